This is an optimization exercise on Yosys and OpenROAD, whose aim is small area and a short achievable clock period, not a production implementation. Only simulation tests tie the RTL to the original design; equivalence was not proved. Runs are listed by start time; runs that overlapped did not see each other's results, and the first one shown may already differ from the original design. The series may have gaps, and a smaller design here may also do less where the tests do not look. No activity file was given, so power comes from the tool's default toggle rates.

`config.mk`:
```
export PLATFORM = sky130hd
export DESIGN_NAME = mesh_router
export DESIGN_NICKNAME = mesh_router
export VERILOG_FILES = /design/flow/design.v
export SDC_FILE = /design/flow/constraint.sdc
export NUM_CORES = 4
export LEC_CHECK = 0
export CAP_MARGIN = 20
export CORE_MARGIN = 2
export CORE_UTILIZATION = 40
export SLEW_MARGIN = 20
```
`design.v`:
```
`timescale 1ns/1ps
module input_buffer #(
	parameter int buffer_depth = 4,
	parameter int flit_w       = 28
) (
	input  logic              clk,
	input  logic              reset,
	input  logic [flit_w-1:0] flit_in,
	input  logic              write,
	input  logic              pop,
	output logic [flit_w-1:0] head,
	output logic              head_valid,
	output logic              full
);
	localparam int ptr_w = $clog2(buffer_depth);
	logic [flit_w-1:0] mem [buffer_depth];
	logic [ptr_w-1:0]  wr_ptr;
	logic [ptr_w-1:0]  rd_ptr;
	logic [ptr_w:0]    count;
	logic [ptr_w:0]    count_next;
	logic              do_write;
	logic              do_pop;
	assign do_write = write && !full;
	assign do_pop   = pop && head_valid;
	assign count_next = count + {{ptr_w{1'b0}}, do_write} - {{ptr_w{1'b0}}, do_pop};
	assign head = mem[rd_ptr];
	always_ff @(posedge clk) begin
		if (reset) begin
			wr_ptr     <= '0;
			rd_ptr     <= '0;
			count      <= '0;
			head_valid <= 1'b0;
			full       <= 1'b0;
		end else begin
			if (do_write)
				wr_ptr <= wr_ptr + 1'b1;
			if (do_pop)
				rd_ptr <= rd_ptr + 1'b1;
			count      <= count_next;
			head_valid <= (count_next != '0);
			full       <= (count_next == buffer_depth[ptr_w:0]);
		end
	end
	always_ff @(posedge clk) begin
		if (do_write)
			mem[wr_ptr] <= flit_in;
	end
endmodule
`timescale 1ns/1ps
module route_alloc #(
	parameter int route_alg = 0,	 
	parameter int num_ports = 5,
	parameter int flit_w    = 28
) (
	input  logic                        clk,
	input  logic                        reset,
	input  logic [3:0]                  router_id,
	input  logic [num_ports*flit_w-1:0] heads,
	input  logic [num_ports-1:0]        head_valid,
	input  logic [num_ports-1:0]        full_in,
	output logic [num_ports-1:0]        pop,
	output logic [num_ports*3-1:0]      out_sel,
	output logic [num_ports-1:0]        out_grant
);
	localparam logic [2:0] port_local = 3'd0;
	localparam logic [2:0] port_west  = 3'd1;
	localparam logic [2:0] port_south = 3'd2;
	localparam logic [2:0] port_east  = 3'd3;
	localparam logic [2:0] port_north = 3'd4;
	logic [1:0] cur_row;
	logic [1:0] cur_col;
	logic [2:0] route       [num_ports];
	logic [2:0] rr_ptr      [num_ports];
	logic [2:0] rr_ptr_next [num_ports];
	assign cur_row = router_id[3:2];
	assign cur_col = router_id[1:0];
	function automatic logic [2:0] dor_route(input logic [1:0] dest_row, input logic [1:0] dest_col,
		input logic [1:0] own_row, input logic [1:0] own_col);
		logic [2:0] col_port;
		logic [2:0] row_port;
		begin
			col_port = (dest_col < own_col) ? port_west : port_east;
			row_port = (dest_row < own_row) ? port_north : port_south;
			if (route_alg == 0) begin
				if (dest_col != own_col)
					dor_route = col_port;
				else if (dest_row != own_row)
					dor_route = row_port;
				else
					dor_route = port_local;
			end else begin
				if (dest_row != own_row)
					dor_route = row_port;
				else if (dest_col != own_col)
					dor_route = col_port;
				else
					dor_route = port_local;
			end
		end
	endfunction
	always_comb begin
		for (int i = 0; i < num_ports; i++)
			route[i] = dor_route(heads[i*flit_w+26 +: 2], heads[i*flit_w+24 +: 2], cur_row, cur_col);
	end
	always_comb begin
		logic [2:0] idx;
		logic [2:0] win;
		logic       found;
		pop       = '0;
		out_grant = '0;
		out_sel   = '0;
		for (int o = 0; o < num_ports; o++) begin
			found          = 1'b0;
			win            = 3'd0;
			rr_ptr_next[o] = rr_ptr[o];
			for (int k = 0; k < num_ports; k++) begin
				idx = 3'(({1'b0, rr_ptr[o]} + 4'(k)) % 4'(num_ports));
				if (!found && head_valid[idx] && route[idx] == 3'(o)) begin
					found = 1'b1;
					win   = idx;
				end
			end
			out_sel[o*3 +: 3] = win;
			if (found && !full_in[o]) begin
				out_grant[o]   = 1'b1;
				pop[win]       = 1'b1;
				rr_ptr_next[o] = 3'(({1'b0, win} + 4'd1) % 4'(num_ports));
			end
		end
	end
	always_ff @(posedge clk) begin
		if (reset) begin
			for (int o = 0; o < num_ports; o++)
				rr_ptr[o] <= port_local;
		end else begin
			for (int o = 0; o < num_ports; o++)
				rr_ptr[o] <= rr_ptr_next[o];
		end
	end
endmodule
`timescale 1ns/1ps
module switch_traversal #(
	parameter int num_ports = 5,
	parameter int flit_w    = 28
) (
	input  logic                        clk,
	input  logic                        reset,
	input  logic [num_ports*flit_w-1:0] heads,
	input  logic [num_ports*3-1:0]      out_sel,
	input  logic [num_ports-1:0]        out_grant,
	output logic [num_ports*flit_w-1:0] flit_out,
	output logic [num_ports-1:0]        valid_out
);
	logic [flit_w-1:0] head_arr [num_ports];
	for (genvar p = 0; p < num_ports; p++) begin : g_head
		assign head_arr[p] = heads[p*flit_w +: flit_w];
	end
	always_ff @(posedge clk) begin
		if (reset)
			valid_out <= '0;
		else
			valid_out <= out_grant;
	end
	always_ff @(posedge clk) begin
		for (int o = 0; o < num_ports; o++)
			flit_out[o*flit_w +: flit_w] <= head_arr[out_sel[o*3 +: 3]];
	end
endmodule
`timescale 1ns/1ps
module mesh_router #(
	parameter int buffer_depth = 4,
	parameter int route_alg    = 0	 
) (
	input  logic         clk,
	input  logic         reset,
	input  logic [3:0]   router_id,
	input  logic [139:0] flit_in,
	input  logic [4:0]   valid_in,
	output logic [4:0]   full_out,
	output logic [139:0] flit_out,
	output logic [4:0]   valid_out,
	input  logic [4:0]   full_in
);
	localparam int num_ports = 5;
	localparam int flit_w    = 28;
	logic [num_ports*flit_w-1:0] heads;
	logic [num_ports-1:0]        head_valid;
	logic [num_ports-1:0]        pop;
	logic [num_ports*3-1:0]      out_sel;
	logic [num_ports-1:0]        out_grant;
	for (genvar p = 0; p < num_ports; p++) begin : g_in_port
		input_buffer #(
			.buffer_depth(buffer_depth),
			.flit_w      (flit_w)
		) input_buffer_i (
			.clk       (clk),
			.reset     (reset),
			.flit_in   (flit_in[p*flit_w +: flit_w]),
			.write     (valid_in[p]),
			.pop       (pop[p]),
			.head      (heads[p*flit_w +: flit_w]),
			.head_valid(head_valid[p]),
			.full      (full_out[p])
		);
	end
	route_alloc #(
		.route_alg(route_alg),
		.num_ports(num_ports),
		.flit_w   (flit_w)
	) route_alloc_i (
		.clk       (clk),
		.reset     (reset),
		.router_id (router_id),
		.heads     (heads),
		.head_valid(head_valid),
		.full_in   (full_in),
		.pop       (pop),
		.out_sel   (out_sel),
		.out_grant (out_grant)
	);
	switch_traversal #(
		.num_ports(num_ports),
		.flit_w   (flit_w)
	) switch_traversal_i (
		.clk      (clk),
		.reset    (reset),
		.heads    (heads),
		.out_sel  (out_sel),
		.out_grant(out_grant),
		.flit_out (flit_out),
		.valid_out(valid_out)
	);
endmodule
```
`constraint.sdc`:
```
create_clock -name core_clock -period 8.0 [get_ports {clk}]
set_input_delay 1.6000 -clock core_clock [delete_from_list [all_inputs] [get_ports {clk}]]
set_output_delay 1.6000 -clock core_clock [all_outputs]
set_load 0.01 [all_outputs]
```
`run.sh`:
```
#!/bin/bash
# synth_recipe.tcl (not shown) runs the flow's synth.tcl, then flattens the netlist and writes it again
# the make line also repeats each setting of config.mk as NAME=value (left out here)
make -C /OpenROAD-flow-scripts/flow DESIGN_CONFIG=/design/flow/config.mk WORK_HOME=/design/flow/orfs CLKGATE_MAP_FILE= SYNTH_SCRIPT=/design/flow/synth_recipe.tcl finish
```
==> impl_metrics.toml, run 1 <==
[synthesis]
syn_area_sq_um = 42000
synth_warnings = 7
synth_edf_count = 560
synth_cell_types = 124
ys_seq_area_frac = 0.502
syn_inst = 3546
async_reset_ff_frac = 0
ys_seq_elements = 775
synth_flop_cell = "edfxtp_1"
synth_nets = 3890
avgSynthCellArea_sq_um = 11.9

[worst_setup_path]
cp_slowest_stage_delay_ns = 0.46
arrival_ns = 8.16
reg2reg_to = "g_in_port[4].input_buffer_i.full"
path_delay_family = "compound AO/OA/AOI/OAI gates"
setup.worst_path.end = "g_in_port[4].input_buffer_i.full"
crit_path_top_delay_cell = "or3b_1"
crit_path_start = "route_alloc_i.rr_ptr[2][1]"
critPathLaunchType = "flop"
cpMostUsedCell = "ha_1"
worstReg2RegStart = "route_alloc_i.rr_ptr[2][1]"
reg2reg_depth = 31
cp.required_ns = 8.56
crit_path_end_kind = "flop"
path_buf_inv = 5
r2r_slack_ns = 0.41
cp.depth = 31
crit_fanout = 8
path_class = "flop to flop"

[die]
die_h_um = 328
die-area_sq_um = 108000
rows = 118
die_x_um = 328
pin_count = 306
fp.coreArea_sq_um = 104000
start_util = 0.404

[clocking]
numCtsBuffers = 83
root_buffer = "clkbuf_16"
htree_levels = 3
clkSinkCount = 775
cts_tree = "built"
path_clk_slew_ns = 0.06
clk_latency_ns = 0.68
clk_path_buf_depth = 3

[status]
status = "finished clean"

[place]
gp_congestion = 0.979
hpwl_um = 107000
port_buffers = 305
dpl_worst_slack_ns = 0.0484

[detailed_routing]
wl_per_cell_um = 27.6
drt_wl_total_um = 148000
drc_errors = 0
vias_per_cell = 6.10
drtIter0Drc = 3800
num_vias = 32759
drt_pre_antenna_iters = 6
final_antenna_net_count = 0

[global_route]
grt_max_degree = 57
grt_usage = 0.270
grt_pass1_vias = 31474
grt_overflow = 0
antenna_found_initial = 12
grt_pass1_wl_um = 214000

[final_layout]
drive_above_1_share = 0.151
nets = 4256
areaGrowthSynthToFinish_pct = 19.5

[flow_run]
drv_cap = 0

[timing]
setup_viol = 0
hold_viol = 0
fmaxAchievable_mhz = 132
worst_slack_ns = 0.406
fin_crit_ns = 7.59
period_share = 0.949
max_slew_margin = 0.304
fin_worst_skew_ns = 0.0553
slew_viol_final = 0
worst_slew_pin_slew_ns = 1.03

[min_path]
hold_class = "flop to flop"
-- worst min path at each step --
stage | slack (ns) | cells after the start | start | endpoint
detailed placement | 0.54 | 1 | g_in_port[2].input_buffer_i.rd_ptr[0] | flop
CTS | 0.55 | 1 | g_in_port[2].input_buffer_i.rd_ptr[0] | flop
finish | 0.55 | 1 | g_in_port[2].input_buffer_i.rd_ptr[0] | flop
global route | 0.58 | 1 | g_in_port[1].input_buffer_i.rd_ptr[0] | g_in_port[1].input_buffer_i.rd_ptr[1]
global placement | 0.54 | 1 | g_in_port[3].input_buffer_i.rd_ptr[0] | g_in_port[3].input_buffer_i.rd_ptr[1]
floorplan | 0.52 | 1 | g_in_port[3].input_buffer_i.rd_ptr[0] | flop
-- cells by family after synthesis --
| group | Yosys count | synth area share |
|---|---|---|
| and+or+nand+nor | 873 | 0.104 |
| xor gates and xnor gates | 70 | 0.0154 |
| AOI/OAI and AO/OA | 1052 | 0.188 |
| muxes | 220 | 0.0966 |
| buffers and inverters | 367 | 0.0359 |
| adders and majority gates | 189 | 0.0575 |
| DFF | 775 | 0.502 |
-- layout make-up --
class                      count  area [sq um]
multi-input combinational   2404         19500
timing repair buffer         508          4600
sequential                   775         21100
fill                        9338         53700
inverter                     140           526
tap                         1380          1730
clock inverter                42           403
clock buffer                 110          2290
antenna                       10          25.0
-- registers in the layout (all words and copies together), names as in the netlist, named ones only --
register                             flops
g_in_port.input_buffer_i.full            5
g_in_port.input_buffer_i.wr_ptr         10
g_in_port.input_buffer_i.mem           560
route_alloc_i.rr_ptr                    15
g_in_port.input_buffer_i.count          15
switch_traversal_i.valid_out             5
g_in_port.input_buffer_i.rd_ptr         10
switch_traversal_i.flit_out            140
g_in_port.input_buffer_i.head_valid      5
-- cell usage after synthesis, drive strengths merged, types with 51 or more instances --
master,count,area [sq um]
a21oi,134,701
a221oi,155,1380
a22o,144,1260
and2,54,339
buf,105,526
clkbuf,122,458
dfxtp,215,4300
edfxtp,560,16800
ha,181,2260
inv,136,510
mux2i,59,594
mux4,147,3310
nand2,263,987
nand3,51,255
nor2,184,691
nor2b,53,332
nor3,65,357
o21ai,223,1130
xnor2,57,514
-- cells in the final DEF (no fill, tap or decap), types with 35 or more instances in the layout --
cell             count
o21ai_0            184
ha_1               180
nor3_1              59
nor2b_1             52
mux2i_1             57
nand3_1             51
nand2_1            263
edfxtp_1           560
inv_1              128
a221oi_1           153
mux4_2             147
a211oi_1            42
buf_4              201
nor2_1             181
xnor2_1             54
and2_1              46
a22o_1             144
a21oi_1            125
clkbuf_16           86
o21ai_1             35
dfxtp_1            209
nand2b_1            43
clkdlybuf4s50_1    304
-- routing by layer --
metal,track usage,up-vias,share of wire
li1,-,14678,-
met1,0.356,16105,0.40
met2,0.414,1656,0.45
met3,0.0580,316,0.088
met4,0.147,4,0.058
met5,0,-,0.00012
-- metrics by stage --
| stage | util | hold slack (ns) | cell area [sq um] | TNS (ns) | instances |
|---|---|---|---|---|---|
| final | 0.483 | 0.550 | 50200 | 0 | 5369 |
| after global routing | 0.483 | 0.579 | 50200 | -0.0532 | 5365 |
| after CTS | 0.482 | 0.552 | 50100 | 0 | 5358 |
| after detailed placement | 0.456 | 0.536 | 47400 | 0 | 5206 |
| after global placement | 0.456 | 0.538 | 47400 | 0 | 5205 |
| after floorplan | - | 0.516 | 42000 | 0 | 3546 |
-- what timing repair did --
item,4_1_cts,5_1_grt
gates resized for setup,0,19
setup endpoints to repair,0,20
setup buffers,0,1
hold buffers,0,0
Power of run 1 is not shown: the default activity estimate is doubtful for this run.
==> run 2, diff against run 1 <==
==> design.v (replaced) <==
`timescale 1ns/1ps
module input_buffer #(
	parameter int flit_w = 28
) (
	input  logic              clk,
	input  logic              reset,
	input  logic [1:0]        cur_row,
	input  logic [1:0]        cur_col,
	input  logic [flit_w-1:0] flit_in,
	input  logic              write,
	input  logic              pop,
	output logic [flit_w-1:0] head,
	output logic [4:0]        req,
	output logic              full
);
	logic [flit_w-1:0] mem [4];
	logic [3:0]        wr_oh;
	logic [3:0]        rd_oh;
	logic [3:0]        wr_nx;
	logic [3:0]        rd_nx;
	logic              head_valid;
	logic              do_write;
	logic [3:0]        second;
	logic [4:0]        in_req;
	logic [4:0]        sec_req;
	logic              more;
	assign do_write = write && !full;
	assign wr_nx    = {wr_oh[2:0], wr_oh[3]};
	assign rd_nx    = {rd_oh[2:0], rd_oh[3]};
	always_comb begin
		head = '0;
		for (int s = 0; s < 4; s++)
			head = head | (mem[s] & {flit_w{rd_oh[s]}});
		second = '0;
		for (int s = 0; s < 4; s++)
			second = second | (mem[s][27:24] & {4{rd_nx[s]}});
	end
	function automatic logic [4:0] xy_route(input logic [3:0] dest, input logic [1:0] row,
		input logic [1:0] col);
		logic       c_lt;
		logic       c_eq;
		logic       r_lt;
		logic       r_eq;
		begin
			c_lt = (!dest[1] && col[1]) || (!(dest[1] ^ col[1]) && !dest[0] && col[0]);
			c_eq = !(dest[1] ^ col[1]) && !(dest[0] ^ col[0]);
			r_lt = (!dest[3] && row[1]) || (!(dest[3] ^ row[1]) && !dest[2] && row[0]);
			r_eq = !(dest[3] ^ row[1]) && !(dest[2] ^ row[0]);
			xy_route = {c_eq && r_lt, !c_lt && !c_eq, c_eq && !r_lt && !r_eq, c_lt, c_eq && r_eq};
		end
	endfunction
	assign in_req  = xy_route(flit_in[27:24], cur_row, cur_col);
	assign sec_req = xy_route(second, cur_row, cur_col);
	assign more    = rd_nx != wr_oh;	 
	always_ff @(posedge clk) begin
		if (reset)
			req <= '0;
		else if (pop)
			req <= more ? sec_req : (do_write ? in_req : 5'b0);
		else if (!head_valid)
			req <= do_write ? in_req : 5'b0;
	end
	always_ff @(posedge clk) begin
		if (reset) begin
			wr_oh      <= 4'b0001;
			rd_oh      <= 4'b0001;
			head_valid <= 1'b0;
			full       <= 1'b0;
		end else begin
			if (do_write)
				wr_oh <= wr_nx;
			if (pop)
				rd_oh <= rd_nx;
			full       <= !pop && (do_write ? (wr_nx == rd_oh) : full);
			head_valid <= do_write || (pop ? more : head_valid);
		end
	end
	always_ff @(posedge clk) begin
		for (int s = 0; s < 4; s++)
			if (do_write && wr_oh[s])
				mem[s] <= flit_in;
	end
endmodule
`timescale 1ns/1ps
module route_alloc (
	input  logic        clk,
	input  logic        reset,
	input  logic [24:0] req,	 
	input  logic [4:0]  full_in,
	output logic [24:0] win,	 
	output logic [4:0]  pop,
	output logic [4:0]  grant
);
	logic [4:0] ptr [5];
	logic [4:0] r   [5];
	logic [4:0] w   [5];
	always_comb begin
		pop = '0;
		for (int o = 0; o < 5; o++) begin
			for (int i = 0; i < 5; i++)
				r[o][i] = req[5*i+o];
			for (int i = 0; i < 5; i++) begin
				logic any;
				any = 1'b0;
				for (int k = 0; k < 5; k++) begin
					logic clear;
					clear = 1'b1;
					for (int d = 0; d < 5; d++)
						if (d < ((i - k + 5) % 5))
							clear = clear & !r[o][(k + d) % 5];
					any = any | (ptr[o][k] & clear);
				end
				w[o][i] = r[o][i] & any;
			end
			win[5*o +: 5] = w[o];
			grant[o]      = (|r[o]) & !full_in[o];
			for (int i = 0; i < 5; i++)
				pop[i] = pop[i] | (w[o][i] & !full_in[o]);
		end
	end
	always_ff @(posedge clk) begin
		for (int o = 0; o < 5; o++) begin
			if (reset)
				ptr[o] <= 5'b00001;
			else if (grant[o])
				ptr[o] <= {w[o][3:0], w[o][4]};
		end
	end
endmodule
`timescale 1ns/1ps
module switch_traversal #(
	parameter int flit_w = 28
) (
	input  logic              clk,
	input  logic              reset,
	input  logic [5*flit_w-1:0] heads,
	input  logic [24:0]       win,	 
	input  logic [4:0]        grant,
	output logic [5*flit_w-1:0] flit_out,
	output logic [4:0]        valid_out
);
	always_ff @(posedge clk) begin
		if (reset)
			valid_out <= '0;
		else
			valid_out <= grant;
	end
	always_ff @(posedge clk) begin
		for (int o = 0; o < 5; o++) begin
			logic [flit_w-1:0] f;
			f = '0;
			for (int i = 0; i < 5; i++)
				f = f | (heads[i*flit_w +: flit_w] & {flit_w{win[5*o+i]}});
			flit_out[o*flit_w +: flit_w] <= f;
		end
	end
endmodule
`timescale 1ns/1ps
module mesh_router #(
	parameter int buffer_depth = 4,
	parameter int route_alg    = 0	 
) (
	input  logic         clk,
	input  logic         reset,
	input  logic [3:0]   router_id,
	input  logic [139:0] flit_in,
	input  logic [4:0]   valid_in,
	output logic [4:0]   full_out,
	output logic [139:0] flit_out,
	output logic [4:0]   valid_out,
	input  logic [4:0]   full_in
);
	localparam int flit_w = 28;
	logic [5*flit_w-1:0] heads;
	logic [24:0]         req;
	logic [24:0]         win;
	logic [4:0]          pop;
	logic [4:0]          grant;
	logic [3:0]          rid;
	always_ff @(posedge clk)
		rid <= router_id;
	for (genvar p = 0; p < 5; p++) begin : g_in_port
		input_buffer #(
			.flit_w(flit_w)
		) input_buffer_i (
			.clk    (clk),
			.reset  (reset),
			.cur_row(rid[3:2]),
			.cur_col(rid[1:0]),
			.flit_in(flit_in[p*flit_w +: flit_w]),
			.write  (valid_in[p]),
			.pop    (pop[p]),
			.head   (heads[p*flit_w +: flit_w]),
			.req    (req[5*p +: 5]),
			.full   (full_out[p])
		);
	end
	route_alloc route_alloc_i (
		.clk    (clk),
		.reset  (reset),
		.req    (req),
		.full_in(full_in),
		.win    (win),
		.pop    (pop),
		.grant  (grant)
	);
	switch_traversal #(
		.flit_w(flit_w)
	) switch_traversal_i (
		.clk      (clk),
		.reset    (reset),
		.heads    (heads),
		.win      (win),
		.grant    (grant),
		.flit_out (flit_out),
		.valid_out(valid_out)
	);
endmodule
==> impl_metrics.toml, run 2 <==
[status]
status = "finished clean"

[global_route]
grt_usage = 0.253
grt_max_degree = 72
grt_pass1_wl_um = 160000
antenna_found_initial = 12
grt_overflow = 0
grt_pass1_vias = 23714

[worst_setup_path]
path_cells = "clkdlybuf4s50_1 -> inv_1 -> o21ai_1 -> o22ai_1 -> a211o_1 -> or2_2 -> o221a_2"
path_class = "primary input to flop"
crit_path_start = "full_in[0]"
crit_fanout = 16
cp_slowest_stage_delay_ns = 0.60
cp.required_ns = 8.51
critPathLaunchType = "primary input"
worstReg2RegStart = "g_in_port[1].input_buffer_i.req[3]"
arrival_ns = 4.11
crit_path_end_kind = "flop"
crit_path_top_delay_cell = "clkdlybuf4s50_1"

[timing]
setup_tns_ns = 0
setup_viol = 0
fmaxAchievable_mhz = 278
period_share = 0.450
rsz0062_at_grt = "false"
max_slew_margin = 0.214
fin_crit_ns = 3.60
worst_slack_ns = 4.40
fin_worst_skew_ns = 0.0200
worst_slew_pin_slew_ns = 1.18
timing.hold.ws_ns = 0.487
hold_viol = 0
slew_viol_final = 0

[die]
pin_count = 306
die_x_um = 292
rows = 105
start_util = 0.404
fp.coreArea_sq_um = 82200
die_h_um = 292
die-area_sq_um = 85400

[clocking]
clk_path_buf_depth = 3
cts_hold_buf = 0
root_buffer = "clkbuf_16"
postCtsSetupBuffers = 0
cts_tree = "built"
clkSinkCount = 809
path_clk_slew_ns = 0.06
htree_levels = 3
cts-resized-gates = 0
clk_latency_ns = 0.63
numCtsBuffers = 87

[synthesis]
ys_seq_area_frac = 0.656
synth.area.top_cells = "edfxtp_1 (51%), dfxtp_1 (15%), a22o_1 (2.8%)"
synth_nets = 2802
yosysMostFrequentCell = "edfxtp_1"
synth_warnings = 8
ys_seq_elements = 809
synth_cell_types = 61
syn_inst = 2626
synth_edf_count = 560
synth_area_leader_cell = "edfxtp_1"
async_reset_ff_frac = 0
avgSynthCellArea_sq_um = 12.7
synth_common_cells = "edfxtp_1 (560), dfxtp_1 (249), nand2_1 (188)"
syn_area_sq_um = 33200
yosys.area.top_type_share = 0.506
synth_flop_cell = "edfxtp_1"

[pwr]
power_mw = 14.5
p_leak_nw = 14.0
irDropWorstVdd_uv = 184
power.density_nw_per_um2 = 356

[final_layout]
layout_common_cells = "edfxtp_1 (560), clkdlybuf4s50_1 (304), dfxtp_1 (247)"
reg.largest.list = "g_in_port.input_buffer_i.mem: 560 flops, switch_traversal_i.flit_out: 140 flops"
regArea_sq_um = 21800
finalNonFillerCells = 4073
nets = 3105
mostFrequentLayoutCell = "edfxtp_1"
drive_above_1_share = 0.0903
multi_input_area_sq_um = 10600
areaGrowthSynthToFinish_pct = 22.4
fin_area_sq_um = 40700
final_core_util = 0.495
nFillCells = 7064
largest_reg_flops = 560
top_register = "g_in_port.input_buffer_i.mem"

[min_path]
hold_class = "flop to flop"
worstHoldStart = "g_in_port[4].input_buffer_i.rd_oh[3]"

[place]
dpl_cell_area_sq_um = 37600
hpwl_um = 77400
dpl_worst_slack_ns = 3.83
place_inst = 3892
port_buffers = 305
gp_congestion = 0.916

[detailed_routing]
drt_pre_antenna_iters = 6
wl_per_cell_um = 27.4
final_antenna_net_count = 0
drt_wl_total_um = 112000
num_vias = 25197
vias_per_cell = 6.19
drtIter0Drc = 3074
drc_errors = 0

[flow_run]
drv_cap = 0
run 2: cell count changes after synthesis, moves of 49 or more:
cell,change
a221o_1,+79
a221oi_1,-49
a22oi_1,+107
buf_2,-62
ha_1,-161
inv_1,-59
mux4_2,-147
nand2_1,-75
nor2_1,-107
o21ai_0,-61
o22a_1,+51
o22ai_1,+55
run 2: cells by family after synthesis:
family,count (synthesis),share of synthesized area
AO/OA/AOI/OAI,1020,0.225
XOR/XNOR,53,0.0140
adder cells (fa/ha/maj),20,0.00753
buffers and inverters,257,0.0297
flip-flops,809,0.656
multiplexers,16,0.00504
AND/OR/NAND/NOR,451,0.0633
run 2: critical path, delay by kind of cell:
family                 cells  cell delay [ns]
buffers and inverters      2             0.75
AO/OA/AOI/OAI              4             1.33
AND/OR/NAND/NOR            1             0.42
run 2: worst paths after layout:
path / cells after the start / end / slack, ns
setup / recovery: 7 / g_in_port[0].input_buffer_i.req[0] / 4.40
hold / removal: 2 / g_in_port[4].input_buffer_i.rd_oh[3] / 0.49
setup reg to reg: 7 / g_in_port[0].input_buffer_i.req[0] / 4.66
hold reg to reg: 2 / g_in_port[4].input_buffer_i.rd_oh[3] / 0.49
run 2: layer usage:
layer  up-vias  share of wire  global-route usage
met1     12529           0.42               0.365
met4        20          0.032              0.0849
met5         -         0.0018                   0
met2      1402           0.44               0.373
met3       207           0.11              0.0615
li1      11039              -                   -
run 2: area by class of cell:
class,instances,share of cell area
Tap cell,1070,0.0329
Sequential cell,809,0.536
Clock buffer,111,0.0593
Multi-Input combinational cell,1560,0.260
Timing Repair Buffer,402,0.0926
Clock inverter,50,0.0131
Antenna cell,2,0.000123
Inverter,69,0.00637
run 2: where the power goes:
part / switching, mW / internal [mW] / leakage [nW]
clock network: 1.63 / 2.46 / 1.43
logic: 3.19 / 1.86 / 5.37
registers: 0.358 / 4.98 / 7.19
==> run 3, diff against run 2 <==
--- a/config.mk
+++ b/config.mk
@@ -7,5 +7,6 @@
 export LEC_CHECK = 0
 export CAP_MARGIN = 20
 export CORE_MARGIN = 2
-export CORE_UTILIZATION = 40
+export CORE_UTILIZATION = 60
+export CTS_BUF_LIST = sky130_fd_sc_hd__clkbuf_4 sky130_fd_sc_hd__clkbuf_8
 export SLEW_MARGIN = 20
==> impl_metrics.toml, run 3 <==
[synthesis]
synth_edf_count = 560
synth_flop_cell = "edfxtp_1"
synth-compound-area-share = 0.225
syn_area_sq_um = 33200
synth_cell_types = 61
synth_common_cells = "edfxtp_1 (560), dfxtp_1 (249), nand2_1 (188)"
syn_inst = 2626
yosys.area.top_type_share = 0.506
synthSimpleGateAreaFrac = 0.0633
synthMuxAreaShare = 0.00504
synth_comb_area_leader = "compound AO/OA/AOI/OAI gates"
synthAdderAreaFrac = 0.00753
avgSynthCellArea_sq_um = 12.7
synth_warnings = 8
synth_area_leader_cell = "edfxtp_1"
ys_seq_area_frac = 0.656
yosysMostFrequentCell = "edfxtp_1"
synth.area.top_cells = "edfxtp_1 (51%), dfxtp_1 (15%), a22o_1 (2.8%)"
synth_xor_area_frac = 0.0140
async_reset_ff_frac = 0
ys_seq_elements = 809
synth_nets = 2802

[detailed_routing]
wl_per_cell_um = 28.0
drtIter0Drc = 3590
drc_errors = 0
drt_wl_total_um = 107000
vias_per_cell = 6.80
num_vias = 26000
drt_pre_antenna_iters = 8
final_antenna_net_count = 0

[worst_setup_path]
crit_path_start = "full_in[0]"
crit_fanout = 16
path_cells = "clkdlybuf4s50_1 -> inv_1 -> o21ai_1 -> o22ai_1 -> a211o_1 -> or2_2 -> o221a_2"
cp.required_ns = 8.67
path_buf_inv = 2
worstReg2RegStart = "g_in_port[1].input_buffer_i.req[4]"
crit_path_top_delay_cell = "clkdlybuf4s50_1"
reg2reg_to = "g_in_port[0].input_buffer_i.req[2]"
path_delay_family = "compound AO/OA/AOI/OAI gates"
reg2reg_depth = 7
critPathLaunchType = "primary input"
arrival_ns = 4.19
r2r_slack_ns = 4.55
crit_path_end_kind = "flop"
cp.depth = 7
cp_slowest_stage_delay_ns = 0.63
setup.worst_path.end = "g_in_port[0].input_buffer_i.req[2]"
path_class = "primary input to flop"

[clocking]
path_clk_slew_ns = 0.06
cts_hold_buf = 0
postCtsSetupBuffers = 0
clk_latency_ns = 0.81
clk_path_buf_depth = 3
numCtsBuffers = 132
cts-resized-gates = 0
htree_levels = 4
root_buffer = "clkbuf_8"
clkSinkCount = 809
cts_tree = "built"

[die]
start_util = 0.605
fp.coreArea_sq_um = 55000
pin_count = 306
die-area_sq_um = 57300
rows = 86
die_h_um = 239
die_x_um = 239

[timing]
hold_viol = 0
setup_tns_ns = 0
setup_viol = 0
worst_slack_ns = 4.48
timing.hold.ws_ns = 0.516
max_slew_margin = 0.209
fmaxAchievable_mhz = 284
slew_viol_final = 0
period_share = 0.440
worst_slew_pin_slew_ns = 1.19
fin_crit_ns = 3.52
rsz0062_at_grt = "false"
fin_worst_skew_ns = 0.0447

[pwr]
power.density_nw_per_um2 = 350
power_mw = 14.0
p_leak_nw = 14.0
irDropWorstVdd_uv = 193

[global_route]
gr-usage-met3 = 0.118
grt_pass1_wl_um = 155000
grt_max_degree = 91
use_met2 = 0.544
grt_overflow = 0
top_usage_layer = "met2"
gr-usage-met1 = 0.499
antenna_found_initial = 20
grt_usage = 0.369
grt_pass1_vias = 24534

[final_layout]
multi_input_area_sq_um = 10600
drive_above_1_share = 0.118
layout_common_cells = "edfxtp_1 (560), clkdlybuf4s50_1 (304), dfxtp_1 (238)"
reg.largest.list = "g_in_port.input_buffer_i.mem: 560 flops, switch_traversal_i.flit_out: 140 flops"
nets = 3141
top_register = "g_in_port.input_buffer_i.mem"
regArea_sq_um = 21800
nFillCells = 3697
finalNonFillerCells = 3826
areaGrowthSynthToFinish_pct = 20.6
largest_reg_flops = 560
mostFrequentLayoutCell = "edfxtp_1"

[place]
place_inst = 3564
gp_congestion = 1.02
port_buffers = 305
dpl_worst_slack_ns = 3.74
hpwl_um = 70500

[status]
status = "finished clean"

[flow_run]
drv_cap = 0

[min_path]
hold_class = "flop to flop"
## run 3: cell counts after synthesis
Identical to the previous run, type by type.
## run 3: logic make-up (layout without fill, tap and decap cells)
family | after synthesis | after routing
compound gates | 1020 | 1020
flops | 809 | 809
simple gates | 451 | 451
buf+inv | 257 | 702
xor+xnor | 53 | 53
fa+ha+maj | 20 | 20
mux | 16 | 16
other cells | 0 | 7
## run 3: power breakdown
group / switching [mW] / total, mW / internal (mW)
logic: 2.93 / 4.77 / 1.85
registers: 0.530 / 5.51 / 4.98
clock network: 1.66 / 3.74 / 2.08
total: 5.11 / 14.0 / 8.91
## run 3: how the worst min path moves through the flow
stage	startpoint	endpoint	slack, ns	cells past startpoint
2_1_floorplan	route_alloc_i.ptr[3][3]	route_alloc_i.ptr[3][3]	0.46	2
6_report	g_in_port[3].input_buffer_i.wr_oh[3]	g_in_port[3].input_buffer_i.wr_oh[3]	0.52	2
3_3_place_gp	g_in_port[0].input_buffer_i.wr_oh[3]	g_in_port[0].input_buffer_i.wr_oh[3]	0.49	2
3_5_place_dp	route_alloc_i.ptr[0][4]	route_alloc_i.ptr[0][4]	0.49	2
4_1_cts	route_alloc_i.ptr[0][4]	route_alloc_i.ptr[0][4]	0.51	2
5_1_grt	route_alloc_i.ptr[3][3]	route_alloc_i.ptr[3][3]	0.53	2
## run 3: worst min-delay path, cell delays in order (launching register included)
cell	delay (ns)
dfxtp_1	0.35
nand2_1	0.07
a21oi_1	0.05
## run 3: final cells by class
class / instances / area share
diodes: 7 / 0.000437
inverters: 69 / 0.00646
flip-flops and latches: 809 / 0.544
repair buffers: 393 / 0.0921
clock inverters: 43 / 0.00927
well taps: 748 / 0.0233
clock buffers: 197 / 0.0603
multi-input cells: 1560 / 0.264
## run 3: through the flow
step / cell area, sq um / utilization
after detailed placement: 37200 / 0.676
after floorplan: 33200 / -
after CTS: 40000 / 0.727
after global placement: 37200 / 0.676
after global routing: 40100 / 0.729
final: 40100 / 0.729
## run 3: metal layers
| metal | routed length (um) | part of all wire | vias to the layer above |
|---|---|---|---|
| li1 | - | - | 11126 |
| met1 | 41300 | 0.39 | 12662 |
| met2 | 47200 | 0.44 | 1814 |
| met3 | 13600 | 0.13 | 372 |
| met4 | 4650 | 0.043 | 26 |
| met5 | 183 | 0.0017 | - |
==> run 4, diff against run 3 <==
--- a/config.mk
+++ b/config.mk
@@ -9,4 +9,5 @@
 export CORE_MARGIN = 2
 export CORE_UTILIZATION = 60
 export CTS_BUF_LIST = sky130_fd_sc_hd__clkbuf_4 sky130_fd_sc_hd__clkbuf_8
+export SETUP_SLACK_MARGIN = 5
 export SLEW_MARGIN = 20
==> impl_metrics.toml, run 4 <==
[final_layout]
areaGrowthSynthToFinish_pct = 20.2
drive_above_1_share = 0.128
largest_reg_flops = 560
top_register = "g_in_port.input_buffer_i.mem"
layout_common_cells = "edfxtp_1 (560), dfxtp_1 (229), nand2_1 (185)"
reg.largest.list = "g_in_port.input_buffer_i.mem: 560 flops, switch_traversal_i.flit_out: 140 flops"
finalNonFillerCells = 3804
mostFrequentLayoutCell = "edfxtp_1"
nFillCells = 3654
nets = 3123

[synthesis]
syn_area_sq_um = 33200
syn_inst = 2626
synth_cell_types = 61
synth_flop_cell = "edfxtp_1"
synth_warnings = 8
synth_nets = 2802
ys_seq_area_frac = 0.656
synth_area_leader_cell = "edfxtp_1"
synth.area.top_cells = "edfxtp_1 (51%), dfxtp_1 (15%), a22o_1 (2.8%)"
ys_seq_elements = 809
yosysMostFrequentCell = "edfxtp_1"
async_reset_ff_frac = 0
avgSynthCellArea_sq_um = 12.7
yosys.area.top_type_share = 0.506
synth_common_cells = "edfxtp_1 (560), dfxtp_1 (249), nand2_1 (188)"
synth_edf_count = 560

[global_route]
antenna_found_initial = 15
gr-usage-met3 = 0.121
top_usage_layer = "met2"
gr-usage-met1 = 0.514
grt_pass1_vias = 24422
grt_usage = 0.377
grt_overflow = 0
grt_pass1_wl_um = 157000
use_met2 = 0.553
grt_max_degree = 51

[timing]
setup_tns_ns = 0
slew_viol_final = 0
fin_worst_skew_ns = 0.0342
worst_slew_pin_slew_ns = 1.33
fin_crit_ns = 3.07
timing.hold.ws_ns = 0.491
rsz0062_at_grt = "true"
fmaxAchievable_mhz = 326
setup_viol = 0
period_share = 0.383
max_slew_margin = 0.114
hold_viol = 0

[clocking]
clkSinkCount = 809
numCtsBuffers = 120
cts_tree = "built"
clk_latency_ns = 0.75
path_clk_slew_ns = 0.07
root_buffer = "clkbuf_8"
clk_path_buf_depth = 3
htree_levels = 3

[pwr]
irDropWorstVdd_uv = 219
power.density_nw_per_um2 = 347
p_leak_nw = 14.4

[die]
start_util = 0.605
die_x_um = 239
fp.coreArea_sq_um = 55000
die_h_um = 239
rows = 86
pin_count = 306
die-area_sq_um = 57300

[worst_setup_path]
r2r_slack_ns = 4.93
path_class = "flop to flop"
crit_path_top_delay_cell = "dfxtp_1"
critPathLaunchType = "flop"
cp.required_ns = 8.64
path_cells = "nor2_1 -> o211a_1 -> o31ai_4 -> buf_4 -> o22ai_1 -> or3_1 -> mux2_2 -> a221oi_2"
crit_fanout = 30
arrival_ns = 3.71
crit_path_end_kind = "flop"
cp_slowest_stage_delay_ns = 0.58

[detailed_routing]
drc_errors = 0
wl_per_cell_um = 28.9
drtIter0Drc = 3753
vias_per_cell = 6.84
final_antenna_net_count = 0
num_vias = 26001
drt_wl_total_um = 110000
drt_pre_antenna_iters = 6

[flow_run]
drv_cap = 0

[place]
hpwl_um = 72400
place_inst = 3559
port_buffers = 305
gp_congestion = 0.924

[status]
status = "finished clean"

[min_path]
hold_class = "flop to flop"
-- run 4: stage by stage --
stage | utilization | power, mW | cell area, sq um | worst slack [ns]
global placement | 0.676 | 10.1 | 37200 | 3.89
CTS | 0.723 | 13.6 | 39800 | 4.85
global route | 0.727 | 14.3 | 40000 | 4.90
floorplan | - | 8.01 | 33300 | 5.00
detailed placement | 0.676 | 10.2 | 37200 | 3.74
finish | 0.727 | 13.9 | 40000 | 4.93
-- run 4: what timing repair did --
item	CTS	global route
setup buffers	3	0
resized for setup	231	29
pin swaps	2	0
setup endpoints to repair	180	189
endpoints found under the hold margin	0	0
cloned	1	0
hold buffers	0	0
-- run 4: path summary, 6_finish.rpt --
| check | startpoint | end | cells after the start |
|---|---|---|---|
| max reg2reg | g_in_port[0].input_buffer_i.req[0] | g_in_port[1].input_buffer_i.req[1] | 8 |
| min | g_in_port[2].input_buffer_i.rd_oh[1] | g_in_port[2].input_buffer_i.rd_oh[1] | 2 |
| max | g_in_port[0].input_buffer_i.req[0] | g_in_port[1].input_buffer_i.req[1] | 8 |
| min reg2reg | g_in_port[2].input_buffer_i.rd_oh[1] | g_in_port[2].input_buffer_i.rd_oh[1] | 2 |
-- run 4: kinds of logic (layout without fill, tap and decap cells) --
logic type	count (synthesis)	count (layout)	synth area share
compound gates	1020	1021	0.225
buf+inv	257	682	0.0297
other cells	0	4	0
fa+ha+maj	20	20	0.00753
xor+xnor	53	53	0.0140
simple gates	451	451	0.0633
flops	809	809	0.656
mux	16	16	0.00504
-- run 4: layout make-up --
cell class / count / area [sq um] / area share
multi-input combinational: 1561 / 10800 / 0.269
clock inverter: 41 / 355 / 0.00889
clock buffer: 186 / 2260 / 0.0565
antenna: 4 / 10.0 / 0.000250
inverter: 69 / 270 / 0.00676
tap: 748 / 936 / 0.0234
timing repair buffer: 386 / 3550 / 0.0887
sequential: 809 / 21800 / 0.546
-- run 4: power by group --
| group | switching, mW | internal (mW) | leakage [nW] |
|---|---|---|---|
| Sequential | 0.348 | 4.98 | 7.19 |
| Clock | 1.57 | 1.99 | 1.39 |
| Combinational | 3.25 | 1.74 | 5.80 |
-- run 4: layer usage --
metal	up-vias	share of wire
li1	11091	-
met1	12682	0.38
met2	1838	0.44
met3	374	0.13
met4	16	0.049
met5	-	0.00094
-- run 4: critical path: cells and delay by family (launching register included) --
family	cells	cell delay [ns]
compound gates	4	0.86
buf+inv	1	0.49
flops	1	0.58
mux	1	0.35
simple gates	2	0.68
==> run 5, diff against run 4 <==
==> flow/run.sh (new file) <==
#!/bin/bash
# The standard layout, with the port buffers made from buf_2 cells
# instead of the delay buffers buffer_ports picks by default
set -euo pipefail
bash standard.sh BUFFER_PORTS_ARGS="-buffer_cell sky130_fd_sc_hd__buf_2" finish > standard_flow.log 2>&1
==> standard.sh (new file) <==
#!/bin/bash
# synth_recipe.tcl (not shown) runs the flow's synth.tcl, then flattens the netlist and writes it again
# the make line also repeats each setting of config.mk as NAME=value (left out here)
make -C /OpenROAD-flow-scripts/flow DESIGN_CONFIG=/design/flow/config.mk WORK_HOME=/design/flow/orfs CLKGATE_MAP_FILE= SYNTH_SCRIPT=/design/flow/synth_recipe.tcl "${@:-finish}"
removed: run.sh
==> impl_metrics.toml, run 5 <==
[status]
status = "finished clean"

[synthesis]
synth_nets = 2802
synth_area_leader_cell = "edfxtp_1"
synth_warnings = 8
syn_inst = 2626
async_reset_ff_frac = 0
yosys.area.top_type_share = 0.506
synthSimpleGateAreaFrac = 0.0633
synth_flop_cell = "edfxtp_1"
synth_xor_area_frac = 0.0140
synthAdderAreaFrac = 0.00753
syn_area_sq_um = 33200
ys_seq_elements = 809
synth.area.top_cells = "edfxtp_1 (51%), dfxtp_1 (15%), a22o_1 (2.8%)"
avgSynthCellArea_sq_um = 12.7
synth_comb_area_leader = "compound AO/OA/AOI/OAI gates"
synth_edf_count = 560
yosysMostFrequentCell = "edfxtp_1"
synth_cell_types = 61
synth_common_cells = "edfxtp_1 (560), dfxtp_1 (249), nand2_1 (188)"
synthMuxAreaShare = 0.00504
synth-compound-area-share = 0.225
ys_seq_area_frac = 0.656

[clocking]
htree_levels = 4
root_buffer = "clkbuf_8"
numCtsBuffers = 130
path_clk_slew_ns = 0.06
cts_tree = "built"
clk_latency_ns = 0.80
clkSinkCount = 809
clk_path_buf_depth = 3

[detailed_routing]
vias_per_cell = 6.76
final_antenna_net_count = 0
drt_wl_total_um = 108000
drtIter0Drc = 4064
num_vias = 25832
wl_per_cell_um = 28.2
drc_errors = 0
drt_pre_antenna_iters = 7

[worst_setup_path]
r2r_slack_ns = 5.07
crit_path_start = "g_in_port[4].input_buffer_i.full"
path_buf_inv = 1
crit_path_top_delay_cell = "dfxtp_1"
arrival_ns = 1.38
reg2reg_to = "g_in_port[4].input_buffer_i.req[1]"
path_delay_family = "flip-flops"
cp.depth = 1
cp.required_ns = 6.40
reg2reg_depth = 8
setup.worst_path.end = "full_out[4]"
critPathLaunchType = "flop"
crit_fanout = 4
crit_path_end_kind = "primary output"
path_class = "flop to primary output"
path_cells = "buf_2"
cp_slowest_stage_delay_ns = 0.39
worstReg2RegStart = "g_in_port[0].input_buffer_i.req[3]"

[die]
rows = 86
pin_count = 306
die_x_um = 239
die-area_sq_um = 57300
start_util = 0.605
fp.coreArea_sq_um = 55000
die_h_um = 239

[global_route]
antenna_found_initial = 18
grt_pass1_wl_um = 153000
grt_pass1_vias = 23955
grt_usage = 0.368
grt_max_degree = 87
grt_overflow = 0

[timing]
period_share = 0.373
worst_slew_pin_slew_ns = 1.26
worst_slack_ns = 5.02
fin_worst_skew_ns = 0.0354
rsz0062_at_grt = "true"
hold_viol = 0
max_slew_margin = 0.162
setup_viol = 0
fin_crit_ns = 2.98
fmaxAchievable_mhz = 335
slew_viol_final = 0
setup_tns_ns = 0

[min_path]
hold_class = "flop to flop"

[pwr]
irDropWorstVdd_uv = 225
power.density_nw_per_um2 = 359
p_leak_nw = 14.2

[final_layout]
top_register = "g_in_port.input_buffer_i.mem"
final_core_util = 0.702
largest_reg_flops = 560
reg.largest.list = "g_in_port.input_buffer_i.mem: 560 flops, switch_traversal_i.flit_out: 140 flops"
drive_above_1_share = 0.219
nFillCells = 3803
mostFrequentLayoutCell = "edfxtp_1"
layout_common_cells = "edfxtp_1 (560), buf_2 (306), dfxtp_1 (246)"
fin_area_sq_um = 38600
areaGrowthSynthToFinish_pct = 16.2
nets = 3140
finalNonFillerCells = 3820

[place]
dpl_cell_area_sq_um = 35700
gp_congestion = 0.948
dpl_worst_slack_ns = 4.42
hpwl_um = 71700
port_buffers = 305
place_inst = 3568

[flow_run]
drv_cap = 0
-- run 5: cell counts after synthesis --
Identical to the previous run, type by type.
-- run 5: area by class of cell --
cell class	instances	area (sq um)	area share
flip-flops and latches	809	21800	0.565
multi-input cells	1561	10700	0.277
clock buffers	201	2460	0.0637
repair buffers	393	2190	0.0568
well taps	748	936	0.0242
inverters	69	259	0.00671
clock inverters	32	254	0.00658
diodes	7	17.5	0.000454
-- run 5: logic make-up (layout without fill, tap and decap cells) --
logic type	count (synthesis)	after routing
other	0	7
DFF	809	809
buffers and inverters	257	695
xor gates and xnor gates	53	53
adders and majority gates	20	20
and+or+nand+nor	451	451
muxes	16	16
AOI/OAI and AO/OA	1020	1021
-- run 5: power by group --
part	internal (mW)	switching, mW
clock network	2.06	1.59
registers	4.98	0.332
logic	1.63	3.27
-- run 5: routing by layer --
metal	share of wire	up-vias	global-route usage	wire, um
li1	-	11105	-	-
met2	0.45	1725	0.542	48100
met4	0.041	14	0.159	4430
met3	0.12	316	0.106	13000
met1	0.39	12672	0.511	42000
met5	0.00092	-	0	99
-- run 5: how the worst min path moves through the flow --
stage / start / end / slack [ns] / depth (start not counted)
2_1_floorplan: route_alloc_i.ptr[3][3] / route_alloc_i.ptr[3][3] / 0.46 / 2
3_3_place_gp: g_in_port[2].input_buffer_i.rd_oh[1] / g_in_port[2].input_buffer_i.rd_oh[1] / 0.46 / 2
3_5_place_dp: route_alloc_i.ptr[3][3] / route_alloc_i.ptr[3][3] / 0.48 / 2
4_1_cts: route_alloc_i.ptr[3][3] / route_alloc_i.ptr[3][3] / 0.49 / 2
5_1_grt: route_alloc_i.ptr[3][3] / route_alloc_i.ptr[3][3] / 0.51 / 2
6_report: route_alloc_i.ptr[3][3] / route_alloc_i.ptr[3][3] / 0.49 / 2
-- run 5: through the flow --
step                hold WS (ns)  total power, mW
finish                     0.495             13.9
global route               0.512             14.3
CTS                        0.492             13.6
detailed placement         0.484             10.0
global placement           0.463             9.94
floorplan                  0.457             8.01
-- run 5: timing repair --
item,CTS,global route
pin swaps,0,1
hold buffers,0,0
cloned,0,1
setup buffers,0,0
gates resized for setup,8,8
setup endpoints to repair,6,6
==> run 6, diff against run 5 <==
==> flow/run.sh (replaced) <==
#!/bin/bash
# The standard layout with these changes:
# - the port buffers are buf_2 cells instead of the delay buffers buffer_ports picks by default
# - the clock tree clusters more registers per leaf buffer and adds no dummy loads
# - timing repair aims at a setup slack of 5.6 ns instead of 0
set -euo pipefail
CTS="-sink_clustering_enable -repair_clock_nets -sink_clustering_size 24 -sink_clustering_max_diameter 80"
CTS="$CTS -buf_list {sky130_fd_sc_hd__clkbuf_8 sky130_fd_sc_hd__clkbuf_16} -dont_use_dummy_load"
bash standard.sh BUFFER_PORTS_ARGS="-buffer_cell sky130_fd_sc_hd__buf_2" CTS_ARGS="$CTS" \
	SETUP_SLACK_MARGIN=5.6 finish > standard_flow.log 2>&1
--- a/config.mk
+++ b/config.mk
@@ -8,6 +8,5 @@
 export CAP_MARGIN = 20
 export CORE_MARGIN = 2
 export CORE_UTILIZATION = 60
-export CTS_BUF_LIST = sky130_fd_sc_hd__clkbuf_4 sky130_fd_sc_hd__clkbuf_8
-export SETUP_SLACK_MARGIN = 5
 export SLEW_MARGIN = 20
+export TNS_END_PERCENT = 0
==> impl_metrics.toml, run 6 <==
[status]
status = "finished clean"

[synthesis]
avgSynthCellArea_sq_um = 12.7
async_reset_ff_frac = 0
syn_inst = 2626
synth_nets = 2802
ys_seq_area_frac = 0.656
synth.area.top_cells = "edfxtp_1 (51%), dfxtp_1 (15%), a22o_1 (2.8%)"
syn_area_sq_um = 33200
synth_warnings = 8
ys_seq_elements = 809
synth_edf_count = 560
synth_common_cells = "edfxtp_1 (560), dfxtp_1 (249), nand2_1 (188)"
yosysMostFrequentCell = "edfxtp_1"
synth_area_leader_cell = "edfxtp_1"
synth_flop_cell = "edfxtp_1"
synth_cell_types = 61
yosys.area.top_type_share = 0.506

[worst_setup_path]
arrival_ns = 3.20
crit_path_end_kind = "flop"
path_class = "flop to flop"
critPathLaunchType = "flop"
cp.required_ns = 8.47
crit_fanout = 15

[place]
dpl_worst_slack_ns = 4.39
place_inst = 3557
port_buffers = 305
hpwl_um = 72300
gp_congestion = 0.928
dpl_cell_area_sq_um = 35700

[final_layout]
layout_common_cells = "edfxtp_1 (560), buf_2 (297), dfxtp_1 (215)"
reg.largest.list = "g_in_port.input_buffer_i.mem: 560 flops, switch_traversal_i.flit_out: 140 flops"
finalNonFillerCells = 3633
top_register = "g_in_port.input_buffer_i.mem"
areaGrowthSynthToFinish_pct = 12.5
fin_area_sq_um = 37400
final_core_util = 0.680
nets = 3057
drive_above_1_share = 0.199
mostFrequentLayoutCell = "edfxtp_1"
largest_reg_flops = 560

[clocking]
clk_latency_ns = 0.62
htree_levels = 2
cts_hold_buf = 0
cts_tree = "built"
path_clk_slew_ns = 0.09
clkSinkCount = 809
numCtsBuffers = 43
clk_path_buf_depth = 3
root_buffer = "clkbuf_16"

[timing]
fin_crit_ns = 2.73
fin_worst_skew_ns = 0.0606
setup_tns_ns = 0
worst_slack_ns = 5.27
slew_viol_final = 0
worst_slew_pin_slew_ns = 1.20
period_share = 0.342
setup_viol = 0
rsz0062_at_grt = "true"
max_slew_margin = 0.198
timing.hold.ws_ns = 0.500
hold_viol = 0
fmaxAchievable_mhz = 366

[detailed_routing]
final_antenna_net_count = 0
drt_wl_total_um = 111000
num_vias = 25305
drtIter0Drc = 4021
wl_per_cell_um = 30.4
vias_per_cell = 6.97
drt_pre_antenna_iters = 8
drc_errors = 0

[global_route]
grt_overflow = 0
grt_max_degree = 85
grt_pass1_wl_um = 151000
antenna_found_initial = 15
grt_usage = 0.362
grt_pass1_vias = 23095

[pwr]
power_mw = 12.6
power.density_nw_per_um2 = 338
irDropWorstVdd_uv = 221
p_leak_nw = 13.3

[min_path]
hold_class = "flop to flop"

[die]
pin_count = 306
die_x_um = 239
start_util = 0.605
rows = 86
die_h_um = 239
fp.coreArea_sq_um = 55000
die-area_sq_um = 57300

[flow_run]
drv_cap = 0
-- run 6: changes by cell type in the layout (fill, tap and decap cells not counted), moves of 6 or more --
cell / change
clkbuf_8: -152
clkbuf_4: -50
clkbuf_16: +43
dfxtp_1: -31
dfxtp_2: +27
clkinv_1: -15
clkinvlp_4: +12
inv_1: -10
o21ai_0: -10
buf_2: -9
buf_6: +8
buf_4: -7
nor2_1: -6
nor2_2: +6
-- run 6: critical path, cell delays in order, from the launching register on --
cell and delay, ns:
dfxtp_1 0.52, nor2b_2 0.13, nor2_2 0.34, a31o_4 0.44, o22ai_1 0.23, a211o_4 0.42, mux2_4 0.32, o221a_4 0.21
-- run 6: area by class of cell --
type | instances | area (sq um)
repair inverters | 6 | 45.0
multi-input cells | 1566 | 11000
flip-flops and latches | 809 | 21900
well taps | 748 | 936
diodes | 6 | 15.0
fillers | 3884 | 17600
inverters | 69 | 293
clock buffers | 43 | 1080
repair buffers | 386 | 2210
-- run 6: what timing repair did --
item,in CTS,in global routing
setup buffers,2,3
resized for setup,61,59
gates cloned,1,11
pin swaps,1,7
setup endpoints to repair,783,892
-- run 6: worst paths after layout --
path,start,to,slack [ns],depth (start not counted)
worst min-delay path,g_in_port[3].input_buffer_i.rd_oh[1],g_in_port[3].input_buffer_i.rd_oh[1],0.50,2
worst min register to register,g_in_port[3].input_buffer_i.rd_oh[1],g_in_port[3].input_buffer_i.rd_oh[1],0.50,2
worst max-delay path,g_in_port[3].input_buffer_i.req[1],g_in_port[0].input_buffer_i.req[4],5.27,7
worst max register to register,g_in_port[3].input_buffer_i.req[1],g_in_port[0].input_buffer_i.req[4],5.27,7
-- run 6: power breakdown --
part	total [mW]	internal (mW)	switching (mW)	leakage (nW)
sequential	5.34	4.98	0.356	7.20
combinational	5.10	1.69	3.42	5.57
clock	2.20	0.960	1.24	0.530
total	12.6	7.63	5.01	13.3
-- run 6: logic make-up after synthesis --
kind of cell / share of synthesized area
adder cells (fa/ha/maj): 0.00753
buffers and inverters: 0.0297
AO/OA/AOI/OAI: 0.225
multiplexers: 0.00504
AND/OR/NAND/NOR: 0.0633
XOR/XNOR: 0.0140
flip-flops: 0.656
-- run 6: metal layers --
metal / global-route usage / up-vias / routed length, um
met3: 0.0954 / 329 / 13600
met1: 0.497 / 12345 / 41300
met4: 0.166 / 16 / 6790
met2: 0.542 / 1724 / 48700
li1: - / 10891 / -
met5: 0 / - / 97
==> run 7, diff against run 6 <==
==> flow/run.sh (replaced) <==
#!/bin/bash
# The standard layout with two changes: the port buffers are buf_2 cells instead of
# the delay buffers buffer_ports picks by default, and the clock tree clusters
# more registers per leaf buffer and adds no dummy loads
set -euo pipefail
CTS="-sink_clustering_enable -repair_clock_nets -sink_clustering_size 24 -sink_clustering_max_diameter 80"
CTS="$CTS -buf_list {sky130_fd_sc_hd__clkbuf_8 sky130_fd_sc_hd__clkbuf_16} -dont_use_dummy_load"
bash standard.sh BUFFER_PORTS_ARGS="-buffer_cell sky130_fd_sc_hd__buf_2" CTS_ARGS="$CTS" finish \
	> standard_flow.log 2>&1
--- a/config.mk
+++ b/config.mk
@@ -8,5 +8,5 @@
 export CAP_MARGIN = 20
 export CORE_MARGIN = 2
 export CORE_UTILIZATION = 60
+export SETUP_SLACK_MARGIN = 5
 export SLEW_MARGIN = 20
-export TNS_END_PERCENT = 0
==> impl_metrics.toml, run 7 <==
[timing]
setup_viol = 0
slew_viol_final = 0
max_slew_margin = 0.178
fin_crit_ns = 2.93
setup_tns_ns = 0
worst_slack_ns = 5.07
period_share = 0.366
timing.hold.ws_ns = 0.456
worst_slew_pin_slew_ns = 1.23
fmaxAchievable_mhz = 341
hold_viol = 0
fin_worst_skew_ns = 0.0583
rsz0062_at_grt = "true"

[worst_setup_path]
crit_path_end_kind = "flop"
critPathLaunchType = "flop"
cp_slowest_stage_delay_ns = 0.64
crit_path_top_delay_cell = "dfxtp_1"
path_buf_inv = 1
arrival_ns = 3.34
path_cells = "nor2b_1 -> o21ai_0 -> a21boi_0 -> o31ai_4 -> buf_4 -> o221ai_1 -> o21ai_0 -> o21ai_0"
cpMostUsedCell = "o21ai_0"
cp.required_ns = 8.41
crit_fanout = 31
path_delay_family = "compound AO/OA/AOI/OAI gates"
path_class = "flop to flop"

[place]
gp_congestion = 0.948
port_buffers = 305
place_inst = 3568
dpl_worst_slack_ns = 4.42
hpwl_um = 71700

[detailed_routing]
drc_errors = 0
wl_per_cell_um = 29.2
num_vias = 25125
drtIter0Drc = 3825
drt_pre_antenna_iters = 9
drt_wl_total_um = 106000
final_antenna_net_count = 0
vias_per_cell = 6.93

[global_route]
grt_pass1_vias = 23029
grt_pass1_wl_um = 150000
antenna_found_initial = 14
grt_overflow = 0
grt_max_degree = 87
grt_usage = 0.358

[final_layout]
top_register = "g_in_port.input_buffer_i.mem"
drive_above_1_share = 0.172
mostFrequentLayoutCell = "edfxtp_1"
final_core_util = 0.672
layout_common_cells = "edfxtp_1 (560), buf_2 (307), dfxtp_1 (247)"
nets = 3052
areaGrowthSynthToFinish_pct = 11.2
finalNonFillerCells = 3628
nFillCells = 3987
largest_reg_flops = 560
reg.largest.list = "g_in_port.input_buffer_i.mem: 560 flops, switch_traversal_i.flit_out: 140 flops"

[clocking]
clk_latency_ns = 0.62
root_buffer = "clkbuf_16"
numCtsBuffers = 42
postCtsSetupBuffers = 0
cts_tree = "built"
cts_hold_buf = 0
clkSinkCount = 809
path_clk_slew_ns = 0.10
htree_levels = 2
clk_path_buf_depth = 3

[flow_run]
drv_cap = 0

[synthesis]
synth_warnings = 8
synth.area.top_cells = "edfxtp_1 (51%), dfxtp_1 (15%), a22o_1 (2.8%)"
synth_edf_count = 560
synth_common_cells = "edfxtp_1 (560), dfxtp_1 (249), nand2_1 (188)"
async_reset_ff_frac = 0
avgSynthCellArea_sq_um = 12.7
yosysMostFrequentCell = "edfxtp_1"
synth_area_leader_cell = "edfxtp_1"
syn_area_sq_um = 33200
syn_inst = 2626
yosys.area.top_type_share = 0.506
synth_cell_types = 61
ys_seq_area_frac = 0.656
synth_flop_cell = "edfxtp_1"
synth_nets = 2802
ys_seq_elements = 809

[status]
status = "finished clean"

[die]
pin_count = 306
die_x_um = 239
rows = 86
die-area_sq_um = 57300
die_h_um = 239
fp.coreArea_sq_um = 55000
start_util = 0.605

[min_path]
hold_class = "flop to flop"

[pwr]
irDropWorstVdd_uv = 279
power.density_nw_per_um2 = 335
p_leak_nw = 13.3
-- run 7: cell count changes in the layout (fill, tap and decap cells not counted), sizes merged --
| cell | before | now |
|---|---|---|
| a31o | 12 | 8 |
| buf | 377 | 384 |
| clkbuf | 52 | 51 |
| clkinvlp | 15 | 0 |
| inv | 60 | 69 |
| nor2 | 78 | 77 |
-- run 7: metrics by stage --
step / instance area (sq um) / total power [mW]
2_1_floorplan: 33300 / 8.01
3_3_place_gp: 35700 / 9.94
3_5_place_dp: 35700 / 10.0
4_1_cts: 36800 / 12.1
5_1_grt: 36900 / 12.8
6_report: 37000 / 12.4
-- run 7: path summary, 6_finish.rpt --
path	start	to	slack [ns]	depth (start not counted)
setup / recovery	g_in_port[0].input_buffer_i.req[3]	g_in_port[4].input_buffer_i.req[1]	5.07	8
setup reg to reg	g_in_port[0].input_buffer_i.req[3]	g_in_port[4].input_buffer_i.req[1]	5.07	8
hold / removal	g_in_port[2].input_buffer_i.rd_oh[1]	g_in_port[2].input_buffer_i.rd_oh[2]	0.46	2
hold reg to reg	g_in_port[2].input_buffer_i.rd_oh[1]	g_in_port[2].input_buffer_i.rd_oh[2]	0.46	2
-- run 7: layer usage --
metal / GRT usage / share of wire / routed length (um)
met3: 0.0938 / 0.12 / 12500
met5: 0 / 0.00085 / 90
met2: 0.534 / 0.44 / 46700
met4: 0.140 / 0.050 / 5280
met1: 0.504 / 0.39 / 41600
-- run 7: cells by family (layout without fill, tap and decap cells) --
group / after synthesis / count (layout) / share of synthesized area
buf+inv: 257 / 504 / 0.0297
compound gates: 1020 / 1021 / 0.225
flops: 809 / 809 / 0.656
xor+xnor: 53 / 53 / 0.0140
fa+ha+maj: 20 / 20 / 0.00753
mux: 16 / 16 / 0.00504
other cells: 0 / 6 / 0
simple gates: 451 / 451 / 0.0633
-- run 7: area by class of cell --
| type | instances | area, sq um | area share |
|---|---|---|---|
| Tap cell | 748 | 936 | 0.0253 |
| Clock buffer | 42 | 1050 | 0.0284 |
| Inverter | 69 | 259 | 0.00701 |
| Antenna cell | 6 | 15.0 | 0.000406 |
| Multi-Input combinational cell | 1561 | 10700 | 0.289 |
| Timing Repair Buffer | 393 | 2190 | 0.0594 |
| Sequential cell | 809 | 21800 | 0.590 |
-- run 7: timing repair --
action / CTS / global route
setup endpoints to repair: 5 / 7
gates cloned: 0 / 1
gates resized for setup: 6 / 9
pin swaps: 0 / 1
-- run 7: power by group --
part | leakage [nW] | internal [mW] | switching, mW | total [mW]
registers | 7.19 | 4.97 | 0.331 | 5.30
logic | 5.60 | 1.63 | 3.28 | 4.91
clock network | 0.518 | 0.938 | 1.22 | 2.16
-- run 7: worst min-delay path: stages (launching register included) --
cell	delay (ns)
dfxtp_1	0.32
o21ai_0	0.07
a21oi_1	0.06
==> run 8, diff against run 7 <==
--- a/design.v
+++ b/design.v
@@ -176,17 +176,14 @@
 	logic [24:0]         win;
 	logic [4:0]          pop;
 	logic [4:0]          grant;
-	logic [3:0]          rid;
-	always_ff @(posedge clk)
-		rid <= router_id;
 	for (genvar p = 0; p < 5; p++) begin : g_in_port
 		input_buffer #(
 			.flit_w(flit_w)
 		) input_buffer_i (
 			.clk    (clk),
 			.reset  (reset),
-			.cur_row(rid[3:2]),
-			.cur_col(rid[1:0]),
+			.cur_row(router_id[3:2]),
+			.cur_col(router_id[1:0]),
 			.flit_in(flit_in[p*flit_w +: flit_w]),
 			.write  (valid_in[p]),
 			.pop    (pop[p]),
==> flow/run.sh (replaced) <==
#!/bin/bash
# The standard layout with these changes:
# - the port buffers are buf_2 cells instead of the delay buffers buffer_ports picks by default
# - the clock tree clusters more registers per leaf buffer and adds no dummy loads
# - timing repair aims at a setup slack of 5.6 ns instead of 0
set -euo pipefail
CTS="-sink_clustering_enable -repair_clock_nets -sink_clustering_size 24 -sink_clustering_max_diameter 80"
CTS="$CTS -buf_list {sky130_fd_sc_hd__clkbuf_8 sky130_fd_sc_hd__clkbuf_16} -dont_use_dummy_load"
bash standard.sh BUFFER_PORTS_ARGS="-buffer_cell sky130_fd_sc_hd__buf_2" CTS_ARGS="$CTS" \
	SETUP_SLACK_MARGIN=5.6 finish > standard_flow.log 2>&1
--- a/config.mk
+++ b/config.mk
@@ -8,5 +8,5 @@
 export CAP_MARGIN = 20
 export CORE_MARGIN = 2
 export CORE_UTILIZATION = 60
-export SETUP_SLACK_MARGIN = 5
 export SLEW_MARGIN = 20
+export TNS_END_PERCENT = 0
==> impl_metrics.toml, run 8 <==
[status]
status = "finished clean"

[synthesis]
synth_area_leader_cell = "edfxtp_1"
synth_common_cells = "edfxtp_1 (560), dfxtp_1 (245), nand2_1 (188)"
synth_edf_count = 560
synth_warnings = 7
syn_inst = 2622
ys_seq_area_frac = 0.655
synth_nets = 2798
ys_seq_elements = 805
avgSynthCellArea_sq_um = 12.6
synth.area.top_cells = "edfxtp_1 (51%), dfxtp_1 (15%), a22o_1 (2.8%)"
synth_cell_types = 61
async_reset_ff_frac = 0
yosysMostFrequentCell = "edfxtp_1"
syn_area_sq_um = 33200
yosys.area.top_type_share = 0.507
synth_flop_cell = "edfxtp_1"

[clocking]
path_clk_slew_ns = 0.07
cts_tree = "built"
clkSinkCount = 805
clk_latency_ns = 0.62
root_buffer = "clkbuf_16"
numCtsBuffers = 44
clk_path_buf_depth = 3
htree_levels = 2

[die]
die_x_um = 239
die-area_sq_um = 57200
fp.coreArea_sq_um = 54900
die_h_um = 239
start_util = 0.604
pin_count = 306
rows = 86

[global_route]
grt_usage = 0.360
grt_pass1_vias = 23066
grt_pass1_wl_um = 151000
grt_max_degree = 79
antenna_found_initial = 15
grt_overflow = 0

[final_layout]
areaGrowthSynthToFinish_pct = 12.3
fin_area_sq_um = 37300
nFillCells = 3877
top_register = "g_in_port.input_buffer_i.mem"
reg.largest.list = "g_in_port.input_buffer_i.mem: 560 flops, switch_traversal_i.flit_out: 140 flops"
largest_reg_flops = 560
mostFrequentLayoutCell = "edfxtp_1"
final_core_util = 0.679
drive_above_1_share = 0.193
nets = 3039
layout_common_cells = "edfxtp_1 (560), buf_2 (296), dfxtp_1 (209)"

[worst_setup_path]
crit_path_end_kind = "primary output"
crit_path_start = "switch_traversal_i.flit_out[106]"
cp_slowest_stage_delay_ns = 0.44
cp.depth = 1
path_delay_family = "flip-flops"
crit_path_top_delay_cell = "dfxtp_1"
crit_fanout = 1
setup.worst_path.end = "flit_out[106]"
reg2reg_depth = 7
worstReg2RegStart = "g_in_port[4].input_buffer_i.req[4]"
path_class = "flop to primary output"
arrival_ns = 1.18
reg2reg_to = "g_in_port[0].input_buffer_i.req[0]"
cp.required_ns = 6.40
path_buf_inv = 1
path_cells = "buf_2"
critPathLaunchType = "flop"
r2r_slack_ns = 5.25

[detailed_routing]
num_vias = 25232
drtIter0Drc = 3282
drc_errors = 0
final_antenna_net_count = 0
vias_per_cell = 7.06
drt_wl_total_um = 109000
wl_per_cell_um = 30.7
drt_pre_antenna_iters = 10

[min_path]
holdPathStages = 2
hold_class = "flop to flop"

[place]
dpl_cell_area_sq_um = 35500
port_buffers = 305
hpwl_um = 70700
dpl_worst_slack_ns = 4.45
gp_congestion = 0.979

[pwr]
p_leak_nw = 13.2
irDropWorstVdd_uv = 233
power.density_nw_per_um2 = 336
power_mw = 12.5

[timing]
setup_viol = 0
fin_crit_ns = 2.78
fmaxAchievable_mhz = 360
fin_worst_skew_ns = 0.0641
period_share = 0.347
rsz0062_at_grt = "true"
worst_slack_ns = 5.22
setup_tns_ns = 0
worst_slew_pin_slew_ns = 1.34
slew_viol_final = 0
hold_viol = 0
max_slew_margin = 0.108

[flow_run]
drv_cap = 0
-- run 8: changes by cell type after synthesis --
cell and change:
clkbuf_1 +5, dfxtp_1 -4, buf_1 -5
-- run 8: area by class of cell --
type | count | area [sq um] | area share
antenna | 7 | 17.5 | 0.000470
clock buffer | 44 | 1100 | 0.0296
inverter | 69 | 293 | 0.00786
multi-input combinational | 1565 | 11000 | 0.294
sequential | 805 | 21800 | 0.585
tap | 704 | 881 | 0.0236
timing repair buffer | 371 | 2150 | 0.0577
timing repair inverter | 7 | 52.6 | 0.00141
-- run 8: timing repair --
item | 4_1_cts | 5_1_grt
pin swaps | 3 | 6
setup buffers | 3 | 6
resized for setup | 60 | 71
setup endpoints to repair | 771 | 900
gates cloned | 2 | 10
hold buffers | 0 | 0
-- run 8: where the power goes --
group	switching, mW	internal [mW]	leakage, nW	total [mW]
clock network	1.24	0.980	0.542	2.22
logic	3.27	1.66	5.49	4.94
registers	0.403	4.97	7.17	5.37
total	4.92	7.61	13.2	12.5
-- run 8: metrics by stage --
stage,hold slack (ns),std cells
floorplan,0.457,2622
global placement,0.457,3494
detailed placement,0.466,3495
CTS,0.477,3544
global route,0.527,3566
finish,0.480,3572
-- run 8: worst min path at each step --
| stage | start | end | slack (ns) |
|---|---|---|---|
| after detailed placement | g_in_port[4].input_buffer_i.rd_oh[3] | g_in_port[4].input_buffer_i.rd_oh[3] | 0.47 |
| after CTS | g_in_port[4].input_buffer_i.rd_oh[3] | g_in_port[4].input_buffer_i.rd_oh[3] | 0.48 |
| after global placement | g_in_port[4].input_buffer_i.rd_oh[3] | g_in_port[4].input_buffer_i.rd_oh[3] | 0.46 |
| after floorplan | route_alloc_i.ptr[3][3] | route_alloc_i.ptr[3][3] | 0.46 |
| final | g_in_port[4].input_buffer_i.rd_oh[3] | g_in_port[4].input_buffer_i.rd_oh[3] | 0.48 |
| after global routing | route_alloc_i.ptr[3][3] | route_alloc_i.ptr[3][3] | 0.53 |
-- run 8: cell families after synthesis --
logic type | share of synthesized area
adders and majority gates | 0.00755
DFF | 0.655
buffers and inverters | 0.0298
xor gates and xnor gates | 0.0140
AOI/OAI and AO/OA | 0.225
muxes | 0.00506
and+or+nand+nor | 0.0635
-- run 8: metal layers --
| layer | global-route usage | vias to the layer above | share of wire |
|---|---|---|---|
| li1 | - | 10823 | - |
| met1 | 0.479 | 12363 | 0.37 |
| met2 | 0.571 | 1714 | 0.46 |
| met3 | 0.0655 | 320 | 0.11 |
| met4 | 0.187 | 12 | 0.059 |
| met5 | 0 | - | 0.00078 |
==> run 9, diff against run 8 <==
--- a/design.v
+++ b/design.v
@@ -18,13 +18,14 @@
 	logic [3:0]        rd_oh;
 	logic [3:0]        wr_nx;
 	logic [3:0]        rd_nx;
-	logic              head_valid;
+	logic              head_valid;	 
 	logic              do_write;
 	logic [3:0]        second;
 	logic [4:0]        in_req;
 	logic [4:0]        sec_req;
 	logic              more;
 	assign do_write = write && !full;
+	assign head_valid = |req;
 	assign wr_nx    = {wr_oh[2:0], wr_oh[3]};
 	assign rd_nx    = {rd_oh[2:0], rd_oh[3]};
 	always_comb begin
@@ -64,7 +65,6 @@
 		if (reset) begin
 			wr_oh      <= 4'b0001;
 			rd_oh      <= 4'b0001;
-			head_valid <= 1'b0;
 			full       <= 1'b0;
 		end else begin
 			if (do_write)
@@ -72,7 +72,6 @@
 			if (pop)
 				rd_oh <= rd_nx;
 			full       <= !pop && (do_write ? (wr_nx == rd_oh) : full);
-			head_valid <= do_write || (pop ? more : head_valid);
 		end
 	end
 	always_ff @(posedge clk) begin
==> flow/run.sh (replaced) <==
#!/bin/bash
# The standard layout with these changes:
# - the port buffers are buf_1 cells (timing repair sizes up the ones that need it)
#   instead of the delay buffers buffer_ports picks by default
# - the clock tree clusters more registers per leaf buffer and adds no dummy loads
# - timing repair aims at a setup slack of 5.5 ns instead of 0
set -euo pipefail
CTS="-sink_clustering_enable -repair_clock_nets -sink_clustering_size 28 -sink_clustering_max_diameter 90"
CTS="$CTS -buf_list {sky130_fd_sc_hd__clkbuf_8 sky130_fd_sc_hd__clkbuf_16} -dont_use_dummy_load"
bash standard.sh BUFFER_PORTS_ARGS="-buffer_cell sky130_fd_sc_hd__buf_1" CTS_ARGS="$CTS" \
	SETUP_SLACK_MARGIN=5.5 finish > standard_flow.log 2>&1
==> impl_metrics.toml, run 9 <==
[global_route]
grt_usage = 0.365
antenna_found_initial = 12
grt_overflow = 0
grt_pass1_wl_um = 152000
grt_pass1_vias = 23036
grt_max_degree = 95

[worst_setup_path]
reg2reg_depth = 8
r2r_slack_ns = 5.25
path_class = "primary input to flop"
setup.worst_path.end = "g_in_port[0].input_buffer_i.req[1]"
critPathLaunchType = "primary input"
arrival_ns = 3.24
worstReg2RegStart = "g_in_port[2].input_buffer_i.req[2]"
crit_fanout = 8
cp.required_ns = 8.48
reg2reg_to = "g_in_port[0].input_buffer_i.req[2]"
crit_path_start = "full_in[4]"
crit_path_end_kind = "flop"

[die]
fp.coreArea_sq_um = 53700
die_h_um = 237
die-area_sq_um = 56100
rows = 85
start_util = 0.606
die_x_um = 237
pin_count = 306

[detailed_routing]
drtIter0Drc = 4598
dr_wl_met3_um = 12300
drt_wl_total_um = 105000
wl_met2_um = 48200
drc_errors = 0
drt_pre_antenna_iters = 17
wl_per_cell_um = 30.6
vias_per_cell = 7.11
final_antenna_net_count = 0
highest_layer = "met5"
num_vias = 24387
wl_met1_um = 39100

[place]
gp_congestion = 1.00
dpl_cell_area_sq_um = 34600
hpwl_um = 68500
port_buffers = 305
place_inst = 3359
dpl_worst_slack_ns = 4.22

[timing]
slew_viol_final = 0
fin_worst_skew_ns = 0.0828
period_share = 0.345
max_slew_margin = 0.211
fin_crit_ns = 2.76
fmaxAchievable_mhz = 362
setup_tns_ns = 0
hold_viol = 0
worst_slew_pin_slew_ns = 1.18
worst_slack_ns = 5.24
rsz0062_at_grt = "true"
setup_viol = 0

[synthesis]
synth_nets = 2635
synth.area.top_cells = "edfxtp_1 (52%), dfxtp_1 (15%), a222oi_1 (4.3%)"
ys_seq_elements = 800
synth_cell_types = 77
avgSynthCellArea_sq_um = 13.2
synth_edf_count = 560
synth_area_leader_cell = "edfxtp_1"
async_reset_ff_frac = 0
yosys.area.top_type_share = 0.517
syn_area_sq_um = 32500
synth_common_cells = "edfxtp_1 (560), dfxtp_1 (240), nand2_1 (191)"
yosysMostFrequentCell = "edfxtp_1"
syn_inst = 2459
ys_seq_area_frac = 0.665
synth_warnings = 7
synth_flop_cell = "edfxtp_1"

[clocking]
numCtsBuffers = 37
clk_path_buf_depth = 3
cts_hold_buf = 0
htree_levels = 2
root_buffer = "clkbuf_16"
clkSinkCount = 800
path_clk_slew_ns = 0.11
clk_latency_ns = 0.61
cts_tree = "built"

[pwr]
irDropWorstVdd_uv = 254
power.density_nw_per_um2 = 336
p_leak_nw = 12.5

[final_layout]
fin_area_sq_um = 36100
areaGrowthSynthToFinish_pct = 10.9
top_register = "g_in_port.input_buffer_i.mem"
largest_reg_flops = 560
mostFrequentLayoutCell = "edfxtp_1"
layout_common_cells = "edfxtp_1 (560), buf_1 (252), dfxtp_1 (207)"
multi_input_area_sq_um = 9970
reg.largest.list = "g_in_port.input_buffer_i.mem: 560 flops, switch_traversal_i.flit_out: 140 flops"
drive_above_1_share = 0.109
final_core_util = 0.672
nets = 2904
nFillCells = 3957
regArea_sq_um = 21700
finalNonFillerCells = 3429

[status]
status = "finished clean"

[min_path]
hold_class = "flop to flop"

[flow_run]
drv_cap = 0
-- run 9: stage by stage --
step / hold slack, ns / power [mW]
floorplan: 0.453 / 7.94
global placement: 0.476 / 9.64
detailed placement: 0.481 / 9.71
CTS: 0.492 / 11.9
global route: 0.526 / 12.5
finish: 0.499 / 12.1
-- run 9: worst min-delay path by stage --
stage	from	end	cells past startpoint
2_1_floorplan	route_alloc_i.ptr[2][4]	route_alloc_i.ptr[2][4]	2
3_3_place_gp	route_alloc_i.ptr[3][4]	route_alloc_i.ptr[3][4]	2
3_5_place_dp	route_alloc_i.ptr[2][4]	route_alloc_i.ptr[2][4]	2
4_1_cts	route_alloc_i.ptr[3][4]	route_alloc_i.ptr[3][4]	2
5_1_grt	route_alloc_i.ptr[2][4]	route_alloc_i.ptr[2][4]	2
6_report	route_alloc_i.ptr[3][4]	route_alloc_i.ptr[3][4]	2
-- run 9: kinds of logic (layout without fill, tap and decap cells) --
| kind of cell | Yosys count | count (layout) | synth area share |
|---|---|---|---|
| buffers and inverters | 323 | 588 | 0.0385 |
| flip-flops | 800 | 800 | 0.665 |
| multiplexers | 21 | 21 | 0.00661 |
| XOR/XNOR | 54 | 54 | 0.0145 |
| other | 0 | 7 | 0 |
| adder cells (fa/ha/maj) | 20 | 20 | 0.00769 |
| AND/OR/NAND/NOR | 410 | 410 | 0.0592 |
| AO/OA/AOI/OAI | 831 | 833 | 0.209 |
-- run 9: per-layer routing --
metal | vias to the layer above | track usage
li1 | 10434 | -
met1 | 11964 | 0.493
met2 | 1666 | 0.575
met3 | 317 | 0.0760
met4 | 6 | 0.162
met5 | - | 0
-- run 9: repair_timing --
item	4_1_cts	5_1_grt
pin swaps	20	11
endpoints found under the hold margin	0	0
endpoints found under the setup margin	238	724
resized for setup	132	15
gates cloned	1	2
setup buffers	15	6
-- run 9: final cells by class --
cell class / instances / share of cell area
Sequential cell: 800 / 0.601
Multi-Input combinational cell: 1338 / 0.276
Timing Repair Buffer: 402 / 0.0570
Clock buffer: 37 / 0.0257
Tap cell: 696 / 0.0241
Inverter: 149 / 0.0157
Antenna cell: 7 / 0.000485
-- run 9: report_power, final --
group          switching (mW)  internal (mW)
Clock                    1.21          0.834
Combinational            3.14           1.52
Sequential              0.420           4.99
-- run 9: worst max-delay path, stage by stage --
cell and delay [ns]:
buf_12 0.10, inv_6 0.04, o21ai_4 0.05, inv_2 0.05
a22o_1 0.23, a2111o_2 0.55, a21o_1 0.26, a2111oi_2 0.36

## what the ideal ports hide
Ports are ideal in the flow. The routed layouts listed here were re-timed in OpenROAD.
Step 1 (the two cells are an assumption about what drives the block):
set clk [get_ports {clk}]
set_driving_cell -lib_cell sky130_fd_sc_hd__clkbuf_16 $clk
set_driving_cell -lib_cell sky130_fd_sc_hd__buf_2 [delete_from_list [all_inputs] $clk]
Step 2 moves the port delays by t, midway between the first and last clock arrival at a register: inputs arrive t later, outputs are due t later. That takes back most of the time a late clock gives input paths.
Slacks: ideal ports / drivers / drivers and shift; pairs: ideal ports / drivers.
run | t (ns) | setup slack, ns | worst setup path after step 2 | worst register clock-pin slew, ns
run 1 | 0.725 | 0.406 / 0.406 / -0.092 | input to register | 0.08 / 0.08
run 2 | 0.688 | 4.401 / 4.413 / 3.726 | input to register | 0.06 / 0.06
run 3 | 0.847 | 4.482 / 4.512 / 3.666 | input to register | 0.08 / 0.08
run 4 | 0.794 | 4.935 / 4.935 / 4.209 | input to register | 0.07 / 0.07
run 5 | 0.848 | 5.015 / 4.954 / 4.502 | input to register | 0.08 / 0.08
run 6 | 0.653 | 5.265 / 5.217 / 4.645 | input to register | 0.10 / 0.10
run 7 | 0.663 | 5.071 / 5.071 / 4.496 | input to register | 0.10 / 0.10
run 8 | 0.651 | 5.223 / 5.157 / 4.619 | input to register | 0.10 / 0.10
run 9 | 0.631 | 5.236 / 5.188 / 4.598 | input to register | 0.11 / 0.11
Met with ideal ports but missed after step 2: setup timing in run 1. For run 3, which loses most, drivers alone change the setup slack by +0.030 ns; drivers and shift together by -0.816 ns.
